Context: an optimization exercise on an open-source flow, tuned for small area, a short achievable clock period and few clock cycles per item. The choices shown serve that exercise and are no tape-out recipe.
Function was checked by simulation only, so behaviour that the tests miss may differ from the original.
Runs are listed by start time; runs that overlapped did not see each other's results, and the first one shown may already differ from the original design.
Not every run is shown, and edits may drop behaviour that the tests do not exercise.
Power is estimated from default activity; no workload was simulated.

==> design/flow/design.v <==
`timescale 1ns / 1ps
`default_nettype none
package mstt_pkg;
	localparam int SLOTS         = 16;
	localparam int INTERVAL_BITS = 24;
	localparam int IDX_W  = (SLOTS > 1) ? $clog2(SLOTS) : 1;
	localparam int IVL_W  = (INTERVAL_BITS < 24) ? INTERVAL_BITS : 24;
	localparam int ID_W   = 16;
	localparam int IN_IVL_W = 24;
	localparam int CNT_W  = 16;
	localparam int CTR_W  = 25;
	localparam int MODE_W = 2;
	localparam int ST_W   = 3;
	localparam logic [MODE_W-1:0] MODE_TICK   = 2'd0;
	localparam logic [MODE_W-1:0] MODE_SET    = 2'd1;
	localparam logic [MODE_W-1:0] MODE_DELETE = 2'd2;
	localparam logic [MODE_W-1:0] MODE_QUERY  = 2'd3;
	localparam logic [ST_W-1:0] ST_ADDED    = 3'd0;
	localparam logic [ST_W-1:0] ST_UPDATED  = 3'd1;
	localparam logic [ST_W-1:0] ST_NOTFOUND = 3'd2;
	localparam logic [ST_W-1:0] ST_FULL     = 3'd3;
	localparam logic [ST_W-1:0] ST_FIRED    = 3'd4;
	localparam logic [ST_W-1:0] ST_OK       = 3'd5;
	typedef struct packed {
		logic load;
		logic step;
		logic finish;
	} mstt_cmd_t;
	typedef struct packed {
		logic idx_last;
	} mstt_stat_t;
endpackage
`default_nettype wire
`timescale 1ns / 1ps
`default_nettype none
module multi_slot_periodic_timer_table_core (
	input  wire logic                           clk,
	input  wire logic                           arst_n,
	input  wire logic                           start,
	output logic                                busy,
	input  wire logic [mstt_pkg::MODE_W-1:0]    mode,
	input  wire logic [mstt_pkg::ID_W-1:0]      req_id,
	input  wire logic [mstt_pkg::IN_IVL_W-1:0]  interval,
	input  wire logic [mstt_pkg::CNT_W-1:0]     repeat_count,
	input  wire logic                           resident,
	input  wire logic                           immediate,
	output logic                                strobe,
	output logic [mstt_pkg::ST_W-1:0]           status,
	output logic [mstt_pkg::ID_W-1:0]           result_id,
	output logic signed [mstt_pkg::CTR_W-1:0]   ticks_left,
	output logic [mstt_pkg::CNT_W-1:0]          count_left,
	output logic                                last
);
	localparam int N  = mstt_pkg::SLOTS;
	localparam int IW = mstt_pkg::ID_W;
	localparam int VW = mstt_pkg::IVL_W;
	localparam int CW = mstt_pkg::CNT_W;
	logic                           s1_v_q;
	logic [mstt_pkg::MODE_W-1:0]    s1_mode_q;
	logic [IW-1:0]                  s1_id_q;
	logic [VW-1:0]                  s1_ivl_q;
	logic [CW-1:0]                  s1_cnt_q;
	logic                           s1_res_q;
	logic                           s1_imm_q;
	logic                           rem_nz_q;
	logic [N-1:0]                   rem_q;
	assign busy = s1_v_q & rem_nz_q;
	always_ff @(posedge clk or negedge arst_n) begin
		if (!arst_n) begin
			s1_v_q <= 1'b0;
		end else if (!busy) begin
			s1_v_q <= start;
		end
	end
	always_ff @(posedge clk) begin
		if (!busy) begin
			s1_mode_q <= mode;
			s1_id_q   <= req_id;
			s1_ivl_q  <= interval[VW-1:0];
			s1_cnt_q  <= repeat_count;
			s1_res_q  <= resident;
			s1_imm_q  <= immediate;
		end
	end
	logic [N-1:0]   valid_q;
	logic [IW-1:0]  id_q  [N];
	logic [VW-1:0]  ivl_q [N];
	logic [VW-1:0]  dl_q  [N];
	logic [CW-1:0]  cnt_q [N];
	logic [N-1:0]   res_q;
	logic [N-1:0]   imm_q;
	logic [N-1:0]   le1_q;      
	logic [VW-1:0]  t_q, nt_q;
	logic [N-1:0]   rl_q;
	logic           rl_fire_q;
	logic [CW-1:0]  pcnt_q;
	logic go, is_tick, is_set, is_del, is_qry, tick_go;
	assign go      = s1_v_q & ~rem_nz_q;
	assign is_tick = (s1_mode_q == mstt_pkg::MODE_TICK);
	assign is_set  = (s1_mode_q == mstt_pkg::MODE_SET);
	assign is_del  = (s1_mode_q == mstt_pkg::MODE_DELETE);
	assign is_qry  = (s1_mode_q == mstt_pkg::MODE_QUERY);
	assign tick_go = go & is_tick;
	logic [VW-1:0] ivl_fix, dl_fix;
	logic [CW-1:0] cnt_rl, cnt_fix;
	logic          fix_z, fix_1;
	always_comb begin
		ivl_fix = '0;
		cnt_rl  = '0;
		for (int s = 0; s < N; s++) begin
			ivl_fix = ivl_fix | (ivl_q[s] & {VW{rl_q[s]}});
			cnt_rl  = cnt_rl  | (cnt_q[s] & {CW{rl_q[s]}});
		end
	end
	assign cnt_fix = rl_fire_q ? (cnt_rl - CW'(cnt_rl != '0)) : pcnt_q;
	assign dl_fix  = t_q + ivl_fix;
	assign fix_z   = (cnt_fix == '0);
	assign fix_1   = (cnt_fix == CW'(1));
	logic [N-1:0] match, fire, free1, wr;
	logic [N-1:0] valid_lo;    
	logic         found, full;
	always_comb begin
		valid_lo[0] = 1'b1;
		for (int s = 1; s < N; s++)
			valid_lo[s] = valid_lo[s-1] & valid_q[s-1];
	end
	for (genvar s = 0; s < N; s++) begin : g_slot
		logic cz, c1, kill;
		assign match[s] = valid_q[s] & (id_q[s] == s1_id_q);
		assign free1[s] = ~valid_q[s] & valid_lo[s];
		assign fire[s]  = valid_q[s] & (imm_q[s] | le1_q[s] | (~rl_q[s] & (dl_q[s] == nt_q)));
		assign wr[s]    = go & is_set & (found ? match[s] : free1[s]);
		assign cz       = rl_q[s] ? fix_z : (cnt_q[s] == '0);
		assign c1       = rl_q[s] ? fix_1 : (cnt_q[s] == CW'(1));
		assign kill     = ~res_q[s] & (cz | (fire[s] & c1));
		always_ff @(posedge clk or negedge arst_n) begin
			if (!arst_n) begin
				valid_q[s] <= 1'b0;
			end else if (wr[s]) begin
				valid_q[s] <= 1'b1;
			end else if (go & is_del & match[s]) begin
				valid_q[s] <= 1'b0;
			end else if (tick_go & kill) begin
				valid_q[s] <= 1'b0;
			end
		end
		always_ff @(posedge clk) begin
			if (wr[s]) begin
				id_q[s]  <= s1_id_q;
				ivl_q[s] <= s1_ivl_q;
				res_q[s] <= s1_res_q;
				imm_q[s] <= s1_imm_q;
				le1_q[s] <= (s1_ivl_q[VW-1:1] == '0);
			end else if (tick_go) begin
				imm_q[s] <= 1'b0;
			end
			if (rl_q[s]) begin
				dl_q[s]  <= dl_fix;
				cnt_q[s] <= cnt_fix;
			end
		end
	end
	assign found = |match;
	assign full  = &valid_q;
	logic [N-1:0]  fv, fv_first, fv_rest, fv_lo;
	logic          emit, hit_pend;
	logic [IW-1:0] fv_id;
	logic [VW-1:0] q_dl;
	logic [CW-1:0] q_cnt;
	assign fv   = rem_nz_q ? rem_q : (tick_go ? fire : '0);
	assign emit = |fv;
	always_comb begin
		fv_lo[0] = 1'b0;
		for (int s = 1; s < N; s++)
			fv_lo[s] = fv_lo[s-1] | fv[s-1];
		fv_first = fv & ~fv_lo;
		fv_rest  = fv & fv_lo;
		fv_id = '0;
		q_dl  = '0;
		q_cnt = '0;
		for (int s = 0; s < N; s++) begin
			fv_id = fv_id | (id_q[s]  & {IW{fv_first[s]}});
			q_dl  = q_dl  | (dl_q[s]  & {VW{match[s]}});
			q_cnt = q_cnt | (cnt_q[s] & {CW{match[s]}});
		end
	end
	assign hit_pend = |(match & rl_q);
	always_ff @(posedge clk or negedge arst_n) begin
		if (!arst_n) begin
			t_q       <= '0;
			nt_q      <= VW'(1);
			rl_q      <= '0;
			rl_fire_q <= 1'b0;
		end else begin
			if (tick_go) begin
				t_q  <= nt_q;
				nt_q <= nt_q + VW'(1);
			end
			rl_q      <= emit ? fv_first : wr;
			rl_fire_q <= emit;
		end
	end
	always_ff @(posedge clk) begin
		if (go & is_set)
			pcnt_q <= s1_cnt_q;
	end
	logic                          strobe_q;
	logic [mstt_pkg::ST_W-1:0]     status_q;
	logic [IW-1:0]                 result_id_q;
	logic [VW-1:0]                 ticks_q;
	logic [CW-1:0]                 count_q;
	logic                          last_q;
	always_ff @(posedge clk or negedge arst_n) begin
		if (!arst_n) begin
			strobe_q <= 1'b0;
			rem_nz_q <= 1'b0;
			rem_q    <= '0;
		end else begin
			strobe_q <= rem_nz_q | go;
			rem_q    <= fv_rest;
			rem_nz_q <= |fv_rest;
		end
	end
	always_ff @(posedge clk) begin
		if (rem_nz_q | tick_go) begin
			ticks_q     <= '0;
			count_q     <= '0;
			if (emit) begin
				status_q    <= mstt_pkg::ST_FIRED;
				result_id_q <= fv_id;
				last_q      <= ~|fv_rest;
			end else begin
				status_q    <= mstt_pkg::ST_OK;
				result_id_q <= '0;
				last_q      <= 1'b1;
			end
		end else if (go) begin
			result_id_q <= s1_id_q;
			last_q      <= 1'b1;
			ticks_q     <= '0;
			count_q     <= '0;
			if (is_set) begin
				status_q <= found ? mstt_pkg::ST_UPDATED :
				            full  ? mstt_pkg::ST_FULL : mstt_pkg::ST_ADDED;
			end else begin
				status_q <= found ? mstt_pkg::ST_OK : mstt_pkg::ST_NOTFOUND;
				if (is_qry & found) begin
					ticks_q <= hit_pend ? ivl_fix : (q_dl - t_q);
					count_q <= hit_pend ? cnt_fix : q_cnt;
				end
			end
		end
	end
	assign strobe     = strobe_q;
	assign status     = status_q;
	assign result_id  = result_id_q;
	assign ticks_left = {1'b0, ticks_q};
	assign count_left = count_q;
	assign last       = last_q;
endmodule
`default_nettype wire
==> design/flow/run.sh <==
#!/bin/bash
# synth_recipe.tcl (not shown) runs the flow's synth.tcl, then flattens the netlist and writes it again
# the make line also repeats each setting of config.mk as NAME=value (left out here)
make -C /OpenROAD-flow-scripts/flow DESIGN_CONFIG=/design/flow/config.mk WORK_HOME=/design/flow/orfs CLKGATE_MAP_FILE= SYNTH_SCRIPT=/design/flow/synth_recipe.tcl finish
==> design/flow/config.mk <==
export PLATFORM = sky130hd
export DESIGN_NAME = multi_slot_periodic_timer_table_core
export DESIGN_NICKNAME = multi_slot_periodic_timer_table_core
export VERILOG_FILES = /design/flow/design.v
export SDC_FILE = /design/flow/constraint.sdc
export NUM_CORES = 4
export LEC_CHECK = 0
export CAP_MARGIN = 20
export CORE_MARGIN = 2
export CORE_UTILIZATION = 40
export SLEW_MARGIN = 20
==> design/flow/constraint.sdc <==
create_clock -name core_clock -period 8.0 [get_ports {clk}]
set_input_delay 1.6000 -clock core_clock [delete_from_list [all_inputs] [get_ports {clk}]]
set_output_delay 1.6000 -clock core_clock [all_outputs]
set_load 0.01 [all_outputs]
==> results of run 1 <==
## flip-flops by register name, summed over array words and instances (netlist names), 24 cells and up
| name | count |
|---|---|
| dl_q | 384 |
| cnt_q | 256 |
| t_q | 24 |
| nt_q | 24 |
| id_q | 256 |
| s1_ivl_q | 24 |
| ticks_q | 24 |
| ivl_q | 384 |
## critical path, delay by kind of cell (launching register included)
family	cells	cell delay [ps]
and+or+nand+nor	8	2260
AOI/OAI and AO/OA	6	1400
buffers and inverters	2	990
DFF	1	910
xor gates and xnor gates	2	350
adders and majority gates	1	270
muxes	1	120
## placed cells by master, fill, tap and decap left out, drive strengths merged, types with 13 or more instances in the layout
cell type and count:
a21o 13, a21oi 118, a221o 16, a221oi 292
a22o 282, a22oi 143, a31oi 13, a41oi 19
and3 26, and4 32, buf 211, bufinv 24
clkbuf 229, clkdlybuf4s50 123, clkinv 60, dfrtp 98
dfxtp 40, edfxtp 1424, ha 49, inv 89
mux2 21, mux2i 15, nand2 261, nand2b 30
nand3 112, nand4 206, nand4b 19, nor2 150
nor2b 30, nor3 69, nor4 180, o21a 15
o21ai 137, or2 14, or4 29, xnor2 380
xor2 325
## where the power goes
group,total (mW),switching (mW),internal (mW)
clock network,8.45,3.52,4.93
logic,3.70,2.65,1.05
registers,10.3,0.493,9.82
## layout make-up
type,instances,area (um2)
clock buffer,229,4659
inverter,83,311.5
timing repair buffer,334,2892
clock inverter,92,1363
fill,15590,94380
antenna,3,7.507
multi-input combinational,3144,23080
tap,2340,2928
sequential,1563,46100
## layer usage
layer	vias up	global-route usage
met2	3887	0.4660
met5	-	0
li1	20640	-
met4	18	0.1472
met1	25690	0.4251
met3	879	0.09151
## worst paths after layout
| path | startpoint | endpoint | depth (start not counted) |
|---|---|---|---|
| hold reg to reg | s1_cnt_q[11]$_DFFE_PN_ | pcnt_q[11]$_DFFE_PP_ | 0 |
| setup reg to reg | s1_id_q[9]$_DFFE_PN_ | ticks_q[21]$_SDFFE_PN0P_ | 20 |
| max in group asynchronous | arst_n | rl_q[6]$_DFF_PN0_ | 2 |
| hold / removal | s1_cnt_q[11]$_DFFE_PN_ | pcnt_q[11]$_DFFE_PP_ | 0 |
| setup / recovery | s1_id_q[9]$_DFFE_PN_ | ticks_q[21]$_SDFFE_PN0P_ | 20 |
| min in group asynchronous | arst_n | nt_q[15]$_DFFE_PN0P_ | 1 |
## cell families (layout without fill, tap and decap cells)
| logic type | Yosys count | in the layout |
|---|---|---|
| compound gates | 1147 | 1147 |
| flops | 1563 | 1563 |
| mux | 36 | 36 |
| buf+inv | 392 | 738 |
| simple gates | 1204 | 1204 |
| fa+ha+maj | 51 | 51 |
| xor+xnor | 705 | 705 |
| other cells | 1 | 4 |
==> out/metrics.yaml, run 1 <==
timing.fmax_mhz: 153.7
drv_cap: 0
overflow: 0
remaining_drc_errors: 0
gr-usage-all-layers: 0.3146
htree_levels: 4
slew_headroom: 0.1261
route.vias.total: 51120
wl_per_cell_um: 37.09
numCtsBuffers: 172
synthTopCellsByCount: "1424 x edfxtp_1, 380 x xnor2_1, 325 x xor2_1, 292 x a221oi_1, 282 x a22o_1"
synthTopCellsByArea: "edfxtp_1 61%, xnor2_1 4.7%, xor2_1 4.0%"
synthesis.area_um2: 70530
slowest_delay_ps: 910
fin_crit_ps: 6504
row_count: 154
first_pass_iters: 8
critPathMaxFanout: 27
ys_types: 86
synth-simple-area-share: 0.09367
wl_met3_um: 35160
gp_congestion: 1.033
nets: 5412
setup.worst_path.start_class: "flop"
yosysSeqAreaShare: 0.6528
hold_violations: 0
ctsResizeCount: 0
die_w_um: 423.9
post-route-util: 0.4629
period_share: 0.8130
ir_drop_mv: 0.1786
synth_xor_area_frac: 0.08755
cts_tree: "built"
end_kind: "flop"
syn_area_per_cell_um2: 13.83
die_area_um2: 179700
synthMuxAreaShare: 0.005482
synth_fa_ha_area_frac: 0.009260
r2r_slack_ps: 1500
grt_max_degree: 67
p_total_mw: 22.47
clkTransAtPathRegs_ps: 60
status: "no timing/DRC/antenna violations"
clk_latency_ps: 860
routed_wl_um: 288900
path_cells: "buf_4 > xnor2_1 > nand4_1 > or4_1 > nor2_4 > buf_4 > a22o_1 > a221oi_1 > nand4_1 > ha_1 > and4_1 > nand3_1 > a211oi_1 > nor3_1 > o21ai_0 > a31oi_1 > nor2b_1 > xnor2_1 > mux2i_1 > o21ai_0"
cts_setup_buffers: 0
postCtsHoldBufs: 0
final_antenna_net_count: 0
synth_ff_type: "edfxtp_1"
synth_comb_area_leader: "compound AO/OA/AOI/OAI gates"
dpl_cell_area_um2: 75280
drtIter0Drc: 8632
synth_edf_count: 1424
netlist.area_leader.share: 0.6063
final_area_um2: 81350
place_ws_ps: 1643
synth_compound_area_frac: 0.1257
clock_path_buffers: 3
grt_pass1_wl_um: 396400
cts_sinks: 1563
hold_class: "reg -> reg"
ys_warn_count: 5
p_leak_nw: 27.20
area_delta_synth_final_pct: 15.33
cp.required_ps: 8690
viasPerCell: 6.563
dpl.hpwl_um: 196300
ios: 126
dp_cells: 7462
top_layer_used: "met5"
finalNonFillerCells: 7788
skew_ps: 53.77
ys_ff_latch: 1563
antenna_found_initial: 21
crit_arrival_ps: 7200
die_y_um: 423.9
met2RoutedLength_um: 124300
cts_root_buf: "clkbuf_16"
core_um2: 175700
synthArstFlopShare: 0.06334
rsz0062_at_grt: "no"
syn-instance-count: 5099
setup.worst_path.class: "reg -> reg"
drt-met1-wl_um: 112500
yosys.area.top_type: "edfxtp_1"
report.final.slew_viol_count: 0
yosysMostFrequentCell: "edfxtp_1"
timing.final.ws_setup_ps: 1496
drive_above_1_share: 0.1142
hold-worst-slack_ps: 412.8
grt_pass1_vias: 48370
syn_nets: 5213
power_density_nw_per_um2: 276.2
setup_viol: 0
start_util: 0.4014
io_buffers: 124
cp_slowest_cell: "edfxtp_1"
tightest_slew_ps: 1299
final.setup.tns_ps: 0
Testbench counts, summed over its fixed seeds: cycles 6,415, items 3,200.
==> run 2, diff against run 1 <==
==> design/flow/design.v (replaced) <==
`timescale 1ns / 1ps
`default_nettype none
package mstt_pkg;
	localparam int SLOTS         = 16;
	localparam int INTERVAL_BITS = 24;
	localparam int IDX_W  = (SLOTS > 1) ? $clog2(SLOTS) : 1;
	localparam int IVL_W  = (INTERVAL_BITS < 24) ? INTERVAL_BITS : 24;
	localparam int ID_W   = 16;
	localparam int IN_IVL_W = 24;
	localparam int CNT_W  = 16;
	localparam int CTR_W  = 25;
	localparam int MODE_W = 2;
	localparam int ST_W   = 3;
	localparam logic [MODE_W-1:0] MODE_TICK   = 2'd0;
	localparam logic [MODE_W-1:0] MODE_SET    = 2'd1;
	localparam logic [MODE_W-1:0] MODE_DELETE = 2'd2;
	localparam logic [MODE_W-1:0] MODE_QUERY  = 2'd3;
	localparam logic [ST_W-1:0] ST_ADDED    = 3'd0;
	localparam logic [ST_W-1:0] ST_UPDATED  = 3'd1;
	localparam logic [ST_W-1:0] ST_NOTFOUND = 3'd2;
	localparam logic [ST_W-1:0] ST_FULL     = 3'd3;
	localparam logic [ST_W-1:0] ST_FIRED    = 3'd4;
	localparam logic [ST_W-1:0] ST_OK       = 3'd5;
	typedef struct packed {
		logic load;
		logic step;
		logic finish;
	} mstt_cmd_t;
	typedef struct packed {
		logic idx_last;
	} mstt_stat_t;
endpackage
`default_nettype wire
`timescale 1ns / 1ps
`default_nettype none
module multi_slot_periodic_timer_table_core (
	input  wire logic                           clk,
	input  wire logic                           arst_n,
	input  wire logic                           start,
	output logic                                busy,
	input  wire logic [mstt_pkg::MODE_W-1:0]    mode,
	input  wire logic [mstt_pkg::ID_W-1:0]      req_id,
	input  wire logic [mstt_pkg::IN_IVL_W-1:0]  interval,
	input  wire logic [mstt_pkg::CNT_W-1:0]     repeat_count,
	input  wire logic                           resident,
	input  wire logic                           immediate,
	output logic                                strobe,
	output logic [mstt_pkg::ST_W-1:0]           status,
	output logic [mstt_pkg::ID_W-1:0]           result_id,
	output logic signed [mstt_pkg::CTR_W-1:0]   ticks_left,
	output logic [mstt_pkg::CNT_W-1:0]          count_left,
	output logic                                last
);
	localparam int N  = mstt_pkg::SLOTS;
	localparam int IW = mstt_pkg::ID_W;
	localparam int VW = mstt_pkg::IVL_W;
	localparam int CW = mstt_pkg::CNT_W;
	function automatic logic [VW-1:0] add_fast(input logic [VW-1:0] a, input logic [VW-1:0] b,
			input logic ci);
		logic [VW-1:0] p, g, pp, gg, gn, pn;
		p  = a ^ b;
		g  = a & b;
		gg = {g[VW-1:1], g[0] | (p[0] & ci)};
		pp = p;
		for (int d = 1; d < VW; d = d * 2) begin
			gn = gg;
			pn = pp;
			for (int i = d; i < VW; i++) begin
				gn[i] = gg[i] | (pp[i] & gg[i-d]);
				pn[i] = pp[i] & pp[i-d];
			end
			gg = gn;
			pp = pn;
		end
		add_fast = p ^ {gg[VW-2:0], ci};
	endfunction
	logic [N-1:0]   valid_q;
	logic [IW-1:0]  id_q  [N];
	logic [VW-1:0]  ivl_q [N];
	logic [VW-1:0]  dl_q  [N];
	logic [CW-1:0]  cnt_q [N];
	logic [N-1:0]   res_q;
	logic [N-1:0]   imm_q;
	logic [N-1:0]   le1_q;      
	logic [N-1:0]   due_q;      
	logic [VW-1:0]  t_q, nt_q;
	logic [N-1:0]   rl_q;
	logic           rl_fire_q;
	logic [VW-1:0]  fix_ivl_q;
	logic [CW-1:0]  fix_cnt_q;
	logic           fix_cz_q, fix_c1_q, fix_c2_q;    
	logic                           s1_v_q;
	logic                           s1_tick_q, s1_set_q, s1_del_q, s1_qry_q;
	logic [IW-1:0]                  s1_id_q;
	logic [VW-1:0]                  s1_ivl_q;
	logic [CW-1:0]                  s1_cnt_q;
	logic                           s1_res_q;
	logic                           s1_imm_q;
	logic [N-1:0]                   match_q;    
	logic                           found_q;
	logic                           rem_nz_q;
	logic [N-1:0]                   rem_q;
	logic                           busy_q;
	logic [N-1:0]  wr, valid_d, match_d;
	logic          s1_v_d, rem_nz_d;
	assign busy   = busy_q;
	assign s1_v_d = busy_q ? s1_v_q : start;
	always_ff @(posedge clk or negedge arst_n) begin
		if (!arst_n) begin
			s1_v_q <= 1'b0;
			busy_q <= 1'b0;
		end else begin
			s1_v_q <= s1_v_d;
			busy_q <= s1_v_d & rem_nz_d;
		end
	end
	always_comb begin
		for (int s = 0; s < N; s++)
			match_d[s] = valid_d[s] & (wr[s] ? (req_id == s1_id_q) : (req_id == id_q[s]));
	end
	always_ff @(posedge clk) begin
		if (!busy_q) begin
			s1_tick_q <= start & (mode == mstt_pkg::MODE_TICK);
			s1_set_q  <= start & (mode == mstt_pkg::MODE_SET);
			s1_del_q  <= start & (mode == mstt_pkg::MODE_DELETE);
			s1_qry_q  <= start & (mode == mstt_pkg::MODE_QUERY);
			s1_id_q   <= req_id;
			s1_ivl_q  <= interval[VW-1:0];
			s1_cnt_q  <= repeat_count;
			s1_res_q  <= resident;
			s1_imm_q  <= immediate;
			match_q <= match_d;
			found_q <= |match_d;
		end
	end
	logic go, is_tick, is_set, is_del, is_qry, tick_go;
	assign go      = s1_v_q & ~rem_nz_q;
	assign is_tick = s1_tick_q;
	assign is_set  = s1_set_q;
	assign is_del  = s1_del_q;
	assign is_qry  = s1_qry_q;
	assign tick_go = go & is_tick;
	logic [VW-1:0] dl_fix, nt_d;
	logic [CW-1:0] cnt_fix;
	logic          fix_z, fix_1, fix_due;
	assign dl_fix  = add_fast(t_q, fix_ivl_q, 1'b0);
	assign cnt_fix = (rl_fire_q && fix_cnt_q != '0) ? fix_cnt_q - CW'(1) : fix_cnt_q;
	assign fix_z   = rl_fire_q ? (fix_cz_q | fix_c1_q) : fix_cz_q;
	assign fix_1   = rl_fire_q ? fix_c2_q : fix_c1_q;
	assign fix_due = tick_go ? (fix_ivl_q == VW'(2)) : (fix_ivl_q == VW'(1));
	logic [VW-1:0] nt_inc;
	assign nt_inc  = nt_q + VW'(1);
	assign nt_d    = tick_go ? nt_inc : nt_q;
	logic [N-1:0] match, fire, free1;
	logic [N-1:0] cnt_z, cnt_1, cnt_2;
	logic [N-1:0] valid_lo;    
	logic         full;
	always_comb begin
		valid_lo[0] = 1'b1;
		for (int s = 1; s < N; s++)
			valid_lo[s] = valid_lo[s-1] & valid_q[s-1];
	end
	for (genvar s = 0; s < N; s++) begin : g_slot
		logic cz, c1, kill, hi0;
		assign match[s] = match_q[s];
		assign free1[s] = ~valid_q[s] & valid_lo[s];
		assign fire[s]  = valid_q[s] & (imm_q[s] | le1_q[s] | (~rl_q[s] & due_q[s]));
		assign wr[s]    = go & is_set & (found_q ? match[s] : free1[s]);
		assign hi0      = (cnt_q[s][CW-1:2] == '0);
		assign cnt_z[s] = hi0 & (cnt_q[s][1:0] == 2'd0);
		assign cnt_1[s] = hi0 & (cnt_q[s][1:0] == 2'd1);
		assign cnt_2[s] = hi0 & (cnt_q[s][1:0] == 2'd2);
		assign cz       = rl_q[s] ? fix_z : cnt_z[s];
		assign c1       = rl_q[s] ? fix_1 : cnt_1[s];
		assign kill     = ~res_q[s] & (cz | (fire[s] & c1));
		assign valid_d[s] = wr[s] | (valid_q[s] & ~(go & is_del & match[s]) & ~(tick_go & kill));
		always_ff @(posedge clk or negedge arst_n) begin
			if (!arst_n)
				valid_q[s] <= 1'b0;
			else
				valid_q[s] <= valid_d[s];
		end
		always_ff @(posedge clk) begin
			if (wr[s]) begin
				id_q[s]  <= s1_id_q;
				ivl_q[s] <= s1_ivl_q;
				res_q[s] <= s1_res_q;
				imm_q[s] <= s1_imm_q;
				le1_q[s] <= (s1_ivl_q[VW-1:1] == '0);
			end else if (tick_go) begin
				imm_q[s] <= 1'b0;
			end
			if (rl_q[s]) begin
				dl_q[s]  <= dl_fix;
				cnt_q[s] <= cnt_fix;
			end
			due_q[s] <= rl_q[s] ? fix_due : (dl_q[s] == nt_d);
		end
	end
	assign full  = &valid_q;
	logic [N-1:0]  fv, fv_first, fv_rest, fv_lo;
	logic          emit, hit_pend;
	logic [IW-1:0] fv_id;
	logic [VW-1:0] fv_ivl, q_dl;
	logic [CW-1:0] m_cnt;
	logic [N-1:0]  m_sel;
	logic          m_z, m_1, m_2;
	assign fv   = rem_nz_q ? rem_q : (tick_go ? fire : '0);
	assign emit = |fv;
	assign m_sel = fv_first | (match & {N{go & is_qry}});
	always_comb begin
		fv_lo[0] = 1'b0;
		for (int s = 1; s < N; s++)
			fv_lo[s] = fv_lo[s-1] | fv[s-1];
		fv_first = fv & ~fv_lo;
		fv_rest  = fv & fv_lo;
		fv_id  = '0;
		fv_ivl = '0;
		m_cnt  = '0;
		m_z    = 1'b0;
		m_1    = 1'b0;
		m_2    = 1'b0;
		q_dl   = '0;
		for (int s = 0; s < N; s++) begin
			fv_id  = fv_id  | (id_q[s]  & {IW{fv_first[s]}});
			fv_ivl = fv_ivl | (ivl_q[s] & {VW{fv_first[s]}});
			m_cnt  = m_cnt  | (cnt_q[s] & {CW{m_sel[s]}});
			m_z    = m_z | (cnt_z[s] & m_sel[s]);
			m_1    = m_1 | (cnt_1[s] & m_sel[s]);
			m_2    = m_2 | (cnt_2[s] & m_sel[s]);
			q_dl   = q_dl   | (dl_q[s]  & {VW{match[s]}});
		end
	end
	assign rem_nz_d = |fv_rest;
	assign hit_pend = |(match & rl_q);
	always_ff @(posedge clk or negedge arst_n) begin
		if (!arst_n) begin
			t_q       <= '0;
			nt_q      <= VW'(1);
			rl_q      <= '0;
			rl_fire_q <= 1'b0;
			rem_nz_q  <= 1'b0;
			strobe_q  <= 1'b0;
		end else begin
			if (tick_go) begin
				t_q  <= nt_q;
				nt_q <= nt_d;
			end
			rl_q      <= emit ? fv_first : wr;
			rl_fire_q <= emit;
			rem_nz_q  <= rem_nz_d;
			strobe_q  <= rem_nz_q | go;
		end
	end
	always_ff @(posedge clk) begin
		fix_ivl_q <= emit ? fv_ivl : s1_ivl_q;
		if (!emit) begin
			fix_cnt_q <= s1_cnt_q;
			fix_cz_q  <= (s1_cnt_q == '0);
			fix_c1_q  <= (s1_cnt_q == CW'(1));
			fix_c2_q  <= (s1_cnt_q == CW'(2));
		end else if (|(fv_first & rl_q)) begin
			fix_cnt_q <= cnt_fix;
			fix_cz_q  <= (cnt_fix == '0);
			fix_c1_q  <= (cnt_fix == CW'(1));
			fix_c2_q  <= (cnt_fix == CW'(2));
		end else begin
			fix_cnt_q <= m_cnt;
			fix_cz_q  <= m_z;
			fix_c1_q  <= m_1;
			fix_c2_q  <= m_2;
		end
		rem_q     <= fv_rest;
	end
	logic                          strobe_q;
	logic [mstt_pkg::ST_W-1:0]     status_q;
	logic [IW-1:0]                 result_id_q;
	logic [VW-1:0]                 ticks_q;
	logic [CW-1:0]                 count_q;
	logic                          last_q;
	logic                          tsub_q;     
	logic                          strobe_b_q;
	logic [mstt_pkg::ST_W-1:0]     status_b_q;
	logic [IW-1:0]                 result_id_b_q;
	logic [VW-1:0]                 ticks_b_q;
	logic [CW-1:0]                 count_b_q;
	logic                          last_b_q;
	always_ff @(posedge clk or negedge arst_n) begin
		if (!arst_n)
			strobe_b_q <= 1'b0;
		else
			strobe_b_q <= strobe_q;
	end
	always_ff @(posedge clk) begin
		status_b_q    <= status_q;
		result_id_b_q <= result_id_q;
		ticks_b_q     <= tsub_q ? add_fast(ticks_q, ~t_q, 1'b1) : ticks_q;
		count_b_q     <= count_q;
		last_b_q      <= last_q;
	end
	always_ff @(posedge clk) begin
		ticks_q     <= '0;
		tsub_q      <= 1'b0;
		count_q     <= '0;
		last_q      <= 1'b1;
		if (rem_nz_q | ~(is_set | is_del | is_qry)) begin
			if (emit) begin
				status_q    <= mstt_pkg::ST_FIRED;
				result_id_q <= fv_id;
				last_q      <= ~rem_nz_d;
			end else begin
				status_q    <= mstt_pkg::ST_OK;
				result_id_q <= '0;
			end
		end else begin
			result_id_q <= s1_id_q;
			if (is_set) begin
				status_q <= found_q ? mstt_pkg::ST_UPDATED :
				            full  ? mstt_pkg::ST_FULL : mstt_pkg::ST_ADDED;
			end else begin
				status_q <= found_q ? mstt_pkg::ST_OK : mstt_pkg::ST_NOTFOUND;
				if (is_qry & found_q) begin
					ticks_q <= hit_pend ? fix_ivl_q : q_dl;
					tsub_q  <= ~hit_pend;
					count_q <= hit_pend ? cnt_fix : m_cnt;
				end
			end
		end
	end
	assign strobe     = strobe_b_q;
	assign status     = status_b_q;
	assign result_id  = result_id_b_q;
	assign ticks_left = {1'b0, ticks_b_q};
	assign count_left = count_b_q;
	assign last       = last_b_q;
endmodule
`default_nettype wire
--- a/design/flow/config.mk
+++ b/design/flow/config.mk
@@ -9,3 +9,4 @@
 export CORE_MARGIN = 2
-export CORE_UTILIZATION = 40
+export CORE_UTILIZATION = 60
+export SETUP_SLACK_MARGIN = 4.8
 export SLEW_MARGIN = 20
==> out/metrics.yaml, run 2 <==
status: "no timing/DRC/antenna violations"
yosysMostFrequentCell: "edfxtp_1"
crit_arrival_ps: 4230  # -2970 ps
synthArstFlopShare: 0.05095  # -0.01239
synthesis.area_um2: 72090  # +2.2%
htree_levels: 4  # unchanged
syn-instance-count: 5208  # +2.1%
fin_crit_ps: 3506  # -2999 ps
power_density_nw_per_um2: 257.8  # -6.7%
hold_depth: 0  # unchanged
cts_root_buf: "clkbuf_16"
hold_class: "reg -> reg"
first_pass_iters: 9  # +1
die_area_um2: 122900  # -32%
period_share: 0.4382  # -0.3748
rsz0062_at_grt: "yes"
critPathMaxFanout: 7  # -74%
drtIter0Drc: 9417  # +9.1%
place_ws_ps: 3310  # +1667 ps
die_y_um: 350.6  # -17%
r2r_slack_ps: 4490  # +3000 ps
ir_drop_mv: 0.2142  # +20%
multi_input_area_um2: 25730  # +11%
setup.worst_path.start_class: "flop"
dpl.hpwl_um: 159200  # -19%
ys_types: 99  # +15%
final.setup.tns_ps: 0  # unchanged
gr-usage-all-layers: 0.4166  # +0.1020
area_delta_synth_final_pct: 24.46
skew_ps: 45.07  # -8.707 ps
grt_pass1_vias: 49310  # +1.9%
final_common_cell: "edfxtp_1"
core_um2: 119500  # -32%
nFillCells: 7635  # -51%
overflow: 0  # unchanged
ys_warn_count: 5  # unchanged
grt_max_degree: 50  # -25%
setup.worst_path.class: "reg -> reg"
final_antenna_net_count: 0  # unchanged
remaining_drc_errors: 0  # unchanged
final_cell_mix: "1407 x edfxtp_1, 445 x xor2_1, 433 x buf_4"
viasPerCell: 7.055  # +7.5%
clkTransAtPathRegs_ps: 60  # about the same
hold_violations: 0  # unchanged
cts_tree: "built"
synth_edf_count: 1407  # -1.2%
tightest_slew_ps: 1180  # -119.1 ps
drv_cap: 0  # unchanged
yosys.area.top_type: "edfxtp_1"
row_count: 127  # -18%
timing.rr.end: "due_q[3]$_DFF_P_"
route.vias.total: 53760  # +5.2%
hold_start: "count_q[9]$_SDFF_PP0_"
timing.rr.start: "nt_q[4]$_DFFE_PN0N_"
nets: 5968  # +10%
slew_headroom: 0.2082  # +0.08210
final-seq-area_um2: 48390  # +5.0%
grt_pass1_wl_um: 362100  # -8.7%
end_kind: "flop"
clk_latency_ps: 850  # about the same
post-route-util: 0.7508  # +0.2879
cp.required_ps: 8730  # +40 ps
synth_ff_type: "edfxtp_1"
synthTopCellsByArea: "edfxtp_1 59%, xor2_1 5.6%, dfxtp_1 5.4%"
timing.fmax_mhz: 285.3  # +86%
synthTopCellsByCount: "1407 x edfxtp_1, 464 x xor2_1, 313 x nand2_1, 257 x xnor2_1, 218 x clkbuf_1"
cts_sinks: 1688  # +8.0%
routed_wl_um: 268300  # -7.1%
min_to: "count_b_q[9]$_DFF_P_"
syn_nets: 5322  # +2.1%
clock_path_buffers: 3  # unchanged
start_util: 0.6033  # +0.2019
wl_per_cell_um: 35.21  # -5.1%
die_w_um: 350.6  # -17%
io_buffers: 124  # unchanged
ios: 126  # unchanged
setup_viol: 0  # unchanged
p_leak_nw: 31.50  # +16%
drive_above_1_share: 0.2362  # +0.1220
top_regs: "dl_q: 384 flops, ivl_q: 384 flops"
report.final.slew_viol_count: 0  # unchanged
worstRegToRegCells: 12  # -40%
syn_area_per_cell_um2: 13.84  # about the same
yosysSeqAreaShare: 0.6701  # +0.01733
timing.final.ws_setup_ps: 4494  # +2999 ps
antenna_found_initial: 21  # unchanged
gp_congestion: 1.003  # -2.9%
ys_ff_latch: 1688  # +8.0%
netlist.area_leader.share: 0.5861  # -0.02019
numCtsBuffers: 171  # -0.58%
## run 2: cell types whose count changed after synthesis, sizes merged, moves of 111 or more
cell and delta:
xor2 +139, dfxtp +155, a221oi -184, a22o -234, xnor2 -115, a222oi +118
buf -111
## run 2: critical path: stages (launching register included)
cell and delay [ps]:
dfrtp_1 580, nand4b_1 190, buf_6 190, buf_6 130
nor3_4 180, buf_6 160, xnor2_4 180, buf_12 180
xor2_1 170, nand4_1 360, nor4_4 420, nand4_1 320
o22ai_2 320
## run 2: layer usage
layer,vias to the layer above,global-route usage,share of wire
met2,4567,0.6011,0.43
met5,-,0.003140,0.00057
li1,21740,-,-
met3,925,0.1055,0.14
met4,24,0.2188,0.068
met1,26500,0.5856,0.36
## run 2: worst max path at each step
stage                                     from                      to  depth (start not counted)
final                      nt_q[4]$_DFFE_PN0N_        due_q[3]$_DFF_P_                         12
after global routing      fix_ivl_q[0]$_DFF_P_   dl_q[8][22]$_DFFE_PP_                         14
after CTS                   t_q[0]$_DFFE_PN0N_  dl_q[14][22]$_DFFE_PP_                         14
after detailed placement    rem_nz_q$_DFF_PN0_    fix_cnt_q[1]$_DFF_P_                         12
after global placement              req_id[10]       found_q$_DFFE_PN_                         10
after floorplan             rem_nz_q$_DFF_PN0_       found_q$_DFFE_PN_                          8
## run 2: final cells by class
cell class | count | share of cell area
Inverter | 107 | 0.004644
Sequential cell | 1688 | 0.5394
Multi-Input combinational cell | 3152 | 0.2867
Clock inverter | 81 | 0.008674
Antenna cell | 5 | 0.0001395
Clock buffer | 241 | 0.05345
Timing Repair Buffer | 734 | 0.08452
Tap cell | 1612 | 0.02248
## run 2: through the flow
| step | std cells | power, mW | instance area (um2) | hold WS [ps] |
|---|---|---|---|---|
| 3_5_place_dp | 6835 | 14.32 | 76080 | 312.1 |
| 5_1_grt | 7616 | 23.61 | 89710 | 327.3 |
| 3_3_place_gp | 6834 | 14.28 | 76070 | 312.5 |
| 4_1_cts | 7327 | 22.57 | 85400 | 327.1 |
| 6_report | 7620 | 23.13 | 89720 | 326.2 |
| 2_1_floorplan | 5208 | 12.72 | 72390 | 309.6 |
## run 2: logic make-up (layout without fill, tap and decap cells)
kind of cell | Yosys count | in the layout | synth area share
AOI/OAI and AO/OA | 1095 | 1100 | 0.1190
xor gates and xnor gates | 729 | 732 | 0.08940
adders and majority gates | 51 | 51 | 0.009060
buffers and inverters | 381 | 1163 | 0.02053
DFF | 1688 | 1688 | 0.6701
muxes | 20 | 20 | 0.003124
other | 1 | 6 | 0.00005202
and+or+nand+nor | 1243 | 1248 | 0.08874
## run 2: repair_timing
item                       CTS  global route
gates cloned                23            21
setup buffers              147           267
hold buffers                 0             0
gates resized for setup    514           342
setup endpoints to repair  447           370
pin swaps                  118           228
## run 2: power by group
part           internal [mW]  total (mW)  switching, mW
registers               10.5        11.0          0.565
clock network           4.53        8.02           3.49
logic                   1.50        4.09           2.58
Testbench counts for the RTL of run 2, summed over its fixed seeds: cycles 6,423, items 3,200.
==> run 3, diff against run 2 <==
--- a/design/flow/design.v
+++ b/design/flow/design.v
@@ -85,3 +85,3 @@
 	logic [N-1:0]   due_q;      
-	logic [VW-1:0]  t_q, nt_q;
+	logic [VW-1:0]  t_q;
 	logic [N-1:0]   rl_q;
@@ -150,5 +150,6 @@
 	assign fix_due = tick_go ? (fix_ivl_q == VW'(2)) : (fix_ivl_q == VW'(1));
-	logic [VW-1:0] nt_inc;
-	assign nt_inc  = nt_q + VW'(1);
-	assign nt_d    = tick_go ? nt_inc : nt_q;
+	logic [VW-1:0] t_p1, t_p2;
+	assign t_p1    = t_q + VW'(1);
+	assign t_p2    = t_q + VW'(2);
+	assign nt_d    = tick_go ? t_p2 : t_p1;
 	logic [N-1:0] match, fire, free1;
@@ -224,3 +225,3 @@
 		for (int s = 0; s < N; s++) begin
-			fv_id  = fv_id  | (id_q[s]  & {IW{fv_first[s]}});
+			fv_id  = fv_id  | (id_q[s]  & {IW{rl_q[s]}});
 			fv_ivl = fv_ivl | (ivl_q[s] & {VW{fv_first[s]}});
@@ -238,3 +239,2 @@
 			t_q       <= '0;
-			nt_q      <= VW'(1);
 			rl_q      <= '0;
@@ -245,4 +245,3 @@
 			if (tick_go) begin
-				t_q  <= nt_q;
-				nt_q <= nt_d;
+				t_q  <= t_p1;
 			end
@@ -295,3 +294,3 @@
 		status_b_q    <= status_q;
-		result_id_b_q <= result_id_q;
+		result_id_b_q <= rl_fire_q ? fv_id : result_id_q;
 		ticks_b_q     <= tsub_q ? add_fast(ticks_q, ~t_q, 1'b1) : ticks_q;
@@ -308,3 +307,3 @@
 				status_q    <= mstt_pkg::ST_FIRED;
-				result_id_q <= fv_id;
+				result_id_q <= '0;
 				last_q      <= ~rem_nz_d;
--- a/design/flow/config.mk
+++ b/design/flow/config.mk
@@ -9,3 +9,3 @@
 export CORE_MARGIN = 2
-export CORE_UTILIZATION = 60
+export CORE_UTILIZATION = 55
 export SETUP_SLACK_MARGIN = 4.8
==> out/metrics.yaml, run 3 <==
io_buffers: 124  # unchanged
yosys.area.top_type: "edfxtp_1"
clkTransAtPathRegs_ps: 60  # about the same
wl_per_cell_um: 34.89  # -0.91%
timing.final.ws_setup_ps: 4324  # -170.3 ps
p_leak_nw: 30.64  # -2.7%
ir_drop_mv: 0.2034  # -5.1%
final_common_cell: "edfxtp_1"
timing.fmax_mhz: 272.0  # -4.6%
cts_sinks: 1664  # -1.4%
routed_wl_um: 268900  # +0.21%
netlist.area_leader.share: 0.5876  # +0.001479
gp_congestion: 1.015  # +1.2%
synthTopCellsByCount: "1407 x edfxtp_1, 436 x xor2_1, 309 x a22oi_1, 294 x xnor2_1, 271 x nor2_1"
hold_class: "reg -> reg"
clock_path_buffers: 3  # unchanged
antenna_found_initial: 14  # -33%
grt_pass1_wl_um: 364800  # +0.75%
overflow: 0  # unchanged
first_pass_iters: 9  # unchanged
top_regs: "dl_q: 384 flops, ivl_q: 384 flops"
period_share: 0.4595  # +0.02129
row_count: 132  # +3.9%
synth_ff_type: "edfxtp_1"
postCtsHoldBufs: 0  # unchanged
setup.worst_path.start_class: "flop"
numCtsBuffers: 172  # +0.58%
hold_violations: 0  # unchanged
route.vias.total: 52860  # -1.7%
drv_cap: 0  # unchanged
crit_arrival_ps: 4300  # +70 ps
tightest_slew_ps: 1175  # -5.162 ps
dpl_cell_area_um2: 75940  # -0.19%
setup.worst_path.class: "reg -> reg"
dpl.hpwl_um: 156800  # -1.6%
hold-worst-slack_ps: 325.4  # -0.8490 ps
viasPerCell: 6.860  # -2.8%
rsz0062_at_grt: "yes"
ys_types: 94  # -5.1%
cts_root_buf: "clkbuf_16"
nFillCells: 9030  # +18%
syn_area_per_cell_um2: 13.82  # -0.19%
gr-usage-all-layers: 0.3855  # -0.03109
core_um2: 129600  # +8.5%
grt_max_degree: 60  # +20%
htree_levels: 4  # unchanged
end_kind: "flop"
report.final.slew_viol_count: 0  # unchanged
area_delta_synth_final_pct: 25.20
drtIter0Drc: 7650  # -19%
skew_ps: 56.74  # +11.67 ps
ys_ff_latch: 1664  # -1.4%
ios: 126  # unchanged
final_antenna_net_count: 0  # unchanged
synth_edf_count: 1407  # unchanged
power_density_nw_per_um2: 260.9  # +1.2%
status: "no timing/DRC/antenna violations"
yosysMostFrequentCell: "edfxtp_1"
synthTopCellsByArea: "edfxtp_1 59%, dfxtp_1 5.4%, xor2_1 5.3%"
remaining_drc_errors: 0  # unchanged
fin_crit_ps: 3676  # +170.3 ps
critPathMaxFanout: 16  # +9
die_w_um: 365.6  # +4.3%
grt_pass1_vias: 49920  # +1.2%
final_area_um2: 90030  # +0.34%
ys_warn_count: 5  # unchanged
nets: 5926  # -0.70%
synthArstFlopShare: 0.03726  # -0.01369
final.setup.tns_ps: 0  # unchanged
syn_nets: 5320  # -0.038%
die_area_um2: 133700  # +8.7%
start_util: 0.5546  # -0.04865
place_ws_ps: 2773  # -537.6 ps
synthesis.area_um2: 71910  # -0.25%
syn-instance-count: 5205  # -0.058%
cts_tree: "built"
yosysSeqAreaShare: 0.6634  # -0.006679
slew_headroom: 0.2130  # +0.004865
die_y_um: 365.6  # +4.3%
final_cell_mix: "1407 x edfxtp_1, 420 x xor2_1, 381 x buf_4"
cp.required_ps: 8630  # -100 ps
setup_viol: 0  # unchanged
drive_above_1_share: 0.2335  # -0.002737
clk_latency_ps: 840  # about the same
==> run 3: cell types whose count changed after synthesis, moves of 42 or more <==
cell / change
a22oi_1: +107
nand2_1: -92
nor2_1: +78
a222oi_1: -77
a22o_1: +54
a221o_1: -42
==> run 3: path summary, 6_finish.rpt <==
kind,slack [ps],to,cells after the start,from
worst max-delay path,4320,due_q[9]$_DFF_P_,11,rem_nz_q$_DFF_PN0_
worst min-delay path,330,status_b_q[0]$_DFF_P_,0,status_q[0]$_DFF_P_
worst max register to register,4320,due_q[9]$_DFF_P_,11,rem_nz_q$_DFF_PN0_
worst min register to register,330,status_b_q[0]$_DFF_P_,0,status_q[0]$_DFF_P_
max in group asynchronous,6200,t_q[8]$_DFFE_PN0P_,2,arst_n
min in group asynchronous,620,rem_nz_q$_DFF_PN0_,1,arst_n
==> run 3: cell type report <==
type                    instances  area [um2]  area share
well taps                    1742        2180     0.02421
flip-flops and latches       1664       47810      0.5310
clock inverters                99        1272     0.01413
multi-input cells            3190       26260      0.2917
diodes                          2       5.005  0.00005559
repair buffers                697        7433     0.08257
clock buffers                 226        4711     0.05233
inverters                      86       357.8    0.003975
==> run 3: worst max-delay path, cell delays in order, from the launching register on <==
cell	delay (ps)
dfrtp_2	430
buf_12	130
and3b_4	380
buf_12	160
o2111ai_4	220
nor2_1	250
xnor2_2	150
buf_8	240
xnor2_1	100
nor4_2	310
nand4_1	470
o41ai_4	600
==> run 3: timing repair <==
item / in CTS / in global routing
hold endpoints to repair: 0 / 0
setup buffers: 253 / 129
endpoints found under the setup margin: 686 / 269
gates cloned: 18 / 25
pin swaps: 148 / 142
gates resized for setup: 592 / 304
==> run 3: metal layers <==
metal | vias up | wire length, um | GRT usage | part of all wire
met1 | 26400 | 101200 | 0.5267 | 0.38
li1 | 21740 | - | - | -
met3 | 892 | 32190 | 0.08864 | 0.12
met4 | 16 | 19180 | 0.2167 | 0.071
met5 | - | 98 | 0 | 0.00036
met2 | 3808 | 116200 | 0.5713 | 0.43
==> run 3: logic make-up after synthesis <==
family	after synthesis	share of synthesized area
multiplexers	21	0.003671
adder cells (fa/ha/maj)	52	0.009257
AO/OA/AOI/OAI	1149	0.1231
flip-flops	1664	0.6634
XOR/XNOR	741	0.09140
buffers and inverters	357	0.01997
other	1	0.00005215
AND/OR/NAND/NOR	1220	0.08909
==> run 3: per-stage QoR <==
step	total power, mW	utilization	std cells
floorplan	12.63	-	5205
global placement	14.14	0.5857	6954
detailed placement	14.17	0.5857	6954
CTS	23.01	0.6710	7550
global route	24.07	0.6944	7704
finish	23.49	0.6944	7706
==> run 3: power breakdown <==
group | total [mW] | switching [mW] | leakage, nW | internal, mW
clock network | 8.42 | 3.57 | 2.91 | 4.86
logic | 4.23 | 2.68 | 12.5 | 1.54
registers | 10.8 | 0.505 | 15.2 | 10.3
Testbench counts for the RTL of run 3, summed over its fixed seeds: cycles 6,423, items 3,200.
==> run 4, diff against run 3 <==
--- a/design/flow/config.mk
+++ b/design/flow/config.mk
@@ -10,2 +10,4 @@
 export CORE_UTILIZATION = 55
+export CTS_CLUSTER_DIAMETER = 100
+export CTS_CLUSTER_SIZE = 20
 export SETUP_SLACK_MARGIN = 4.8
==> out/metrics.yaml, run 4 <==
grt_max_degree: 60  # unchanged
die_y_um: 365.6  # unchanged
yosysSeqAreaShare: 0.6634  # unchanged
syn_nets: 5320  # unchanged
timing.fmax_mhz: 281.2  # +3.4%
tightest_slew_ps: 1098  # -76.31 ps
remaining_drc_errors: 0  # unchanged
p_sw_frac: 0.3007  # +0.01298
end_kind: "flop"
syn_area_per_cell_um2: 13.82  # unchanged
setup_viol: 0  # unchanged
final_cell_mix: "1407 x edfxtp_1, 422 x xor2_1, 370 x buf_4"
yosys.area.top_type: "edfxtp_1"
die_w_um: 365.6  # unchanged
intPower_mw: 14.18  # -15%
multi_input_area_um2: 26370  # +0.43%
crit_family: "simple AND/OR/NAND/NOR gates"
crit_arrival_ps: 4170  # -130 ps
grt_pass1_vias: 48530  # -2.8%
crit_cells: 12  # +1
gp_congestion: 1.015  # unchanged
ir_drop_mv: 0.2398  # +18%
top_regs: "dl_q: 384 flops, ivl_q: 384 flops"
clkPwrFrac: 0.258  # -0.101
route.vias.total: 51880  # -1.8%
core_um2: 129600  # unchanged
path_cells: "buf_12 > and3b_2 > buf_12 > o2111ai_4 > buf_4 > nor2_1 > xnor2_2 > buf_12 > xnor2_1 > nor4_2 > nand4_1 > o41ai_4"
row_count: 132  # unchanged
nets: 5834  # -1.6%
final_common_cell: "edfxtp_1"
wl_per_cell_um: 34.95  # +0.18%
dpl.hpwl_um: 156800  # unchanged
numCtsBuffers: 94  # -45%
status: "no timing/DRC/antenna violations"
p_leak_nw: 28.95  # -5.5%
final.setup.tns_ps: 0  # unchanged
routed_wl_um: 263700  # -1.9%
synthTopCellsByCount: "1407 x edfxtp_1, 436 x xor2_1, 309 x a22oi_1, 294 x xnor2_1, 271 x nor2_1"
ys_ff_latch: 1664  # unchanged
hold_depth: 0  # unchanged
synthesis.area_um2: 71910  # unchanged
synth_ff_type: "edfxtp_1"
cts_root_buf: "clkbuf_16"
ys_warn_count: 5  # unchanged
cts_sinks: 1664  # unchanged
start_util: 0.5546  # unchanged
setup.worst_path.class: "reg -> reg"
drive_above_1_share: 0.2119  # -0.02158
combPwrFrac: 0.209  # +0.029
overflow: 0  # unchanged
setup.worst_path.start_class: "flop"
met1_usage: 0.5302  # +0.003464
r2r_slack_ps: 4440  # +120 ps
ys_types: 94  # unchanged
htree_levels: 3  # -1
io_buffers: 124  # unchanged
fin_crit_ps: 3557  # -119.3 ps
netlist.area_leader.share: 0.5876  # unchanged
rsz0062_at_grt: "yes"
drv_cap: 0  # unchanged
synth_edf_count: 1407  # unchanged
viasPerCell: 6.878  # +0.26%
ios: 126  # unchanged
postCtsHoldBufs: 0  # unchanged
nFillCells: 9394  # +4.0%
critPathMaxFanout: 16  # unchanged
synthTopCellsByArea: "edfxtp_1 59%, dfxtp_1 5.4%, xor2_1 5.3%"
final_antenna_net_count: 0  # unchanged
cp.required_ps: 8610  # -20 ps
drtIter0Drc: 7998  # +4.5%
grt.met2_usage: 0.5669  # -0.004382
seq_power_share: 0.533  # +0.072
clk_latency_ps: 780  # -60 ps
syn-instance-count: 5205  # unchanged
hold_violations: 0  # unchanged
yosysMostFrequentCell: "edfxtp_1"
area_delta_synth_final_pct: 20.71
cp_slowest_cell: "o41ai_4"
crit_path_frequent_cell: "buf_12"
worstRegToRegCells: 12  # +1
report.final.slew_viol_count: 0  # unchanged
first_pass_iters: 8  # -1
gr-usage-all-layers: 0.3803  # -0.005270
p_sw_mw: 6.100  # -9.7%
use_met3: 0.07537  # -0.01327
cts_tree: "built"
skew_ps: 52.27  # -4.474 ps
path_buf_inv: 4  # +1
synthArstFlopShare: 0.03726  # unchanged
clkTransAtPathRegs_ps: 90  # +30 ps
slew_headroom: 0.2642  # +0.05113
hold_class: "reg -> reg"
grt-busiest-layer: "met2"
final-seq-area_um2: 47810  # unchanged
slowest_delay_ps: 530  # -70 ps
clock_path_buffers: 3  # unchanged
die_area_um2: 133700  # unchanged
grt_pass1_wl_um: 360000  # -1.3%
hold-worst-slack_ps: 333.5  # +8.094 ps
antenna_found_initial: 14  # unchanged
power_density_nw_per_um2: 233.7  # -10%
period_share: 0.4446  # -0.01491
[run 4: cell counts after synthesis]
No cell type changed its count.
[run 4: logic make-up (layout without fill, tap and decap cells)]
group | after synthesis | after routing | synth area share
flip-flops | 1664 | 1664 | 0.6634
AND/OR/NAND/NOR | 1220 | 1225 | 0.08909
AO/OA/AOI/OAI | 1149 | 1151 | 0.1231
XOR/XNOR | 741 | 741 | 0.09140
buffers and inverters | 357 | 944 | 0.01997
adder cells (fa/ha/maj) | 52 | 52 | 0.009257
multiplexers | 21 | 22 | 0.003671
other | 1 | 3 | 0.00005215
[run 4: worst reg2reg max path: stages (launching register included)]
cell and delay [ps]:
dfrtp_2 440, buf_12 130, and3b_2 350, buf_12 180
o2111ai_4 160, buf_4 210, nor2_1 180, xnor2_2 150
buf_12 220, xnor2_1 120, nor4_2 460, nand4_1 320
o41ai_4 540
[run 4: final cells by class]
type	instances	area share
clock buffers	166	0.03046
diodes	2	0.00005766
clock inverters	11	0.002407
multi-input cells	3192	0.3038
repair buffers	680	0.08330
well taps	1742	0.02511
repair inverters	1	0.00008649
inverters	86	0.003950
flip-flops and latches	1664	0.5508
[run 4: power groups by stage]
stage                     Clock (mW)  Combinational, mW  Sequential (mW)
after floorplan                    0               1.85             10.8
after global placement             0               3.14             11.0
after detailed placement           0               3.17             11.0
after CTS                       5.27               3.73             10.8
after global routing            5.55               4.43             10.8
final                           5.24               4.24             10.8
[run 4: final timing paths]
path	from	to
setup / recovery	rem_nz_q$_DFF_PN0_	due_q[1]$_DFF_P_
hold / removal	count_q[11]$_SDFF_PP0_	count_b_q[11]$_DFF_P_
setup reg to reg	rem_nz_q$_DFF_PN0_	due_q[1]$_DFF_P_
hold reg to reg	count_q[11]$_SDFF_PP0_	count_b_q[11]$_DFF_P_
max in group asynchronous	arst_n	t_q[16]$_DFFE_PN0P_
min in group asynchronous	arst_n	rl_q[14]$_DFF_PN0_
[run 4: timing repair]
item	4_1_cts	5_1_grt
pin swaps	108	218
setup endpoints to repair	658	250
resized for setup	558	369
gates cloned	21	16
setup buffers	233	141
[run 4: through the flow]
| step | cell area [um2] | instances | setup WS, ps | total power, mW | util |
|---|---|---|---|---|---|
| 2_1_floorplan | 72210 | 5205 | 4584 | 12.63 | - |
| 3_3_place_gp | 75930 | 6954 | 2898 | 14.14 | 0.5857 |
| 3_5_place_dp | 75940 | 6954 | 2773 | 14.17 | 0.5857 |
| 4_1_cts | 83600 | 7385 | 4527 | 19.77 | 0.6448 |
| 5_1_grt | 86790 | 7542 | 4404 | 20.81 | 0.6695 |
| 6_report | 86800 | 7544 | 4443 | 20.28 | 0.6695 |
[run 4: per-layer routing]
layer | vias up | wire length (um)
li1 | 21460 | -
met1 | 25980 | 100700
met2 | 3655 | 114500
met3 | 782 | 30030
met4 | 10 | 18450
met5 | - | 60
==> run 5, diff against run 4 <==
--- a/design/flow/design.v
+++ b/design/flow/design.v
@@ -85,3 +85,3 @@
 	logic [N-1:0]   due_q;      
-	logic [VW-1:0]  t_q;
+	logic [VW-1:0]  t_q, nt_q;
 	logic [N-1:0]   rl_q;
@@ -150,6 +150,5 @@
 	assign fix_due = tick_go ? (fix_ivl_q == VW'(2)) : (fix_ivl_q == VW'(1));
-	logic [VW-1:0] t_p1, t_p2;
-	assign t_p1    = t_q + VW'(1);
-	assign t_p2    = t_q + VW'(2);
-	assign nt_d    = tick_go ? t_p2 : t_p1;
+	logic [VW-1:0] nt_inc;
+	assign nt_inc  = nt_q + VW'(1);
+	assign nt_d    = tick_go ? nt_inc : nt_q;
 	logic [N-1:0] match, fire, free1;
@@ -225,3 +224,3 @@
 		for (int s = 0; s < N; s++) begin
-			fv_id  = fv_id  | (id_q[s]  & {IW{rl_q[s]}});
+			fv_id  = fv_id  | (id_q[s]  & {IW{fv_first[s]}});
 			fv_ivl = fv_ivl | (ivl_q[s] & {VW{fv_first[s]}});
@@ -239,2 +238,3 @@
 			t_q       <= '0;
+			nt_q      <= VW'(1);
 			rl_q      <= '0;
@@ -245,3 +245,4 @@
 			if (tick_go) begin
-				t_q  <= t_p1;
+				t_q  <= nt_q;
+				nt_q <= nt_d;
 			end
@@ -294,3 +295,3 @@
 		status_b_q    <= status_q;
-		result_id_b_q <= rl_fire_q ? fv_id : result_id_q;
+		result_id_b_q <= result_id_q;
 		ticks_b_q     <= tsub_q ? add_fast(ticks_q, ~t_q, 1'b1) : ticks_q;
@@ -307,3 +308,3 @@
 				status_q    <= mstt_pkg::ST_FIRED;
-				result_id_q <= '0;
+				result_id_q <= fv_id;
 				last_q      <= ~rem_nz_d;
==> out/metrics.yaml, run 5 <==
synthTopCellsByCount: "1407 x edfxtp_1, 464 x xor2_1, 313 x nand2_1, 257 x xnor2_1, 218 x clkbuf_1"
setup.worst_path.start_class: "flop"
routed_wl_um: 271000  # +2.8%
final_antenna_net_count: 0  # unchanged
hold_start: "count_q[8]$_SDFF_PP0_"
area_delta_synth_final_pct: 19.20
nFillCells: 9575  # +1.9%
gp_congestion: 0.9980  # -1.7%
grt_pass1_vias: 48570  # +0.087%
die_w_um: 366.0  # +0.12%
grt_max_degree: 61  # +1.7%
ys_ff_latch: 1688  # +1.4%
synthMuxAreaShare: 0.003124  # -0.0005473
row_count: 132  # unchanged
nets: 5773  # -1.0%
synth_ff_type: "edfxtp_1"
final.setup.tns_ps: 0  # unchanged
period_share: 0.4530  # +0.008460
fin_crit_ps: 3624  # +67.68 ps
timing.fmax_mhz: 275.9  # -1.9%
slowest_delay_ps: 600  # +70 ps
io_buffers: 124  # unchanged
yosysSeqAreaShare: 0.6701  # +0.006679
final_common_cell: "edfxtp_1"
setup.worst_path.class: "reg -> reg"
synthArstFlopShare: 0.05095  # +0.01369
drive_above_1_share: 0.1967  # -0.01521
syn_area_per_cell_um2: 13.84  # +0.19%
synth_fa_ha_area_frac: 0.009060  # -0.0001969
drv_cap: 0  # unchanged
hold_violations: 0  # unchanged
p_leak_nw: 29.31  # +1.2%
timing.rr.start: "rem_nz_q$_DFF_PN0_"
ir_drop_mv: 0.2319  # -3.3%
htree_levels: 3  # unchanged
cts_root_buf: "clkbuf_16"
synthesis.area_um2: 72090  # +0.25%
hold_class: "reg -> reg"
rsz0062_at_grt: "yes"
wl_per_cell_um: 36.20  # +3.6%
clock_path_buffers: 3  # unchanged
route.vias.total: 52220  # +0.64%
die_y_um: 366.0  # +0.12%
crit_arrival_ps: 4260  # +90 ps
yosys.area.top_type: "edfxtp_1"
hold_depth: 0  # unchanged
dpl.hpwl_um: 165600  # +5.6%
critPathMaxFanout: 8  # -8
core_um2: 129800  # +0.13%
clkTransAtPathRegs_ps: 90  # about the same
ios: 126  # unchanged
end_kind: "flop"
timing.rr.end: "fix_cz_q$_DFF_P_"
synth-simple-area-share: 0.08874  # -0.0003457
min_to: "count_b_q[8]$_DFF_P_"
p_total_mw: 20.35  # +0.35%
synth_edf_count: 1407  # unchanged
antenna_found_initial: 12  # -2
crit_path_frequent_cell: "buf_12"
netlist.area_leader.share: 0.5861  # -0.001479
final-seq-area_um2: 48390  # +1.2%
yosysMostFrequentCell: "edfxtp_1"
status: "no timing/DRC/antenna violations"
syn-instance-count: 5208  # +0.058%
setup_viol: 0  # unchanged
drtIter0Drc: 9248  # +16%
r2r_slack_ps: 4380  # -70 ps
first_pass_iters: 10  # +2
cp.required_ps: 8630  # +20 ps
cts_sinks: 1688  # +1.4%
skew_ps: 46.76  # -5.503 ps
die_area_um2: 134000  # +0.25%
cts_tree: "built"
hold-worst-slack_ps: 331.3  # -2.193 ps
power_density_nw_per_um2: 236.9  # +1.4%
final_cell_mix: "1407 x edfxtp_1, 440 x xor2_1, 323 x buf_4"
gr-usage-all-layers: 0.3854  # +0.005165
synth_compound_area_frac: 0.1190  # -0.004146
top_regs: "dl_q: 384 flops, ivl_q: 384 flops"
crit_family: "compound AO/OA/AOI/OAI gates"
path_buf_inv: 3  # -1
syn_nets: 5322  # +0.038%
slew_headroom: 0.1984  # -0.06579
path_cells: "buf_12 > and3b_2 > buf_12 > buf_4 > nand2_1 > nor4_1 > a2111oi_0 > nand4_1 > a211oi_1 > a41oi_2 > a211o_1"
cp_slowest_cell: "a2111oi_0"
ys_warn_count: 5  # unchanged
viasPerCell: 6.974  # +1.4%
grt_pass1_wl_um: 368600  # +2.4%
report.final.slew_viol_count: 0  # unchanged
overflow: 0  # unchanged
remaining_drc_errors: 0  # unchanged
start_util: 0.5553  # +0.0006919
tightest_slew_ps: 1192  # +93.89 ps
synth_xor_area_frac: 0.08940  # -0.002000
ys_types: 99  # +5.3%
worstRegToRegCells: 11  # -1
clk_latency_ps: 780  # about the same
synthTopCellsByArea: "edfxtp_1 59%, xor2_1 5.6%, dfxtp_1 5.4%"
numCtsBuffers: 94  # unchanged
multi_input_area_um2: 25790  # -2.2%
postCtsHoldBufs: 0  # unchanged
synth_comb_area_leader: "compound AO/OA/AOI/OAI gates"
run 5: changes by cell type in the layout (fill, tap and decap cells not counted), sizes merged, moves of 35 or more:
cell and change:
a22oi -107, nand2 +92, nor2 -78, a222oi +77, buf -67, a22o -54, a221o +42, a211oi -37
xnor2 -37, nor3 +36, nor4 -35
run 5: power breakdown:
part           switching [mW]  internal (mW)
Combinational            2.64           1.53
Clock                    2.96           2.29
Sequential              0.504           10.4
run 5: what timing repair did:
action | 4_1_cts | 5_1_grt
setup endpoints to repair | 456 | 283
pin swaps | 132 | 210
gates resized for setup | 483 | 297
setup buffers | 160 | 124
cloned | 20 | 20
run 5: metrics by stage:
| step | setup WS, ps | cells | cell area (um2) | util |
|---|---|---|---|---|
| final | 4376 | 7487 | 85930 | 0.6619 |
| after CTS | 4610 | 7337 | 83010 | 0.6394 |
| after global placement | 3073 | 6977 | 76280 | 0.5876 |
| after detailed placement | 3326 | 6980 | 76340 | 0.5881 |
| after global routing | 4419 | 7483 | 85920 | 0.6619 |
| after floorplan | 4708 | 5208 | 72390 | - |
run 5: worst max-delay path by stage:
stage	from	to	slack [ps]	cells past startpoint
2_1_floorplan	rem_nz_q$_DFF_PN0_	found_q$_DFFE_PN_	4710	8
5_1_grt	rem_nz_q$_DFF_PN0_	count_q[9]$_SDFF_PP0_	4420	12
6_report	rem_nz_q$_DFF_PN0_	fix_cz_q$_DFF_P_	4380	11
4_1_cts	rem_nz_q$_DFF_PN0_	count_q[9]$_SDFF_PP0_	4610	12
3_5_place_dp	rem_nz_q$_DFF_PN0_	fix_c2_q$_DFF_P_	3330	12
3_3_place_gp	req_id[5]	found_q$_DFFE_PN_	3070	9
run 5: cells by family after synthesis:
| kind of cell | count (synthesis) |
|---|---|
| AND/OR/NAND/NOR | 1243 |
| XOR/XNOR | 729 |
| other | 1 |
| AO/OA/AOI/OAI | 1095 |
| adder cells (fa/ha/maj) | 51 |
| flip-flops | 1688 |
| multiplexers | 20 |
| buffers and inverters | 381 |
run 5: layout make-up:
cell class                      count  share of cell area
Timing Repair Buffer              615             0.07321
Antenna cell                        5           0.0001456
Inverter                          107            0.004863
Clock inverter                      8            0.002228
Multi-Input combinational cell   3153              0.3002
Clock buffer                      169             0.03090
Tap cell                         1742             0.02536
Sequential cell                  1688              0.5631
run 5: worst register-to-register path: cells and delay by family, from the launching register on:
family	cells	cell delay, ps
compound gates	4	1650
flops	1	430
buf+inv	3	480
simple gates	4	920
run 5: metal layers:
metal | up-vias | track usage | wire [um] | share of wire
met5 | - | 0 | 88 | 0.00032
met4 | 14 | 0.1617 | 15280 | 0.056
met3 | 766 | 0.09642 | 35140 | 0.13
met2 | 3931 | 0.5623 | 116000 | 0.43
met1 | 26240 | 0.5527 | 104500 | 0.39
li1 | 21270 | - | - | -
Testbench counts for the RTL of run 5, summed over its fixed seeds: cycles 6,423, items 3,200.
==> run 6, diff against run 5 <==
--- a/design/flow/design.v
+++ b/design/flow/design.v
@@ -85,3 +85,3 @@
 	logic [N-1:0]   due_q;      
-	logic [VW-1:0]  t_q, nt_q;
+	logic [VW-1:0]  t_q;
 	logic [N-1:0]   rl_q;
@@ -150,5 +150,6 @@
 	assign fix_due = tick_go ? (fix_ivl_q == VW'(2)) : (fix_ivl_q == VW'(1));
-	logic [VW-1:0] nt_inc;
-	assign nt_inc  = nt_q + VW'(1);
-	assign nt_d    = tick_go ? nt_inc : nt_q;
+	logic [VW-1:0] t_p1, t_p2;
+	assign t_p1    = t_q + VW'(1);
+	assign t_p2    = t_q + VW'(2);
+	assign nt_d    = tick_go ? t_p2 : t_p1;
 	logic [N-1:0] match, fire, free1;
@@ -224,3 +225,3 @@
 		for (int s = 0; s < N; s++) begin
-			fv_id  = fv_id  | (id_q[s]  & {IW{fv_first[s]}});
+			fv_id  = fv_id  | (id_q[s]  & {IW{rl_q[s]}});
 			fv_ivl = fv_ivl | (ivl_q[s] & {VW{fv_first[s]}});
@@ -238,3 +239,2 @@
 			t_q       <= '0;
-			nt_q      <= VW'(1);
 			rl_q      <= '0;
@@ -245,4 +245,3 @@
 			if (tick_go) begin
-				t_q  <= nt_q;
-				nt_q <= nt_d;
+				t_q  <= t_p1;
 			end
@@ -295,3 +294,3 @@
 		status_b_q    <= status_q;
-		result_id_b_q <= result_id_q;
+		result_id_b_q <= rl_fire_q ? fv_id : result_id_q;
 		ticks_b_q     <= tsub_q ? add_fast(ticks_q, ~t_q, 1'b1) : ticks_q;
@@ -308,3 +307,3 @@
 				status_q    <= mstt_pkg::ST_FIRED;
-				result_id_q <= fv_id;
+				result_id_q <= '0;
 				last_q      <= ~rem_nz_d;
--- a/design/flow/config.mk
+++ b/design/flow/config.mk
@@ -14 +14,2 @@
 export SLEW_MARGIN = 20
+export TNS_END_PERCENT = 25
==> out/metrics.yaml, run 6 <==
die_w_um: 365.6  # -0.12%
p_total_mw: 19.97  # -1.9%
row_count: 132  # unchanged
overflow: 0  # unchanged
skew_ps: 42.96  # -3.807 ps
cts_tree: "built"
synthTopCellsByArea: "edfxtp_1 59%, dfxtp_1 5.4%, xor2_1 5.3%"
numCtsBuffers: 93  # -1.1%
yosysSeqAreaShare: 0.6634  # -0.006679
grt_max_degree: 53  # -13%
yosysMostFrequentCell: "edfxtp_1"
report.final.slew_viol_count: 0  # unchanged
slew_headroom: 0.2582  # +0.05979
yosys.area.top_type: "edfxtp_1"
ys_warn_count: 5  # unchanged
hold_violations: 0  # unchanged
final_antenna_net_count: 0  # unchanged
grt_pass1_vias: 48270  # -0.63%
route.vias.total: 51360  # -1.6%
end_kind: "flop"
period_share: 0.4498  # -0.003227
ys_ff_latch: 1664  # -1.4%
drive_above_1_share: 0.1778  # -0.01891
gr-usage-all-layers: 0.3762  # -0.009198
clkTransAtPathRegs_ps: 90  # about the same
synthTopCellsByCount: "1407 x edfxtp_1, 436 x xor2_1, 309 x a22oi_1, 294 x xnor2_1, 271 x nor2_1"
cts_sinks: 1664  # -1.4%
nets: 5734  # -0.68%
fin_crit_ps: 3598  # -25.82 ps
ys_types: 94  # -5.1%
setup_viol: 0  # unchanged
p_leak_nw: 28.04  # -4.3%
critPathMaxFanout: 9  # +1
setup.worst_path.start_class: "flop"
rsz0062_at_grt: "yes"
wl_per_cell_um: 35.13  # -2.9%
die_area_um2: 133700  # -0.25%
clk_latency_ps: 780  # about the same
first_pass_iters: 6  # -4
drtIter0Drc: 8069  # -13%
viasPerCell: 6.896  # -1.1%
routed_wl_um: 261600  # -3.5%
cp.required_ps: 8650  # +20 ps
clock_path_buffers: 3  # unchanged
setup.worst_path.class: "reg -> reg"
syn_area_per_cell_um2: 13.82  # -0.19%
netlist.area_leader.share: 0.5876  # +0.001479
final.setup.tns_ps: 0  # unchanged
synth_edf_count: 1407  # unchanged
remaining_drc_errors: 0  # unchanged
final_cell_mix: "1407 x edfxtp_1, 423 x xor2_1, 302 x buf_4"
power_density_nw_per_um2: 234.8  # -0.89%
final_common_cell: "edfxtp_1"
timing.fmax_mhz: 277.9  # +0.72%
synthesis.area_um2: 71910  # -0.25%
start_util: 0.5546  # -0.0006919
htree_levels: 3  # unchanged
hold_class: "reg -> reg"
grt_pass1_wl_um: 355600  # -3.5%
drv_cap: 0  # unchanged
top_regs: "dl_q: 384 flops, ivl_q: 384 flops"
tightest_slew_ps: 1112  # -80.69 ps
io_buffers: 124  # unchanged
cts_root_buf: "clkbuf_16"
status: "no timing/DRC/antenna violations"
crit_arrival_ps: 4250  # about the same
core_um2: 129600  # -0.13%
syn-instance-count: 5205  # -0.058%
synth_ff_type: "edfxtp_1"
ir_drop_mv: 0.2228  # -3.9%
ios: 126  # unchanged
die_y_um: 365.6  # -0.12%
syn_nets: 5320  # -0.038%
gp_congestion: 0.9560  # -4.2%
dpl.hpwl_um: 155700  # -5.9%
synthArstFlopShare: 0.03726  # -0.01369
postCtsHoldBufs: 0  # unchanged
antenna_found_initial: 5  # -7
area_delta_synth_final_pct: 18.28
## run 6: worst max-delay path, cell delays in order, from the launching register on
cell,delay (ps)
dfrtp_2,440
nand3b_1,240
buf_12,190
buf_4,130
buf_8,120
buf_12,140
buf_8,130
a31oi_4,180
or4_4,190
buf_8,150
nor4_4,50
buf_4,180
buf_2,230
a32oi_1,290
nand4_1,150
or4_1,450
a21o_1,200
## run 6: per-layer routing
layer	routed length, um	global-route usage	vias up
met5	29	0	-
met4	17100	0.1970	4
met3	28480	0.07893	756
met2	115900	0.5664	3542
met1	100100	0.5170	25800
li1	-	-	21250
## run 6: through the flow
stage	setup slack, ps	util	instances	hold WS (ps)	cell area, um2
after detailed placement	2841	0.5855	6965	312.1	75910
after global placement	2895	0.5855	6965	312.0	75920
after global routing	4395	0.6559	7440	337.8	85040
final	4402	0.6560	7447	330.7	85060
after CTS	4490	0.6393	7339	331.1	82890
after floorplan	4584	-	5205	309.6	72140
## run 6: logic make-up after synthesis
| kind of cell | Yosys count | synth area share |
|---|---|---|
| xor+xnor | 741 | 0.09140 |
| buf+inv | 357 | 0.01997 |
| mux | 21 | 0.003671 |
| fa+ha+maj | 52 | 0.009257 |
| flops | 1664 | 0.6634 |
| simple gates | 1220 | 0.08909 |
| compound gates | 1149 | 0.1231 |
| other cells | 1 | 0.00005215 |
## run 6: timing repair
item,4_1_cts,5_1_grt
cloned,19,16
setup buffers,181,85
gates resized for setup,457,211
setup endpoints to repair,597,327
endpoints found under the hold margin,0,0
pin swaps,108,112
## run 6: path summary, 6_finish.rpt
| kind | startpoint | end | slack, ps | cells after the start |
|---|---|---|---|---|
| worst min register to register | count_q[4]$_SDFF_PP0_ | count_b_q[4]$_DFF_P_ | 330 | 0 |
| min in group asynchronous | arst_n | rem_nz_q$_DFF_PN0_ | 670 | 1 |
| worst min-delay path | count_q[4]$_SDFF_PP0_ | count_b_q[4]$_DFF_P_ | 330 | 0 |
| max in group asynchronous | arst_n | t_q[11]$_DFFE_PN0P_ | 6160 | 2 |
| worst max register to register | rem_nz_q$_DFF_PN0_ | fix_c1_q$_DFF_P_ | 4400 | 16 |
| worst max-delay path | rem_nz_q$_DFF_PN0_ | fix_c1_q$_DFF_P_ | 4400 | 16 |
## run 6: report_power, final
group / total, mW / internal (mW) / switching (mW)
Combinational: 4.00 / 1.45 / 2.54
Clock: 5.17 / 2.25 / 2.93
Sequential: 10.8 / 10.3 / 0.484
## run 6: area by class of cell
type                    count  area (um2)
flip-flops and latches   1664       47800
inverters                  86       347.8
well taps                1742        2180
multi-input cells        3189       25410
clock inverters            10       202.7
clock buffers             164        2594
fillers                  9463       44590
diodes                      7       17.52
repair buffers            585        6506
Testbench counts for the RTL of run 6, summed over its fixed seeds: cycles 6,423, items 3,200.
==> run 7, diff against run 6 <==
--- a/design/flow/config.mk
+++ b/design/flow/config.mk
@@ -14,2 +14,2 @@
 export SLEW_MARGIN = 20
-export TNS_END_PERCENT = 25
+export TNS_END_PERCENT = 10
==> out/metrics.yaml, run 7 <==
clkPwrFrac: 0.260  # about the same
routed_wl_um: 255000  # -2.5%
drv_cap: 0  # unchanged
area_delta_synth_final_pct: 17.21
slowest_delay_ps: 490  # +40 ps
final_common_cell: "edfxtp_1"
wl_per_cell_um: 34.22  # -2.6%
drtIter0Drc: 7418  # -8.1%
nets: 5744  # +0.17%
fin_crit_ps: 3655  # +56.87 ps
hold-worst-slack_ps: 330.6  # -0.06700 ps
start_util: 0.5546  # unchanged
final.setup.tns_ps: 0  # unchanged
tightest_slew_ps: 1188  # +76.65 ps
slew_headroom: 0.2040  # -0.05420
gr-usage-all-layers: 0.3709  # -0.005354
core_um2: 129600  # unchanged
setup.worst_path.start_class: "flop"
die_y_um: 365.6  # unchanged
yosys.area.top_type: "edfxtp_1"
ys_types: 94  # unchanged
intPower_mw: 13.99  # -0.16%
yosysSeqAreaShare: 0.6634  # unchanged
crit_path_frequent_cell: "buf_12"
synthesis.area_um2: 71910  # unchanged
postCtsHoldBufs: 0  # unchanged
first_pass_iters: 7  # +1
ys_ff_latch: 1664  # unchanged
period_share: 0.4569  # +0.007109
synthArstFlopShare: 0.03726  # unchanged
rsz0062_at_grt: "yes"
grt_pass1_vias: 47550  # -1.5%
syn_area_per_cell_um2: 13.82  # unchanged
status: "no timing/DRC/antenna violations"
cts_tree: "built"
netlist.area_leader.share: 0.5876  # unchanged
syn-instance-count: 5205  # unchanged
grt_max_degree: 53  # unchanged
crit_arrival_ps: 4340  # +90 ps
ir_drop_mv: 0.2233  # +0.26%
hold_violations: 0  # unchanged
critPathMaxFanout: 5  # -4
synth_ff_type: "edfxtp_1"
cts_root_buf: "clkbuf_16"
seq_power_share: 0.542  # about the same
synthTopCellsByCount: "1407 x edfxtp_1, 436 x xor2_1, 309 x a22oi_1, 294 x xnor2_1, 271 x nor2_1"
setup_viol: 0  # unchanged
end_kind: "flop"
clock_path_buffers: 3  # unchanged
dpl.hpwl_um: 155700  # unchanged
yosysMostFrequentCell: "edfxtp_1"
die_area_um2: 133700  # unchanged
p_leak_nw: 27.79  # -0.92%
setup.worst_path.class: "reg -> reg"
drive_above_1_share: 0.1722  # -0.005567
remaining_drc_errors: 0  # unchanged
crit_family: "simple AND/OR/NAND/NOR gates"
overflow: 0  # unchanged
combPwrFrac: 0.198  # -0.002
clkTransAtPathRegs_ps: 90  # about the same
p_sw_mw: 5.898  # -0.95%
final_antenna_net_count: 0  # unchanged
gp_congestion: 0.9560  # unchanged
antenna_found_initial: 6  # +1
ys_warn_count: 5  # unchanged
route.vias.total: 50760  # -1.2%
numCtsBuffers: 93  # unchanged
p_total_mw: 19.89  # -0.39%
timing.fmax_mhz: 273.6  # -1.6%
syn_nets: 5320  # unchanged
row_count: 132  # unchanged
synth_edf_count: 1407  # unchanged
power_density_nw_per_um2: 236.0  # +0.52%
cp.required_ps: 8680  # +30 ps
io_buffers: 124  # unchanged
path_buf_inv: 4  # -4
skew_ps: 39.07  # -3.890 ps
top_regs: "dl_q: 384 flops, ivl_q: 384 flops"
cp_slowest_cell: "nor4_2"
p_sw_frac: 0.2966  # -0.001664
htree_levels: 3  # unchanged
grt_pass1_wl_um: 350800  # -1.3%
cts_sinks: 1664  # unchanged
hold_class: "reg -> reg"
die_w_um: 365.6  # unchanged
synthTopCellsByArea: "edfxtp_1 59%, dfxtp_1 5.4%, xor2_1 5.3%"
report.final.slew_viol_count: 0  # unchanged
final_cell_mix: "1407 x edfxtp_1, 427 x xor2_1, 350 x buf_4"
ios: 126  # unchanged
clk_latency_ps: 770  # about the same
path_cells: "nand3b_1 > buf_12 > buf_16 > mux2i_4 > nor2_2 > xnor2_2 > buf_12 > buf_8 > xnor2_4 > nor4_4 > nand4_1 > nor4_2 > a32o_2"
viasPerCell: 6.811  # -1.2%
run 7: cell counts after synthesis:
Identical to the previous run, type by type.
run 7: cell families (layout without fill, tap and decap cells):
family                   count (synthesis)  count (layout)  synth area share
adder cells (fa/ha/maj)                 52              52          0.009257
buffers and inverters                  357             855           0.01997
multiplexers                            21              22          0.003671
other                                    1               3        0.00005215
XOR/XNOR                               741             741           0.09140
AO/OA/AOI/OAI                         1149            1149            0.1231
flip-flops                            1664            1664            0.6634
AND/OR/NAND/NOR                       1220            1224           0.08909
run 7: layout make-up:
type,count,area [um2]
fill,9561,45360
sequential,1664,47800
timing repair buffer,595,6057
clock buffer,164,2594
tap,1742,2180
multi-input combinational,3189,25110
clock inverter,10,202.7
antenna,2,5.005
inverter,86,339.1
run 7: path summary, 6_finish.rpt:
| check | startpoint | slack, ps | endpoint | cells after the start |
|---|---|---|---|---|
| worst min-delay path | status_q[1]$_SDFF_PP0_ | 330 | status_b_q[1]$_DFF_P_ | 0 |
| max in group asynchronous | arst_n | 6130 | t_q[6]$_DFFE_PN0P_ | 2 |
| min in group asynchronous | arst_n | 670 | rem_nz_q$_DFF_PN0_ | 1 |
| worst min register to register | status_q[1]$_SDFF_PP0_ | 330 | status_b_q[1]$_DFF_P_ | 0 |
| worst max register to register | rem_nz_q$_DFF_PN0_ | 4340 | due_q[3]$_DFF_P_ | 13 |
| worst max-delay path | rem_nz_q$_DFF_PN0_ | 4340 | due_q[3]$_DFF_P_ | 13 |
run 7: routing by layer:
metal,part of all wire,vias to the layer above,GRT usage
li1,-,21240,-
met1,0.39,25440,0.5108
met2,0.44,3317,0.5593
met3,0.11,744,0.07805
met4,0.063,10,0.1887
met5,0.00038,-,0
run 7: worst register-to-register path: cells and delay by family (launching register included):
family / cells / cell delay (ps)
multiplexers: 1 / 330
XOR/XNOR: 2 / 290
AO/OA/AOI/OAI: 1 / 250
AND/OR/NAND/NOR: 5 / 1640
buffers and inverters: 4 / 630
flip-flops: 1 / 440
run 7: power by group through the flow:
stage / sequential (mW) / clock, mW / combinational [mW]
3_3_place_gp: 11.0 / 0 / 3.09
2_1_floorplan: 10.8 / 0 / 1.84
3_5_place_dp: 11.0 / 0 / 3.13
4_1_cts: 10.7 / 5.20 / 3.52
5_1_grt: 10.8 / 5.50 / 4.14
6_report: 10.8 / 5.16 / 3.94
run 7: through the flow:
step / worst slack, ps / utilization / std cells / area [um2]
2_1_floorplan: 4584 / - / 5205 / 72140
3_3_place_gp: 2895 / 0.5855 / 6965 / 75920
3_5_place_dp: 2841 / 0.5855 / 6965 / 75910
4_1_cts: 4485 / 0.6267 / 7258 / 81250
5_1_grt: 4357 / 0.6501 / 7450 / 84280
6_report: 4345 / 0.6501 / 7452 / 84290
run 7: repair_timing:
| action | CTS | global route |
|---|---|---|
| setup buffers | 110 | 182 |
| endpoints found under the setup margin | 597 | 523 |
| gates cloned | 9 | 10 |
| pin swaps | 59 | 106 |
| resized for setup | 276 | 279 |

==> static timing again, ports no longer ideal <==
Ports are ideal in the flow. The routed layouts listed here were re-timed in OpenROAD. Step 1 (the two cells are an assumption about what drives the block):
set clk [get_ports {clk}]
set_driving_cell -lib_cell sky130_fd_sc_hd__clkbuf_16 $clk
set_driving_cell -lib_cell sky130_fd_sc_hd__buf_2 [delete_from_list [all_inputs] $clk]
Step 2 also shifts input and output timing later by t, the mid clock arrival at the registers, as if the neighbouring blocks saw the same clock. a / b / c = no drivers / after step 1 / after step 2; a / b = the first two.
| run | shift t [ns] | setup WS [ns] | latest minus earliest clock arrival (ns) | slew at the worst register clock pin (ns) | pins driven straight from the clock port |
|---|---|---|---|---|---|
| run 1 | 0.933 | 1.496 / 1.496 / 1.496 | 0.058 / 0.059 | 0.07 / 0.07 | 1 |
| run 2 | 0.905 | 4.494 / 4.494 / 3.917 | 0.046 / 0.047 | 0.07 / 0.07 | 1 |
| run 3 | 0.891 | 4.324 / 4.324 / 3.962 | 0.059 / 0.059 | 0.07 / 0.07 | 1 |
| run 4 | 0.835 | 4.443 / 4.443 / 4.018 | 0.054 / 0.054 | 0.10 / 0.10 | 1 |
| run 5 | 0.841 | 4.376 / 4.376 / 3.931 | 0.052 / 0.051 | 0.10 / 0.10 | 1 |
| run 6 | 0.834 | 4.402 / 4.402 / 3.963 | 0.043 / 0.044 | 0.10 / 0.10 | 1 |
| run 7 | 0.832 | 4.345 / 4.345 / 4.004 | 0.041 / 0.041 | 0.10 / 0.10 | 1 |
After both steps setup and hold are still met in every run listed. For run 2, which loses most, drivers alone change the setup slack by 0.000 ns; drivers and shift together by -0.577 ns.
